This is an optimization exercise on Yosys and OpenROAD, whose aim is small area, a short achievable clock period and few clock cycles per item, not a production implementation. In this exercise RTL edits were held to simulation tests only and were not proved equivalent to the original. Order is by start time. A run may have started before the one above it ended, and the first run may already hold edits. The series may have gaps, and a smaller design here may also do less where the tests do not look.

File: config.mk
export PLATFORM = sky130hd
export DESIGN_NAME = periodic_priority_dispatcher_top
export DESIGN_NICKNAME = periodic_priority_dispatcher_top
export VERILOG_FILES = /design/flow/design.v
export SDC_FILE = /design/flow/constraint.sdc
export NUM_CORES = 4
export LEC_CHECK = 0
export CAP_MARGIN = 20
export CORE_MARGIN = 2
export CORE_UTILIZATION = 40
export SLEW_MARGIN = 20
File: constraint.sdc
create_clock -name core_clock -period 6.0 [get_ports {clock}]
set_input_delay 1.2000 -clock core_clock [delete_from_list [all_inputs] [get_ports {clock}]]
set_output_delay 1.2000 -clock core_clock [all_outputs]
set_load 0.01 [all_outputs]
File: design.v
package ppd_pkg;
   localparam int TIME_W = 48;
   localparam int IV_W   = 16;
   localparam int PRIO_W = 8;
   localparam int TGT_W  = 2;
   localparam int SLOT_W = 4;
   localparam int STEP_W = $clog2(TIME_W);
   localparam logic KIND_LOAD = 1'b0;
   localparam logic KIND_TICK = 1'b1;
   localparam logic REPORT_DISPATCH = 1'b0;
   localparam logic REPORT_WAKE     = 1'b1;
   localparam logic [TGT_W-1:0] TARGET_NONE = 2'd2;
   typedef struct packed {
      logic              kind;
      logic [SLOT_W-1:0] slot;
      logic [IV_W-1:0]   interval_ms;
      logic [PRIO_W-1:0] priority_req;
      logic              periodic;
      logic [TGT_W-1:0]  target;
      logic [TIME_W-1:0] first_run;
   } req_type;
   typedef struct packed {
      logic              report_kind;
      logic [SLOT_W-1:0] due_slot;
      logic [TGT_W-1:0]  due_target;
      logic [TIME_W-1:0] new_next_run;
      logic              wake_valid;
      logic [TIME_W-1:0] sleep_ms;
      logic              last;
   } rsp_type;
   typedef struct packed {
      logic [TIME_W-1:0] next_run;
      logic [IV_W-1:0]   interval;
      logic [PRIO_W-1:0] prio;
      logic [TGT_W-1:0]  target;
   } entry_type;
   typedef enum logic [2:0] {
      ST_IDLE,
      ST_DUE,
      ST_PICK,
      ST_SERVE,
      ST_DIV,
      ST_EMIT,
      ST_WAKE,
      ST_WAKE_EMIT
   } state_type;
endpackage
import ppd_pkg::*;
module ppd_rem_div (
   input  logic                       clock,
   input  logic                       reset,
   input  logic                       start,
   input  logic [ppd_pkg::TIME_W-1:0] dividend,
   input  logic [ppd_pkg::IV_W-1:0]   divisor,
   output logic                       done,
   output logic [ppd_pkg::IV_W-1:0]   remainder
);
   logic                busy_ff, busy_in;
   logic                done_ff, done_in;
   logic [STEP_W-1:0]   cnt_ff, cnt_in;
   logic [TIME_W-1:0]   dvd_ff, dvd_in;
   logic [IV_W-1:0]     rem_ff, rem_in;
   logic [IV_W-1:0]     div_ff, div_in;
   logic [IV_W:0]       shifted;
   logic [IV_W:0]       diff;
   always_comb begin
      shifted = {rem_ff, dvd_ff[TIME_W-1]};
      diff    = shifted - {1'b0, div_ff};
      busy_in = busy_ff;
      done_in = 1'b0;
      cnt_in  = cnt_ff;
      dvd_in  = dvd_ff;
      rem_in  = rem_ff;
      div_in  = div_ff;
      if (start) begin
         busy_in = 1'b1;
         cnt_in  = '0;
         dvd_in  = dividend;
         rem_in  = '0;
         div_in  = divisor;
      end else if (busy_ff) begin
         rem_in = diff[IV_W] ? shifted[IV_W-1:0] : diff[IV_W-1:0];
         dvd_in = dvd_ff << 1;
         cnt_in = cnt_ff + 1'b1;
         if (cnt_ff == STEP_W'(TIME_W - 1)) begin
            busy_in = 1'b0;
            done_in = 1'b1;
         end
      end
   end
   always_ff @(posedge clock) begin
      if (reset) begin
         busy_ff <= 1'b0;
         done_ff <= 1'b0;
         cnt_ff  <= '0;
      end else begin
         busy_ff <= busy_in;
         done_ff <= done_in;
         cnt_ff  <= cnt_in;
      end
   end
   always_ff @(posedge clock) begin
      dvd_ff <= dvd_in;
      rem_ff <= rem_in;
      div_ff <= div_in;
   end
   assign done      = done_ff;
   assign remainder = rem_ff;
endmodule
import ppd_pkg::*;
module periodic_priority_dispatcher_top #(
   parameter int ENTRIES = 16
) (
   input  logic             clock,
   input  logic             reset,
   input  logic             req_valid,
   output logic             req_ready,
   input  logic [79:0]      req_data,
   output logic             rsp_valid,
   input  logic             rsp_ready,
   output logic [104:0]     rsp_data
);
   ppd_pkg::req_type            req_item;
   ppd_pkg::rsp_type            rsp_item;
   assign req_item      = req_data;
   assign rsp_data      = rsp_item;
   localparam int IDX_W = (ENTRIES > 1) ? $clog2(ENTRIES) : 1;
   localparam int CNT_W = $clog2(ENTRIES + 1);
   localparam logic [IDX_W-1:0] LAST_IDX = IDX_W'(ENTRIES - 1);
   localparam logic [CNT_W-1:0] CNT_END  = CNT_W'(ENTRIES);
   localparam int ENTRY_W = TIME_W + IV_W + PRIO_W + TGT_W;
   ppd_pkg::state_type          state_ff, state_in;
   logic [TIME_W-1:0]   now_ff, now_in;
   logic [ENTRIES-1:0]  periodic_ff, periodic_in;
   logic [ENTRIES-1:0]  due_ff, due_in;
   logic [ENTRY_W-1:0]  mem [0:ENTRIES-1];
   ppd_pkg::entry_type          rd_ff;
   logic                mem_we;
   logic [IDX_W-1:0]    mem_waddr;
   ppd_pkg::entry_type          mem_wdata;
   logic [IDX_W-1:0]    mem_raddr;
   logic [CNT_W-1:0]    scan_cnt_ff, scan_cnt_in;
   logic                rd_vld_ff, rd_vld_in;
   logic [IDX_W-1:0]    rd_idx_ff, rd_idx_in;
   logic                best_vld_ff, best_vld_in;
   logic [IDX_W-1:0]    best_idx_ff, best_idx_in;
   ppd_pkg::entry_type          best_ff, best_in;
   logic                any_ff, any_in;
   logic [TIME_W-1:0]   min_ff, min_in;
   logic                rsp_vld_ff, rsp_vld_in;
   ppd_pkg::rsp_type            rsp_ff, rsp_in;
   logic                div_start;
   logic                div_done;
   logic [IV_W-1:0]     div_rem;
   logic [IV_W-1:0]     best_iv;
   logic [IV_W-1:0]     step;
   logic [TIME_W-1:0]   new_next;
   logic [TIME_W:0]     wake_diff;
   logic [TIME_W-1:0]   sleep;
   logic                scan_end;
   logic                take_best;
   logic                take_min;
   logic                slot_ok;
   logic                out_free;
   ppd_rem_div u_rem_div (
      .clock     (clock),
      .reset     (reset),
      .start     (div_start),
      .dividend  (now_ff - best_ff.next_run),
      .divisor   (best_iv),
      .done      (div_done),
      .remainder (div_rem)
   );
   always_comb begin
      best_iv   = (best_ff.interval == '0) ? IV_W'(1) : best_ff.interval;
      step      = best_iv - div_rem;
      new_next  = now_ff + TIME_W'(step);
      wake_diff = {1'b0, min_ff} - {1'b0, now_ff};
      sleep     = TIME_W'(1);
      if (any_ff && !wake_diff[TIME_W] && wake_diff[TIME_W-1:0] > TIME_W'(1)) begin
         sleep = wake_diff[TIME_W-1:0];
      end
      scan_end  = rd_vld_ff && (rd_idx_ff == LAST_IDX);
      take_best = rd_vld_ff && due_ff[rd_idx_ff]
                  && (!best_vld_ff || rd_ff.prio > best_ff.prio);
      take_min  = rd_vld_ff && periodic_ff[rd_idx_ff]
                  && (!any_ff || rd_ff.next_run < min_ff);
      slot_ok   = (ENTRIES > 15) || (32'(req_item.slot) < ENTRIES);
      out_free  = !rsp_vld_ff || rsp_ready;
   end
   always_comb begin
      state_in    = state_ff;
      now_in      = now_ff;
      periodic_in = periodic_ff;
      due_in      = due_ff;
      scan_cnt_in = scan_cnt_ff;
      rd_vld_in   = 1'b0;
      rd_idx_in   = rd_idx_ff;
      best_vld_in = best_vld_ff;
      best_idx_in = best_idx_ff;
      best_in     = best_ff;
      any_in      = any_ff;
      min_in      = min_ff;
      rsp_vld_in  = rsp_vld_ff && !rsp_ready;
      rsp_in      = rsp_ff;
      mem_we      = 1'b0;
      mem_waddr   = best_idx_ff;
      mem_wdata   = best_ff;
      mem_raddr   = scan_cnt_ff[IDX_W-1:0];
      div_start   = 1'b0;
      req_ready   = 1'b0;
      if (state_ff == ST_DUE || state_ff == ST_PICK || state_ff == ST_WAKE) begin
         if (scan_cnt_ff != CNT_END) begin
            rd_vld_in   = 1'b1;
            rd_idx_in   = scan_cnt_ff[IDX_W-1:0];
            scan_cnt_in = scan_cnt_ff + 1'b1;
         end
      end
      case (state_ff)
         ST_IDLE: begin
            req_ready = 1'b1;
            if (req_valid) begin
               if (req_item.kind == KIND_TICK) begin
                  now_in      = now_ff + 1'b1;
                  scan_cnt_in = '0;
                  state_in    = ST_DUE;
               end else if (slot_ok) begin
                  mem_we             = 1'b1;
                  mem_waddr          = IDX_W'(req_item.slot);
                  mem_wdata.next_run = req_item.first_run;
                  mem_wdata.interval = req_item.interval_ms;
                  mem_wdata.prio     = req_item.priority_req;
                  mem_wdata.target   = req_item.target;
                  periodic_in[IDX_W'(req_item.slot)] = req_item.periodic;
               end
            end
         end
         ST_DUE: begin
            if (rd_vld_ff) begin
               due_in[rd_idx_ff] = periodic_ff[rd_idx_ff] && (now_ff >= rd_ff.next_run);
            end
            if (scan_end) begin
               scan_cnt_in = '0;
               best_vld_in = 1'b0;
               state_in    = ST_PICK;
            end
         end
         ST_PICK: begin
            if (take_best) begin
               best_vld_in = 1'b1;
               best_idx_in = rd_idx_ff;
               best_in     = rd_ff;
            end
            if (scan_end) begin
               scan_cnt_in = '0;
               if (take_best || best_vld_ff) begin
                  state_in = ST_SERVE;
               end else begin
                  any_in   = 1'b0;
                  state_in = ST_WAKE;
               end
            end
         end
         ST_SERVE: begin
            div_start = 1'b1;
            state_in  = ST_DIV;
         end
         ST_DIV: begin
            if (div_done) begin
               state_in = ST_EMIT;
            end
         end
         ST_EMIT: begin
            if (out_free) begin
               mem_we             = 1'b1;
               mem_wdata.next_run = new_next;
               due_in[best_idx_ff] = 1'b0;
               rsp_vld_in          = 1'b1;
               rsp_in.report_kind  = REPORT_DISPATCH;
               rsp_in.due_slot     = SLOT_W'(best_idx_ff);
               rsp_in.due_target   = (best_ff.target > TARGET_NONE) ? TARGET_NONE
                                                                    : best_ff.target;
               rsp_in.new_next_run = new_next;
               rsp_in.wake_valid   = 1'b0;
               rsp_in.sleep_ms     = '0;
               rsp_in.last         = 1'b0;
               best_vld_in         = 1'b0;
               scan_cnt_in         = '0;
               state_in            = ST_PICK;
            end
         end
         ST_WAKE: begin
            if (take_min) begin
               any_in = 1'b1;
               min_in = rd_ff.next_run;
            end
            if (scan_end) begin
               state_in = ST_WAKE_EMIT;
            end
         end
         ST_WAKE_EMIT: begin
            if (out_free) begin
               rsp_vld_in          = 1'b1;
               rsp_in.report_kind  = REPORT_WAKE;
               rsp_in.due_slot     = '0;
               rsp_in.due_target   = '0;
               rsp_in.new_next_run = '0;
               rsp_in.wake_valid   = any_ff;
               rsp_in.sleep_ms     = sleep;
               rsp_in.last         = 1'b1;
               state_in            = ST_IDLE;
            end
         end
         default: begin
            state_in = ST_IDLE;
         end
      endcase
   end
   always_ff @(posedge clock) begin
      if (reset) begin
         state_ff    <= ST_IDLE;
         now_ff      <= '0;
         periodic_ff <= '0;
         due_ff      <= '0;
         scan_cnt_ff <= '0;
         rd_vld_ff   <= 1'b0;
         best_vld_ff <= 1'b0;
         any_ff      <= 1'b0;
         rsp_vld_ff  <= 1'b0;
      end else begin
         state_ff    <= state_in;
         now_ff      <= now_in;
         periodic_ff <= periodic_in;
         due_ff      <= due_in;
         scan_cnt_ff <= scan_cnt_in;
         rd_vld_ff   <= rd_vld_in;
         best_vld_ff <= best_vld_in;
         any_ff      <= any_in;
         rsp_vld_ff  <= rsp_vld_in;
      end
   end
   always_ff @(posedge clock) begin
      rd_idx_ff   <= rd_idx_in;
      best_idx_ff <= best_idx_in;
      best_ff     <= best_in;
      min_ff      <= min_in;
      rsp_ff      <= rsp_in;
   end
   always_ff @(posedge clock) begin
      if (mem_we) begin
         mem[mem_waddr] <= mem_wdata;
      end
      rd_ff <= mem[mem_raddr];
   end
   assign rsp_valid = rsp_vld_ff;
   assign rsp_item  = rsp_ff;
endmodule
File: run.sh
#!/bin/bash
# synth_recipe.tcl (not shown) runs the flow's synth.tcl, then flattens the netlist and writes it again
# the make line also repeats each setting of config.mk as NAME=value (left out here)
make -C /OpenROAD-flow-scripts/flow DESIGN_CONFIG=/design/flow/config.mk WORK_HOME=/design/flow/orfs CLKGATE_MAP_FILE= SYNTH_SCRIPT=/design/flow/synth_recipe.tcl finish
==> results.txt, run 1 <==
- Die area: 189,700 µm²
- Buffers plus inverters on the worst setup path: 1
- Worst r2r dst: mem[6][69]$_DFFE_PP_
- Hold Crit Class: reg2reg
- Max_slew headroom: 0.2169
- Hpwl dp: 136.5 mm
- CP endpoint kind: flip-flop
- Syn avg cell area: 15.29 µm²
- Crit path max-delay cell type: or3_1
- Number of placement rows: 158
- Via count: 44,262
- Max-slew violations: 0
- Syn Nets: 5,224
- GPL Wtd Cong: 0.9261
- RSZ-0062 raised after global routing: no
- Crit path from: best_ff[22]$_DFFE_PP_
- Worst-path maximum fanout: 16
- EDFF count, synth: 1,482
- Per-cell routed wire length: 26.58 µm
- CP most frequent cell: a21o_1
- Synthesized area: 74,480 µm²
- IO buf count: 190
- Total global routing overflow: 0
- Sequential share of the synthesized area: 0.6486
- Final hold violations: 0
- Cell variety after synth: 94
- DRC viols: 0
- Worst Hold Depth: 0
- Area post-placement: 80,500 µm²
- Worst setup endpoint: mem[6][69]$_DFFE_PP_
- # nets final: 5,540
- Die Wd: 435.5 µm
- RR Startpoint: best_ff[22]$_DFFE_PP_
- Status: timing/DRC/antenna clean
- CTS Root Cell: clkbuf_16
- Crit path cell chain: nor3_1, a41oi_2, ha_1, fa_1, o21ai_2, a21o_1, a21o_1, a21o_1, a21o_1, a21o_1, a41o_1, nor2_1, xnor2_1, ha_2, and3_1, a31oi_1, a211o_1, or3_1, nor2_1, xnor2_1, o21ai_0, buf_4
- Final-report setup violation count: 0
- Share of post-route cells with drive strength above 1: 0.1724
- WP data arrival: 6280 ps
- CTS tree: built
- Yosys top cell area share: 0.5975
- Largest net degree at the start of global routing: 121
- Area contributors post-synth: edfxtp_1 (60%), mux4_2 (11%), dfxtp_1 (5.1%)
- Main synth FF type: edfxtp_1
- Number of synthesized register bits: 1,672
- R2R Setup Slk: 260 ps
- Setup TNS: 0 ps
- Max incr delay on CP: 590 ps
- Number of vias per cell: 5.662
- Critical Path RT: 6540 ps
- IO Pins: 191
- Vias in the first global route: 43,586
- DRT iter0 DRCs: 4,547
- Clock Latency Late Sink: 830 ps
- Final ANT Viol Nets: 0
- Min cycle time layout: 5738 ps
- Largest area contributor in the synthesized netlist: edfxtp_1
- WS Path Type: reg2reg
- F_max: 174.3 MHz
- Worst-case clock buffer depth: 3
- Starting Density: 0.4021
- Hold_buf cts: 0
- CTS Buf Count: 171
- Async set or reset register ratio after synthesis: 0
- Core area: 185,200 µm²
- Die Y: 435.5 µm
- Final wirelength: 207.8 mm
- GRT Overall Usage: 0.2162
- Syn. warnings: 2
- Worst-case reg-to-reg path depth: 22
- Final period util: 0.9564
- Skew final: 36.32 ps
- Mapped Cells: 4,871
- Max H-tree Level: 4
- Crit path max-delay family: compound AO/OA/AOI/OAI gates
- Area growth syn-to-layout: 16.02%
- Critical path depth: 22
- Initial antenna violation count: 8
- Clock slew seen by the registers of the worst setup and hold paths: 60 ps
- First-pass GRT wire length: 301.8 mm
- Worst slew pin tran: 1175 ps
- Initial DRT Pass Iterations: 6
- # Post-CTS Setup Buffers: 0
- Max-Cap Viols: 0
- Clock Sink Count: 1,672
- Final Cell Area: 86,410 µm²
- CP Launch Type: flip-flop
-- Yosys cell counts (10+ instances only) --
library cell / count
a211oi_1: 17
a21o_1: 96
a21oi_1: 185
a221o_1: 19
a22o_1: 15
a22oi_1: 49
a31oi_1: 34
and2_1: 16
and3_1: 41
buf_1: 31
buf_2: 19
clkbuf_1: 164
dfxtp_1: 190
edfxtp_1: 1482
ha_1: 264
inv_1: 286
mux2_2: 22
mux2i_1: 21
mux4_2: 380
nand2_1: 246
nand2b_1: 45
nand3_1: 52
nand4_1: 73
nor2_1: 297
nor2b_1: 39
nor3_1: 72
nor3b_1: 10
nor4_1: 19
o211ai_1: 10
o21a_1: 21
o21ai_0: 207
o21bai_1: 22
o22ai_1: 20
o31ai_1: 10
or2_2: 14
or3_1: 26
xnor2_1: 128
xor2_1: 74
-- worst min-delay path by stage --
stage,slack [ps],endpoint,startpoint
after CTS,400,best_ff[23]$_DFFE_PP_,rd_ff[23]$_DFF_P_
final,400,best_ff[10]$_DFFE_PP_,rd_ff[10]$_DFF_P_
after global routing,410,best_ff[10]$_DFFE_PP_,rd_ff[10]$_DFF_P_
after detailed placement,390,best_ff[23]$_DFFE_PP_,rd_ff[23]$_DFF_P_
after global placement,390,best_ff[23]$_DFFE_PP_,rd_ff[23]$_DFF_P_
after floorplan,390,best_ff[0]$_DFFE_PP_,rd_ff[0]$_DFF_P_
-- cells in the final DEF, fill, tap and decap left out, types with 22 or more instances in the layout --
cell / netlist / routed
edfxtp_1: 1482 / 1482
mux4_2: 380 / 380
inv_1: 286 / 285
nor2_1: 297 / 279
ha_1: 264 / 263
nand2_1: 246 / 245
o21ai_0: 207 / 193
clkdlybuf4s50_1: 0 / 189
dfxtp_1: 190 / 186
a21oi_1: 185 / 184
clkbuf_16: 0 / 175
buf_4: 2 / 142
xnor2_1: 128 / 127
a21o_1: 96 / 96
xor2_1: 74 / 74
nand4_1: 73 / 73
nor3_1: 72 / 72
nand3_1: 52 / 52
a22oi_1: 49 / 49
nand2b_1: 45 / 45
clkbuf_1: 164 / 42
and3_1: 41 / 40
nor2b_1: 39 / 39
a31oi_1: 34 / 33
buf_12: 0 / 32
clkinv_2: 0 / 31
or3_1: 26 / 26
mux2_2: 22 / 22
-- registers in the layout, summed over array words and instances (netlist names), 3 cells and up --
signal	flops
due_ff	16
u_rem_div.rem_ff	16
rd_idx_ff	4
best_ff	74
now_ff	48
u_rem_div.cnt_ff	6
min_ff	48
scan_cnt_ff	5
state_ff	3
periodic_ff	16
best_idx_ff	4
rd_ff	74
rsp_ff	104
mem	1184
u_rem_div.dvd_ff	48
u_rem_div.div_ff	16
-- cell families after synthesis --
kind of cell | count (synthesis) | share of synthesized area
buffers and inverters | 508 | 0.02631
multiplexers | 423 | 0.1211
AND/OR/NAND/NOR | 986 | 0.06408
XOR/XNOR | 202 | 0.02376
adder cells (fa/ha/maj) | 269 | 0.04570
flip-flops | 1672 | 0.6486
AO/OA/AOI/OAI | 811 | 0.07049
-- stage by stage --
step / worst slack, ps / std cells / utilization / hold slack [ps]
finish: 261.9 / 7818 / 0.4665 / 401.8
global route: 7.955 / 7818 / 0.4665 / 412.8
CTS: 51.29 / 7815 / 0.4661 / 404.2
detailed placement: -43.08 / 7493 / 0.4346 / 389.5
global placement: 2.219 / 7492 / 0.4345 / 389.7
floorplan: -158.1 / 4871 / - / 385.5
-- area by class of cell --
class	count	area (µm²)
clock inverters	90	1085
fillers	15941	98820
multi-input cells	2691	24470
diodes	2	5.005
clock buffers	232	4743
well taps	2480	3103
repair buffers	364	3610
inverters	287	1077
flip-flops and latches	1672	48320
-- metal layers --
metal	share of wire	track usage	vias to the layer above
li1	-	-	19564
met3	0.059	0.02996	305
met1	0.42	0.2912	22807
met4	0.039	0.08395	0
met5	0	0	-
met2	0.48	0.3553	1586
-- what timing repair did --
item                       CTS  global route
pin swaps                    0             0
resized for setup            3            16
cloned                       0             1
setup endpoints to repair   48           384
Testbench counts, summed over its fixed seeds: cycles 668,699, ticks 2,823.
Power of run 1 is not shown: the default activity estimate is doubtful for this run.
==> run 2: changes to the inputs <==
==> design.v (replaced) <==
package ppd_pkg;
   localparam int TIME_W = 48;
   localparam int IV_W   = 16;
   localparam int PRIO_W = 8;
   localparam int TGT_W  = 2;
   localparam int SLOT_W = 4;
   localparam int STEP_W = $clog2(TIME_W);
   localparam logic KIND_LOAD = 1'b0;
   localparam logic KIND_TICK = 1'b1;
   localparam logic REPORT_DISPATCH = 1'b0;
   localparam logic REPORT_WAKE     = 1'b1;
   localparam logic [TGT_W-1:0] TARGET_NONE = 2'd2;
   typedef struct packed {
      logic              kind;
      logic [SLOT_W-1:0] slot;
      logic [IV_W-1:0]   interval_ms;
      logic [PRIO_W-1:0] priority_req;
      logic              periodic;
      logic [TGT_W-1:0]  target;
      logic [TIME_W-1:0] first_run;
   } req_type;
   typedef struct packed {
      logic              report_kind;
      logic [SLOT_W-1:0] due_slot;
      logic [TGT_W-1:0]  due_target;
      logic [TIME_W-1:0] new_next_run;
      logic              wake_valid;
      logic [TIME_W-1:0] sleep_ms;
      logic              last;
   } rsp_type;
   typedef struct packed {
      logic [TIME_W-1:0] next_run;
      logic [IV_W-1:0]   interval;
      logic [PRIO_W-1:0] prio;
      logic [TGT_W-1:0]  target;
   } entry_type;
   typedef enum logic [2:0] {
      ST_IDLE,
      ST_DUE,
      ST_PICK,
      ST_SERVE,
      ST_DIV,
      ST_EMIT,
      ST_WAKE,
      ST_WAKE_EMIT
   } state_type;
endpackage
module ppd_rem_div (
   input  logic [15:0] rem_in,
   input  logic [15:0] divisor,
   input  logic [17:0] d3,
   input  logic        b1,
   input  logic        b0,
   output logic [15:0] rem_out
);
   logic [17:0] sh;
   logic [18:0] t1, t2, t3;
   always_comb begin
      sh = {rem_in, b1, b0};
      t1 = {1'b0, sh} - {3'b0, divisor};
      t2 = {1'b0, sh} - {2'b0, divisor, 1'b0};
      t3 = {1'b0, sh} - {1'b0, d3};
      if (!t3[18])      rem_out = t3[15:0];
      else if (!t2[18]) rem_out = t2[15:0];
      else if (!t1[18]) rem_out = t1[15:0];
      else              rem_out = sh[15:0];
   end
endmodule
module periodic_priority_dispatcher_top (
   input  logic             clock,
   input  logic             reset,
   input  logic             req_valid,
   output logic             req_ready,
   input  logic [79:0]      req_data,
   output logic             rsp_valid,
   input  logic             rsp_ready,
   output logic [104:0]     rsp_data
);
   localparam int N  = 16;
   localparam int TW = 48;
   localparam int NP = N * (N - 1) / 2;
   localparam int KW = 17;
   function automatic integer pidx(input integer i, input integer j);
      pidx = i * N - (i * (i + 1)) / 2 + (j - i - 1);
   endfunction
   function automatic logic [48:0] sub48(input logic [47:0] a, input logic [47:0] b);
      logic [16:0] d0, d10, d11, d20, d21;
      logic [16:0] d1, d2;
      d0  = {1'b0, a[15:0]}  - {1'b0, b[15:0]};
      d10 = {1'b0, a[31:16]} - {1'b0, b[31:16]};
      d11 = {1'b0, a[31:16]} - {1'b0, b[31:16]} - 17'd1;
      d20 = {1'b0, a[47:32]} - {1'b0, b[47:32]};
      d21 = {1'b0, a[47:32]} - {1'b0, b[47:32]} - 17'd1;
      d1  = d0[16] ? d11 : d10;
      d2  = d1[16] ? d21 : d20;
      sub48 = {d2[16], d2[15:0], d1[15:0], d0[15:0]};
   endfunction
   function automatic logic klt(input logic [16:0] a, input logic [16:0] b);
      logic [31:0] g0, l0;
      logic [15:0] g1, l1;
      logic [7:0]  g2, l2;
      logic [3:0]  g3, l3;
      logic [1:0]  g4, l4;
      g0 = {15'd0, ~a & b};
      l0 = {15'd0, a & ~b};
      for (int i = 0; i < 16; i++) begin
         g1[i] = g0[2*i+1] | (~l0[2*i+1] & g0[2*i]);
         l1[i] = l0[2*i+1] | (~g0[2*i+1] & l0[2*i]);
      end
      for (int i = 0; i < 8; i++) begin
         g2[i] = g1[2*i+1] | (~l1[2*i+1] & g1[2*i]);
         l2[i] = l1[2*i+1] | (~g1[2*i+1] & l1[2*i]);
      end
      for (int i = 0; i < 4; i++) begin
         g3[i] = g2[2*i+1] | (~l2[2*i+1] & g2[2*i]);
         l3[i] = l2[2*i+1] | (~g2[2*i+1] & l2[2*i]);
      end
      for (int i = 0; i < 2; i++) begin
         g4[i] = g3[2*i+1] | (~l3[2*i+1] & g3[2*i]);
         l4[i] = l3[2*i+1] | (~g3[2*i+1] & l3[2*i]);
      end
      klt = g4[1] | (~l4[1] & g4[0]);
   endfunction
   function automatic logic hlt(input logic [31:0] a, input logic [31:0] b);
      logic [31:0] g0, l0;
      logic [15:0] g1, l1;
      logic [7:0]  g2, l2;
      logic [3:0]  g3, l3;
      logic [1:0]  g4, l4;
      g0 = ~a & b;
      l0 = a & ~b;
      for (int i = 0; i < 16; i++) begin
         g1[i] = g0[2*i+1] | (~l0[2*i+1] & g0[2*i]);
         l1[i] = l0[2*i+1] | (~g0[2*i+1] & l0[2*i]);
      end
      for (int i = 0; i < 8; i++) begin
         g2[i] = g1[2*i+1] | (~l1[2*i+1] & g1[2*i]);
         l2[i] = l1[2*i+1] | (~g1[2*i+1] & l1[2*i]);
      end
      for (int i = 0; i < 4; i++) begin
         g3[i] = g2[2*i+1] | (~l2[2*i+1] & g2[2*i]);
         l3[i] = l2[2*i+1] | (~g2[2*i+1] & l2[2*i]);
      end
      for (int i = 0; i < 2; i++) begin
         g4[i] = g3[2*i+1] | (~l3[2*i+1] & g3[2*i]);
         l4[i] = l3[2*i+1] | (~g3[2*i+1] & l3[2*i]);
      end
      hlt = g4[1] | (~l4[1] & g4[0]);
   endfunction
   function automatic logic [N-1:0] lowest(input logic [N-1:0] m);
      logic [N-1:0] r;
      logic         seen;
      r    = '0;
      seen = 1'b0;
      for (int i = 0; i < N; i++) begin
         r[i] = m[i] & ~seen;
         seen = seen | m[i];
      end
      lowest = r;
   endfunction
   logic             rq_tick;
   logic [3:0]       rq_slot;
   logic [15:0]      rq_iv;
   logic [7:0]       rq_prio;
   logic             rq_per;
   logic [1:0]       rq_tgt;
   logic [TW-1:0]    rq_first;
   assign rq_tick  = req_data[79];
   assign rq_slot  = req_data[78:75];
   assign rq_iv    = req_data[74:59];
   assign rq_prio  = req_data[58:51];
   assign rq_per   = req_data[50];
   assign rq_tgt   = req_data[49:48];
   assign rq_first = req_data[47:0];
   logic [TW-1:0]    now_q, nxt_q;              
   logic [N*TW-1:0]  v_q;                       
   logic [N*16-1:0]  st_q;                      
   logic [N*8-1:0]   pr_q;                      
   logic [N*2-1:0]   tg_q;                      
   logic [N*2-1:0]   c_q;                       
   logic [N-1:0]     en_q;                      
   logic [N-1:0]     nn_q;                      
   logic [N-1:0]     rq_q;                      
   logic [NP-1:0]    bt_q;                      
   logic [N-1:0]     sel_q;                     
   logic [TW-1:0]    m_v_q;                     
   logic [15:0]      m_s_q;
   logic [1:0]       m_t_q, m_c_q;
   logic [3:0]       m_i_q;
   logic [15:0]      dst_q;                     
   logic             selv_q;                    
   logic             selr_q;                    
   logic             self_q;                    
   logic [N-1:0]     pend_q;                    
   logic             wowe_q;                    
   logic             stl_q;                     
   logic             xrdy_q;
   logic             anyen_q;
   logic             wrap_q;
   logic             yv_q;
   logic [15:0]      y_q;                       
   logic [3:0]       s1v_q;
   logic [4*KW-1:0]  s1_q;                      
   logic             xv_q;
   logic [KW-1:0]    x_q;                       
   logic             fast_q;                    
   logic             rwk_q;                     
   logic [N-1:0]     fsm_q;                     
   logic             accv_q;                    
   logic             fsph_q;                    
   logic             take_q;                    
   logic             rv_q, rk_q, rwv_q, rdf_q;
   logic [3:0]       rs_q;
   logic [1:0]       rt_q;
   logic [TW-1:0]    rval_q;
   logic             ov_q, ok_q, owv_q;
   logic [3:0]       os_q;
   logic [1:0]       ot_q;
   logic [TW-1:0]    oval_q;
   localparam logic [3:0] NU_IDLE = 4'd0, NU_FD = 4'd1, NU_CHK2 = 4'd2, NU_DIV = 4'd3,
                          NU_WR = 4'd4, NU_VAL = 4'd5, NU_FS = 4'd6, NU_FF = 4'd7,
                          NU_CHK1 = 4'd8;
   logic [3:0]       nu_q;
   logic [3:0]       nus_q;                     
   logic [TW-1:0]    nuf_q;                     
   logic [15:0]      nud_q;                     
   logic [17:0]      nud3_q;                    
   logic [15:0]      nur_q;                     
   logic [4:0]       nuc_q;                     
   logic             nun_q;                     
   logic             nua_q;                     
   logic             nul_q;                     
   logic             nuraw_q;                   
   logic [31:0]      hh;
   logic [15:0]      nl;
   logic [N-1:0]     due, lv, farv;
   logic [N*KW-1:0]  key;
   logic [N-1:0]     msk, pk, rql, fsl, sel_d;
   logic [TW-1:0]    rd_v;
   logic [15:0]      rd_s;
   logic [1:0]       rd_t, rd_c;
   logic [3:0]       rd_i;
   logic             byp;
   logic             disp_busy, out_free, sel_nn, adv, rq_any, scan_busy;
   logic             wake_rdy, wake_now, start, load;
   logic [TW-1:0]    vs;
   logic [15:0]      ss;
   logic [1:0]       ts, cs;
   logic [3:0]       is;
   logic             rqs;
   logic [16:0]      lsum;
   logic [TW:0]      sum;
   logic [1:0]       dcode;
   logic             drq;
   logic [15:0]      dst, dst_r, y_eff;
   logic             yv_eff;
   logic [KW-1:0]    xd;
   logic [TW-1:0]    sleep;
   logic             fs_start, fsd, fsbusy;
   logic [TW-1:0]    nb, nv;
   logic             nu_need, nu_wr, nu_tw;
   logic [TW-1:0]    nu_base;
   logic [TW:0]      cap_diff;
   logic [1:0]       ncode_q;
   logic [15:0]      nu_rem2;
   logic             pre_job, assist, ld_done, ld_ok, pre_cap, ld_nval, rwk_d;
   logic [15:0]      ld_step;
   logic [TW-1:0]    cin;
   logic [31:0]      hp1;
   logic [1:0]       ccode;
   logic             ldpast;
   logic [TW-1:0]    wbus;
   logic [N-1:0]     wv;
   logic [7:0]       l1v;
   logic [8*KW-1:0]  l1;
   logic [3:0]       l2v;
   logic [4*KW-1:0]  l2;
   logic [1:0]       l3v;
   logic [2*KW-1:0]  l3;
   logic             l4v;
   logic [KW-1:0]    l4;
   assign hh      = nxt_q[TW-1:16];
   assign nl      = nxt_q[15:0];
   assign ld_step = (rq_iv == 16'd0) ? 16'd1 : rq_iv;
   always_comb begin
      for (int i = 0; i < N; i++) begin
         logic [1:0] c;
         logic       lle;
         c       = c_q[i*2 +: 2];
         lle     = ~klt({1'b0, nl}, {1'b0, v_q[i*TW +: 16]});
         due[i]  = en_q[i] & ((c == 2'd0) | ((c == 2'd1) & lle));
         lv[i]   = en_q[i] & (((c == 2'd1) & ~lle) | (c == 2'd2));
         farv[i] = en_q[i] & (c == 2'd3);
         key[i*KW +: KW] = {c[1], v_q[i*TW +: 16]};
      end
   end
   always_comb begin
      for (int k = 0; k < 8; k++) begin
         logic tb;
         tb = lv[2*k+1] & (~lv[2*k] | klt(key[(2*k+1)*KW +: KW], key[(2*k)*KW +: KW]));
         l1[k*KW +: KW] = tb ? key[(2*k+1)*KW +: KW] : key[(2*k)*KW +: KW];
         l1v[k] = lv[2*k] | lv[2*k+1];
      end
      for (int k = 0; k < 4; k++) begin
         logic tb;
         tb = l1v[2*k+1] & (~l1v[2*k] | klt(l1[(2*k+1)*KW +: KW], l1[(2*k)*KW +: KW]));
         l2[k*KW +: KW] = tb ? l1[(2*k+1)*KW +: KW] : l1[(2*k)*KW +: KW];
         l2v[k] = l1v[2*k] | l1v[2*k+1];
      end
      for (int k = 0; k < 2; k++) begin
         logic tb;
         tb = s1v_q[2*k+1] & (~s1v_q[2*k] | klt(s1_q[(2*k+1)*KW +: KW], s1_q[(2*k)*KW +: KW]));
         l3[k*KW +: KW] = tb ? s1_q[(2*k+1)*KW +: KW] : s1_q[(2*k)*KW +: KW];
         l3v[k] = s1v_q[2*k] | s1v_q[2*k+1];
      end
      begin
         logic tb;
         tb  = l3v[1] & (~l3v[0] | klt(l3[KW +: KW], l3[0 +: KW]));
         l4  = tb ? l3[KW +: KW] : l3[0 +: KW];
         l4v = l3v[0] | l3v[1];
      end
   end
   assign disp_busy = selv_q | (|pend_q);
   assign out_free  = ~rv_q | ~ov_q | rsp_ready;
   assign rq_any    = |rq_q;
   assign scan_busy = selr_q | self_q;
   assign sel_nn    = |(sel_q & nn_q);
   assign adv       = selv_q & ~sel_nn & out_free;
   always_comb begin
      logic ty, tx, xy, xr, wy, wr, wx;
      dst_r  = dst_q;
      xd     = x_q - {1'b0, now_q[15:0]};
      ty     = y_q < dst_r;
      xy     = xd < {1'b0, y_q};
      xr     = xd < {1'b0, dst_r};
      wy     = yv_q & (~rdf_q | ty) & (~xv_q | ~xy);
      wx     = xv_q & (~yv_q | xy) & (~rdf_q | xr);
      wr     = rdf_q & ~wy & ~wx;
      y_eff  = (yv_q && (!rdf_q || ty)) ? y_q : dst_r;
      yv_eff = rdf_q | yv_q;
      if (!anyen_q || wrap_q)  sleep = TW'(1);
      else if (fast_q)         sleep = rval_q - 1'b1;
      else if (wx)             sleep = {{(TW-KW){1'b0}}, xd};
      else if (wy)             sleep = {32'd0, y_q};
      else if (wr)             sleep = {32'd0, dst_r};
      else                     sleep = nuf_q;
   end
   assign fsd       = (nu_q == NU_FD);
   assign fsbusy    = (nu_q == NU_FS) | (nu_q == NU_FF);
   assign fs_start  = wowe_q & xrdy_q & ~disp_busy & ~fast_q & ~xv_q & ~yv_eff & anyen_q
                      & ~wrap_q & ~fsd & ~fsbusy & (fsm_q != '0)
                      & ((nu_q == NU_IDLE) | ~nua_q);
   assign wake_rdy  = wowe_q & ~disp_busy & ~fsbusy
                      & (fast_q | (xrdy_q & (xv_q | yv_eff | fsd | ~anyen_q | wrap_q)));
   assign wake_now  = wake_rdy & out_free;
   assign req_ready = ~disp_busy & (~wowe_q | wake_now) & ~rq_any & ~scan_busy
                      & ~((nu_q == NU_WR) & nua_q);
   assign start     = req_valid & req_ready & rq_tick;
   assign load      = req_valid & req_ready & ~rq_tick;
   assign msk = pend_q | (due & {N{start}});
   always_comb begin
      for (int i = 0; i < N; i++) begin
         logic ok;
         ok = msk[i];
         for (int j = 0; j < N; j++) begin
            if (j < i) ok = ok & (~msk[j] | ~bt_q[pidx(j, i)]);
            else if (j > i) ok = ok & (~msk[j] | bt_q[pidx(i, j)]);
         end
         pk[i] = ok;
      end
   end
   assign rql = lowest(rq_q & ~(sel_q & {N{selr_q}}));
   assign fsl = lowest(fsm_q);
   always_comb begin
      if (start | adv)                  sel_d = pk;
      else if (fs_start | (self_q & fsph_q)) sel_d = fsl;
      else if (!disp_busy && !fsbusy)   sel_d = rql;
      else                              sel_d = sel_q;
      rd_v = '0;
      rd_s = '0;
      rd_t = '0;
      rd_c = '0;
      rd_i = '0;
      for (int i = 0; i < N; i++) begin
         rd_v = rd_v | (v_q[i*TW +: TW] & {TW{sel_d[i]}});
         rd_s = rd_s | (st_q[i*16 +: 16] & {16{sel_d[i]}});
         rd_t = rd_t | (tg_q[i*2 +: 2] & {2{sel_d[i]}});
         rd_c = rd_c | (c_q[i*2 +: 2] & {2{sel_d[i]}});
         rd_i = rd_i | (4'(i) & {4{sel_d[i]}});
      end
      byp = nu_wr & (nus_q == rd_i);
   end
   always_comb begin
      vs  = m_v_q;
      ss  = m_s_q;
      ts  = m_t_q;
      cs  = m_c_q;
      is  = m_i_q;
      rqs = |(rq_q & sel_q);
      lsum = {1'b0, vs[15:0]} + {1'b0, ss};
      sum  = {1'b0, vs} + {{(TW-15){1'b0}}, ss};
      dst  = sum[15:0] - now_q[15:0];
      drq  = 1'b0;
      if (sum[TW]) begin
         dcode = 2'd0;
      end else if (cs == 2'd1) begin
         dcode = lsum[16] ? 2'd2 : 2'd1;
      end else begin
         dcode = 2'd0;
         drq   = lsum[16] | (cs != 2'd0);
      end
      drq = drq | rqs;
   end
   always_comb begin
      cin   = selr_q ? vs : rq_first;
      hp1   = hh + 32'd1;
      if (hlt(cin[TW-1:16], hh))           ccode = 2'd0;
      else if (cin[TW-1:16] == hh)         ccode = 2'd1;
      else if (cin[TW-1:16] == hp1)        ccode = 2'd2;
      else                                 ccode = 2'd3;
      ldpast = rq_per & ((ccode == 2'd0) | ((ccode == 2'd1) & (rq_first[15:0] <= nl)));
   end
   always_comb begin
      nu_base = nun_q ? now_q : nxt_q;
      if (fsbusy)                                  nb = nuf_q;
      else if (nu_q == NU_VAL || nu_q == NU_CHK1)  nb = nu_base;
      else                                         nb = nxt_q;
      if (nu_q == NU_FS)         nv = vs;
      else if (nu_q == NU_FF)    nv = now_q;
      else if (nu_q == NU_VAL)   nv = {32'd0, nur_q};
      else if (nu_q == NU_CHK1)  nv = nuf_q;
      else                       nv = rq_first;
      cap_diff = sub48(nb, nv);
      nu_need = nul_q & ((nuf_q[TW-1:16] != '0) | (nuf_q[15:0] >= nud_q));
      nu_wr   = (nu_q == NU_WR) & nua_q & ~adv;
      pre_job = (nu_q != NU_IDLE) & ~nua_q;
      assist  = selv_q & sel_nn & ((nu_q == NU_IDLE) | pre_job);
      ld_done = pre_job & (nu_q == NU_WR);
      ld_ok   = ld_done | (pre_job & (nu_q == NU_CHK2) & ~nu_need);
      ld_nval = ld_done & ~nuraw_q;
      pre_cap = (nu_q == NU_IDLE) & ~assist & req_valid & ~rq_tick & rq_per & ~load;
      nu_tw   = nu_wr | (load & ld_nval);
      rwk_d   = (adv | load | nu_wr) ? 1'b0 : (wake_now ? (anyen_q & ~wrap_q) : rwk_q);
   end
   ppd_rem_div u_rem (
      .rem_in  (nur_q),
      .divisor (nud_q),
      .d3      (nud3_q),
      .b1      (nuf_q[TW-1]),
      .b0      (nuf_q[TW-2]),
      .rem_out (nu_rem2)
   );
   always_comb begin
      if (adv)                  wbus = sum[TW-1:0];
      else if (load && !ld_nval) wbus = rq_first;
      else                      wbus = nuf_q;
      for (int i = 0; i < N; i++) begin
         wv[i] = (adv & sel_q[i]) | (load & (rq_slot == 4'(i)))
               | (nu_wr & (nus_q == 4'(i)));
      end
   end
   always_ff @(posedge clock) begin
      for (int i = 0; i < N; i++) begin
         if (wv[i]) v_q[i*TW +: TW] <= wbus;
         if (load && rq_slot == 4'(i)) begin
            st_q[i*16 +: 16] <= ld_step;
            pr_q[i*8 +: 8]   <= rq_prio;
            tg_q[i*2 +: 2]   <= (rq_tgt == 2'd3) ? 2'd2 : rq_tgt;
            c_q[i*2 +: 2]    <= ld_nval ? ncode_q : ccode;
         end else if (adv && sel_q[i]) begin
            c_q[i*2 +: 2]    <= dcode;
         end else if (nu_wr && nus_q == 4'(i)) begin
            c_q[i*2 +: 2]    <= ncode_q;
         end else if (selr_q && sel_q[i]) begin
            c_q[i*2 +: 2]    <= ccode;
         end
      end
      for (int i = 0; i < N; i++) begin
         for (int j = i + 1; j < N; j++) begin
            if (load && rq_slot == 4'(i)) bt_q[pidx(i, j)] <= rq_prio >= pr_q[j*8 +: 8];
            else if (load && rq_slot == 4'(j)) bt_q[pidx(i, j)] <= pr_q[i*8 +: 8] >= rq_prio;
         end
      end
      s1_q  <= l2;
      s1v_q <= l2v;
      if (stl_q) begin
         x_q  <= l4;
         xv_q <= l4v;
      end
      if (start) anyen_q <= |en_q;
      sel_q <= sel_d;
      take_q <= ~accv_q | ~cap_diff[TW];
      m_v_q <= byp ? nuf_q : rd_v;
      m_c_q <= byp ? ncode_q : rd_c;
      m_s_q <= rd_s;
      m_t_q <= rd_t;
      m_i_q <= rd_i;
      if (adv) dst_q <= dst;
      if (rdf_q) y_q <= y_eff;
      if (wake_now) begin
         rk_q   <= 1'b1;
         rs_q   <= '0;
         rt_q   <= '0;
         rval_q <= sleep;
         rwv_q  <= anyen_q;
      end else if (adv) begin
         rk_q   <= 1'b0;
         rs_q   <= is;
         rt_q   <= ts;
         rval_q <= sum[TW-1:0];
         rwv_q  <= 1'b0;
      end
      if (rv_q && (!ov_q || rsp_ready)) begin
         ok_q   <= rk_q;
         os_q   <= rs_q;
         ot_q   <= rt_q;
         oval_q <= rval_q;
         owv_q  <= rwv_q;
      end
      case (nu_q)
         NU_CHK2: begin
            nur_q  <= '0;
            nud3_q <= {2'b0, nud_q} + {1'b0, nud_q, 1'b0};
            if (nuf_q[TW-1:10] == '0) begin
               nuf_q <= {nuf_q[9:0], 38'd0};
               nuc_q <= 5'd5;
            end else if (nuf_q[TW-1:16] == '0) begin
               nuf_q <= {nuf_q[15:0], 32'd0};
               nuc_q <= 5'd8;
            end else if (nuf_q[TW-1:32] == '0) begin
               nuf_q <= {nuf_q[31:0], 16'd0};
               nuc_q <= 5'd16;
            end else begin
               nuc_q <= 5'd24;
            end
         end
         NU_DIV: begin
            nur_q <= nu_rem2;
            nuf_q <= {nuf_q[TW-3:0], 2'b00};
            nuc_q <= nuc_q - 5'd1;
         end
         NU_CHK1: begin
            nuf_q <= cap_diff[TW-1:0];
            nul_q <= ~cap_diff[TW];
         end
         NU_FS: if (self_q && fsph_q && take_q) nuf_q <= vs;
         NU_FF: nuf_q <= cap_diff[TW-1:0];
         NU_VAL: begin
            nuf_q   <= cap_diff[TW-1:0];
            ncode_q <= (nu_base[15:0] < nur_q) ? 2'd0 : 2'd1;
         end
         default: ;
      endcase
      if ((load && !pre_job && nu_q == NU_IDLE) || pre_cap) begin
         nus_q <= rq_slot;
         nuf_q <= cap_diff[TW-1:0];
         nul_q <= ~cap_diff[TW];
         nud_q <= ld_step;
      end else if (assist) begin
         nus_q <= is;
         nuf_q <= vs;
         nud_q <= ss;
      end
   end
   always_ff @(posedge clock) begin
      if (reset) begin
         now_q  <= '0;
         nxt_q  <= TW'(1);
         en_q   <= '0;
         nn_q   <= '0;
         rq_q   <= '0;
         selv_q <= 1'b0;
         selr_q <= 1'b0;
         self_q <= 1'b0;
         pend_q <= '0;
         wowe_q <= 1'b0;
         stl_q  <= 1'b0;
         xrdy_q <= 1'b0;
         wrap_q <= 1'b0;
         yv_q   <= 1'b0;
         fast_q <= 1'b0;
         rwk_q  <= 1'b0;
         fsm_q  <= '0;
         accv_q <= 1'b0;
         fsph_q <= 1'b0;
         rv_q   <= 1'b0;
         rdf_q  <= 1'b0;
         ov_q   <= 1'b0;
         nu_q   <= NU_IDLE;
         nun_q  <= 1'b0;
         nua_q  <= 1'b0;
      end else begin
         stl_q <= start;
         if (start) begin
            now_q <= nxt_q;
            nxt_q <= nxt_q + 1'b1;
         end
         if (start | adv) begin
            selv_q <= |msk;
            pend_q <= msk & ~pk;
         end
         selr_q <= ~(start | adv) & ~fs_start & ~fsbusy & ~disp_busy & (|rql);
         if (start) begin
            fsm_q  <= farv;
         end else if (fs_start | (self_q & fsph_q)) begin
            self_q <= |fsl;
            fsm_q  <= fsm_q & ~fsl;
         end
         if (start)         wowe_q <= 1'b1;
         else if (wake_now) wowe_q <= 1'b0;
         if (start)         xrdy_q <= 1'b0;
         else if (stl_q)    xrdy_q <= 1'b1;
         if (wake_now) begin
            wrap_q <= 1'b0;
            yv_q   <= 1'b0;
            accv_q <= 1'b0;
         end else begin
            if (adv) wrap_q <= wrap_q | sum[TW];
            if (rdf_q) yv_q <= 1'b1;
            if (self_q && fsph_q) accv_q <= 1'b1;
         end
         rwk_q <= rwk_d;
         if (fs_start)    fsph_q <= 1'b0;
         else if (self_q) fsph_q <= ~fsph_q;
         if (start)         fast_q <= ~(|due) & rwk_d;
         else if (wake_now) fast_q <= 1'b0;
         rv_q  <= wake_now | adv | (rv_q & ~out_free);
         rdf_q <= adv;
         if (rv_q && (!ov_q || rsp_ready)) ov_q <= 1'b1;
         else if (rsp_ready)               ov_q <= 1'b0;
         if (start && nl == 16'hFFFF) rq_q <= '1;
         for (int i = 0; i < N; i++) begin
            if (load && rq_slot == 4'(i)) begin
               en_q[i] <= rq_per;
               nn_q[i] <= ldpast & ~ld_ok;
               rq_q[i] <= 1'b0;
            end else if (adv && sel_q[i]) begin
               nn_q[i] <= sum[TW];
               if (drq) rq_q[i] <= 1'b1;
            end else begin
               if (nua_q && nus_q == 4'(i) && ((nu_q == NU_CHK2 && !nu_need) || nu_wr))
                  nn_q[i] <= 1'b0;
               if (selr_q && sel_q[i] && !(start && nl == 16'hFFFF))
                  rq_q[i] <= 1'b0;
            end
         end
         if (load && pre_job) begin
            nua_q <= 1'b1;
            if (ld_done) nu_q <= NU_IDLE;
            else if (nu_q == NU_CHK2) nu_q <= nu_need ? NU_DIV : NU_IDLE;
            else if (nu_q == NU_DIV && nuc_q == 5'd1) nu_q <= NU_VAL;
            else if (nu_q == NU_VAL) nu_q <= NU_WR;
         end else if (load && rq_per && nu_q == NU_IDLE) begin
            nu_q  <= NU_CHK2;
            nua_q <= 1'b1;
            nun_q <= 1'b0;
         end else if (load && nus_q == rq_slot && !fsbusy && !fsd) begin
            nu_q  <= NU_IDLE;
         end else if (fs_start) begin
            nu_q  <= NU_FS;
            nua_q <= 1'b1;
         end else if (assist) begin
            nu_q  <= NU_CHK1;
            nua_q <= 1'b1;
            nun_q <= 1'b1;
         end else if (pre_cap) begin
            nu_q  <= NU_CHK2;
            nua_q <= 1'b0;
            nun_q <= 1'b0;
         end else if (start && pre_job) begin
            nu_q  <= NU_IDLE;
         end else begin
            case (nu_q)
               NU_CHK2: begin
                  if (nu_need)     nu_q <= NU_DIV;
                  else if (nua_q)  nu_q <= NU_IDLE;
                  else             nu_q <= NU_WR;
                  nuraw_q <= ~nu_need;
               end
               NU_DIV:  if (nuc_q == 5'd1) begin
                  nu_q    <= NU_VAL;
                  nuraw_q <= 1'b0;
               end
               NU_CHK1: nu_q <= NU_CHK2;
               NU_VAL:  nu_q <= NU_WR;
               NU_WR:   if (nu_wr) nu_q <= NU_IDLE;
               NU_FS:   if (self_q && fsph_q && !(|fsl)) nu_q <= NU_FF;
               NU_FF:   nu_q <= NU_FD;
               NU_FD:   if (wake_now) nu_q <= NU_IDLE;
               default: nu_q <= NU_IDLE;
            endcase
            if (start && nu_q != NU_IDLE) nun_q <= 1'b1;
         end
      end
   end
   assign rsp_valid = ov_q;
   assign rsp_data  = {ok_q, os_q, ot_q,
                       ok_q ? {TW{1'b0}} : oval_q,
                       owv_q,
                       ok_q ? oval_q : {TW{1'b0}},
                       ok_q};
endmodule
--- a/config.mk
+++ b/config.mk
@@ -8,4 +8,5 @@
 export CAP_MARGIN = 20
 export CORE_MARGIN = 2
 export CORE_UTILIZATION = 40
+export SETUP_SLACK_MARGIN = 2.0
 export SLEW_MARGIN = 20
==> run 2 against run 1 <==
The layout now fails its checks (max-capacitance violations, max-slew violations). Die area rose by 46%. Cell count grew 99%. Synthesized area up 47%. Hold slack improved by 20 ps. Largest cell class unchanged.
==> results.txt, run 2 <==
- Setup TNS: 0 ps
- WHS Endpoint: take_q$_DFF_P_
- Clock Sink Count: 1,967
- WS Path Type: reg2reg
- Main synth FF type: edfxtp_1
- Worst Hold Depth: 1
- R2R Setup Slk: 670 ps
- Number of vias per cell: 6.401
- Syn avg cell area: 10.48 µm²
- Max incr delay on CP: 590 ps
- Top layer in use: met5
- IO buf count: 190
- Starting Density: 0.4027
- Worst r2r dst: s1_q[25]$_DFF_P_
- Cell variety after synth: 134
- # nets final: 12,352
- DRT iter0 DRCs: 16,385
- GPL Wtd Cong: 1.055
- First-pass GRT wire length: 704.6 mm
- Largest area contributor in the synthesized netlist: edfxtp_1
- Hold wc startpoint: accv_q$_SDFFE_PP0P_
- Number of placement rows: 191
- GRT Overall Usage: 0.3551
- Worst slew pin tran: 1501 ps
- Syn Nets: 10,958
- Final wirelength: 532.3 mm
- Final period util: 0.8884
- WL met3: 67.12 mm
- Crit path cell chain: nor2b_4, maj3_2, or4_4, nor4b_4, a2111oi_2, o21a_1, a211oi_4, buf_12, buf_4, nor2_2, a21o_1, maj3_2, o21bai_4, a22oi_2, o211ai_1, nand4b_1, a311o_1, buf_12, buf_6, mux2i_1, buf_4
- Buffers plus inverters on the worst setup path: 5
- Core area: 271,000 µm²
- Multi-input gate area in the final layout: 54,810 µm²
- Initial DRT Pass Iterations: 10
- Most frequent cells in the layout: edfxtp_1 (1,602), buf_4 (1,092), nand2_1 (933), inv_1 (660), nor2_1 (529)
- Via count: 99,770
- Hpwl dp: 378.4 mm
- WP data arrival: 6110 ps
- IO Pins: 191
- Most common cell in the netlist: edfxtp_1
- Number of flip-flops in the largest register: 768
- Yosys top cell area share: 0.4408
- DRC viols: 0
- EDFF count, synth: 1,602
- Skew final: 91.49 ps
- Status: failed layout checks
- Number of synthesized register bits: 1,967
- Top Registers: v_q x768, st_q x256, pr_q x128
- Crit path max-delay family: compound AO/OA/AOI/OAI gates
- Async set or reset register ratio after synthesis: 0
- Max-slew violations: 5
- WL met1: 204.7 mm
- CTS Buf Count: 221
- Max-Cap Viols: 1
- CTS Root Cell: clkbuf_16
- Share of post-route cells with drive strength above 1: 0.2559
- Mapped Cells: 10,412
- Layout check failures: max-capacitance violations, max-slew violations
- Commonest cells in the netlist: edfxtp_1 (1,602), nand2_1 (984), inv_1 (686)
- Reg area: 55,530 µm²
- Clock Latency Late Sink: 970 ps
- Largest net degree at the start of global routing: 99
- Max H-tree Level: 4
- Die area: 277,000 µm²
- Critical path depth: 21
- Max_slew headroom: -0.02632
- Worst-path maximum fanout: 7
- Vias in the first global route: 91,255
- Final-report setup violation count: 0
- Worst-case reg-to-reg path depth: 21
- Commonest non-fill, non-tap cell in the layout: edfxtp_1
- Area growth syn-to-layout: 31.03%
- Met2 routed WL: 224.7 mm
- Sequential share of the synthesized area: 0.5078
- F_max: 187.6 MHz
- Worst-case clock buffer depth: 4
- Min cycle time layout: 5330 ps
- CTS tree: built
- Clock slew seen by the registers of the worst setup and hold paths: 60 ps
- Die Wd: 526.3 µm
- Die Y: 526.3 µm
- Syn. warnings: 2
- RR Startpoint: v_q[254]$_DFFE_PP_
- Final hold violations: 0
- CP endpoint kind: flip-flop
- Crit path max-delay cell type: or4_4
- Per-cell routed wire length: 34.15 µm
- RSZ-0062 raised after global routing: yes
- Initial antenna violation count: 35
- Total global routing overflow: 0
- Synthesized area: 109,100 µm²
- Top reg by flops: v_q
- Hold_buf cts: 0
- Critical Path RT: 6780 ps
- CP Launch Type: flip-flop
- Fill cells: 23,644
- Final ANT Viol Nets: 0
- Area contributors post-synth: edfxtp_1 (44%), dfxtp_1 (6.7%), ha_1 (5.2%)
- Hold Crit Class: reg2reg
[run 2: logic make-up (layout without fill, tap and decap cells)]
logic type               after synthesis  after routing  synth area share
AND/OR/NAND/NOR                     3015           3020            0.1358
AO/OA/AOI/OAI                       2858           2863            0.1807
flip-flops                          1967           1967            0.5078
buffers and inverters               1284           2861           0.04685
adder cells (fa/ha/maj)              589            589           0.06544
multiplexers                         389            389           0.03853
XOR/XNOR                             310            310           0.02488
other                                  0             18                 0
[run 2: worst max path at each step]
stage                                endpoint                 start
after CTS                 nuf_q[31]$_DFFE_PP_  nu_q[0]$_SDFFE_PP0P_
after global placement         take_q$_DFF_P_          req_data[17]
after floorplan             c_q[29]$_DFFE_PP_             rsp_ready
final                        s1_q[25]$_DFF_P_    v_q[254]$_DFFE_PP_
after detailed placement     m_v_q[7]$_DFF_P_             rsp_ready
after global routing      nuf_q[38]$_DFFE_PP_  nu_q[0]$_SDFFE_PP0P_
[run 2: metrics by stage]
stage	area [µm²]	hold slack (ps)	instances	setup slack, ps	util
finish	143000	421.4	15587	669.9	0.5276
global route	143000	423.2	15574	496.3	0.5275
CTS	133100	420.2	15106	871.6	0.4910
detailed placement	122100	404.9	14532	-267.1	0.4505
global placement	122100	415.8	14532	-386.3	0.4505
floorplan	109600	369.5	10412	793.2	-
[run 2: worst reg2reg max path: cells and delay by family (launching register included)]
family | cells | cell delay, ps
buf+inv | 5 | 820
fa+ha+maj | 2 | 650
mux | 1 | 130
compound gates | 8 | 1770
flops | 1 | 440
simple gates | 5 | 1410
[run 2: metal layers]
metal | GRT usage | vias to the layer above
met5 | 0 | -
met4 | 0.1882 | 20
met3 | 0.09159 | 1394
met2 | 0.5269 | 6929
met1 | 0.4746 | 49317
li1 | - | 42110
[run 2: area by class of cell]
type | instances | area share
repair buffers | 1748 | 0.1255
clock buffers | 276 | 0.04143
clock inverters | 140 | 0.01100
flip-flops and latches | 1967 | 0.3883
inverters | 697 | 0.01880
well taps | 3570 | 0.03124
diodes | 18 | 0.0003150
multi-input cells | 7171 | 0.3833
[run 2: what timing repair did]
action                     4_1_cts  5_1_grt
setup buffers                  146      406
setup endpoints to repair     2573     1976
gates resized for setup        420     1321
pin swaps                       95      464
cloned                          12       57
Testbench counts for the RTL of run 2, summed over its fixed seeds: cycles 11,334, ticks 2,823.
Power of run 2 is not shown: the default activity estimate is doubtful for this run.
==> run 3: changes to the inputs <==
--- a/design.v
+++ b/design.v
@@ -48,22 +48,19 @@
 module ppd_rem_div (
    input  logic [15:0] rem_in,
    input  logic [15:0] divisor,
-   input  logic [17:0] d3,
    input  logic        b1,
    input  logic        b0,
    output logic [15:0] rem_out
 );
-   logic [17:0] sh;
-   logic [18:0] t1, t2, t3;
+   logic [16:0] sh1, t1, sh2, t2;
+   logic [15:0] r1;
    always_comb begin
-      sh = {rem_in, b1, b0};
-      t1 = {1'b0, sh} - {3'b0, divisor};
-      t2 = {1'b0, sh} - {2'b0, divisor, 1'b0};
-      t3 = {1'b0, sh} - {1'b0, d3};
-      if (!t3[18])      rem_out = t3[15:0];
-      else if (!t2[18]) rem_out = t2[15:0];
-      else if (!t1[18]) rem_out = t1[15:0];
-      else              rem_out = sh[15:0];
+      sh1     = {rem_in, b1};
+      t1      = sh1 - {1'b0, divisor};
+      r1      = t1[16] ? sh1[15:0] : t1[15:0];
+      sh2     = {r1, b0};
+      t2      = sh2 - {1'b0, divisor};
+      rem_out = t2[16] ? sh2[15:0] : t2[15:0];
    end
 endmodule
 module periodic_priority_dispatcher_top (
@@ -83,70 +80,6 @@
    function automatic integer pidx(input integer i, input integer j);
       pidx = i * N - (i * (i + 1)) / 2 + (j - i - 1);
    endfunction
-   function automatic logic [48:0] sub48(input logic [47:0] a, input logic [47:0] b);
-      logic [16:0] d0, d10, d11, d20, d21;
-      logic [16:0] d1, d2;
-      d0  = {1'b0, a[15:0]}  - {1'b0, b[15:0]};
-      d10 = {1'b0, a[31:16]} - {1'b0, b[31:16]};
-      d11 = {1'b0, a[31:16]} - {1'b0, b[31:16]} - 17'd1;
-      d20 = {1'b0, a[47:32]} - {1'b0, b[47:32]};
-      d21 = {1'b0, a[47:32]} - {1'b0, b[47:32]} - 17'd1;
-      d1  = d0[16] ? d11 : d10;
-      d2  = d1[16] ? d21 : d20;
-      sub48 = {d2[16], d2[15:0], d1[15:0], d0[15:0]};
-   endfunction
-   function automatic logic klt(input logic [16:0] a, input logic [16:0] b);
-      logic [31:0] g0, l0;
-      logic [15:0] g1, l1;
-      logic [7:0]  g2, l2;
-      logic [3:0]  g3, l3;
-      logic [1:0]  g4, l4;
-      g0 = {15'd0, ~a & b};
-      l0 = {15'd0, a & ~b};
-      for (int i = 0; i < 16; i++) begin
-         g1[i] = g0[2*i+1] | (~l0[2*i+1] & g0[2*i]);
-         l1[i] = l0[2*i+1] | (~g0[2*i+1] & l0[2*i]);
-      end
-      for (int i = 0; i < 8; i++) begin
-         g2[i] = g1[2*i+1] | (~l1[2*i+1] & g1[2*i]);
-         l2[i] = l1[2*i+1] | (~g1[2*i+1] & l1[2*i]);
-      end
-      for (int i = 0; i < 4; i++) begin
-         g3[i] = g2[2*i+1] | (~l2[2*i+1] & g2[2*i]);
-         l3[i] = l2[2*i+1] | (~g2[2*i+1] & l2[2*i]);
-      end
-      for (int i = 0; i < 2; i++) begin
-         g4[i] = g3[2*i+1] | (~l3[2*i+1] & g3[2*i]);
-         l4[i] = l3[2*i+1] | (~g3[2*i+1] & l3[2*i]);
-      end
-      klt = g4[1] | (~l4[1] & g4[0]);
-   endfunction
-   function automatic logic hlt(input logic [31:0] a, input logic [31:0] b);
-      logic [31:0] g0, l0;
-      logic [15:0] g1, l1;
-      logic [7:0]  g2, l2;
-      logic [3:0]  g3, l3;
-      logic [1:0]  g4, l4;
-      g0 = ~a & b;
-      l0 = a & ~b;
-      for (int i = 0; i < 16; i++) begin
-         g1[i] = g0[2*i+1] | (~l0[2*i+1] & g0[2*i]);
-         l1[i] = l0[2*i+1] | (~g0[2*i+1] & l0[2*i]);
-      end
-      for (int i = 0; i < 8; i++) begin
-         g2[i] = g1[2*i+1] | (~l1[2*i+1] & g1[2*i]);
-         l2[i] = l1[2*i+1] | (~g1[2*i+1] & l1[2*i]);
-      end
-      for (int i = 0; i < 4; i++) begin
-         g3[i] = g2[2*i+1] | (~l2[2*i+1] & g2[2*i]);
-         l3[i] = l2[2*i+1] | (~g2[2*i+1] & l2[2*i]);
-      end
-      for (int i = 0; i < 2; i++) begin
-         g4[i] = g3[2*i+1] | (~l3[2*i+1] & g3[2*i]);
-         l4[i] = l3[2*i+1] | (~g3[2*i+1] & l3[2*i]);
-      end
-      hlt = g4[1] | (~l4[1] & g4[0]);
-   endfunction
    function automatic logic [N-1:0] lowest(input logic [N-1:0] m);
       logic [N-1:0] r;
       logic         seen;
@@ -183,11 +116,6 @@
    logic [N-1:0]     rq_q;                      
    logic [NP-1:0]    bt_q;                      
    logic [N-1:0]     sel_q;                     
-   logic [TW-1:0]    m_v_q;                     
-   logic [15:0]      m_s_q;
-   logic [1:0]       m_t_q, m_c_q;
-   logic [3:0]       m_i_q;
-   logic [15:0]      dst_q;                     
    logic             selv_q;                    
    logic             selr_q;                    
    logic             self_q;                    
@@ -206,9 +134,9 @@
    logic             fast_q;                    
    logic             rwk_q;                     
    logic [N-1:0]     fsm_q;                     
-   logic             accv_q;                    
-   logic             fsph_q;                    
-   logic             take_q;                    
+   logic             fsd_q;                     
+   logic             accv_q;
+   logic [TW-1:0]    acc_q;                     
    logic             rv_q, rk_q, rwv_q, rdf_q;
    logic [3:0]       rs_q;
    logic [1:0]       rt_q;
@@ -217,14 +145,12 @@
    logic [3:0]       os_q;
    logic [1:0]       ot_q;
    logic [TW-1:0]    oval_q;
-   localparam logic [3:0] NU_IDLE = 4'd0, NU_FD = 4'd1, NU_CHK2 = 4'd2, NU_DIV = 4'd3,
-                          NU_WR = 4'd4, NU_VAL = 4'd5, NU_FS = 4'd6, NU_FF = 4'd7,
-                          NU_CHK1 = 4'd8;
-   logic [3:0]       nu_q;
+   localparam logic [2:0] NU_IDLE = 3'd0, NU_CHK1 = 3'd1, NU_CHK2 = 3'd2, NU_DIV = 3'd3,
+                          NU_WR = 3'd4, NU_VAL = 3'd5;
+   logic [2:0]       nu_q;
    logic [3:0]       nus_q;                     
    logic [TW-1:0]    nuf_q;                     
    logic [15:0]      nud_q;                     
-   logic [17:0]      nud3_q;                    
    logic [15:0]      nur_q;                     
    logic [4:0]       nuc_q;                     
    logic             nun_q;                     
@@ -235,12 +161,7 @@
    logic [15:0]      nl;
    logic [N-1:0]     due, lv, farv;
    logic [N*KW-1:0]  key;
-   logic [N-1:0]     msk, pk, rql, fsl, sel_d;
-   logic [TW-1:0]    rd_v;
-   logic [15:0]      rd_s;
-   logic [1:0]       rd_t, rd_c;
-   logic [3:0]       rd_i;
-   logic             byp;
+   logic [N-1:0]     msk, pk, rql, fsl;
    logic             disp_busy, out_free, sel_nn, adv, rq_any, scan_busy;
    logic             wake_rdy, wake_now, start, load;
    logic [TW-1:0]    vs;
@@ -252,21 +173,20 @@
    logic [TW:0]      sum;
    logic [1:0]       dcode;
    logic             drq;
-   logic [15:0]      dst, dst_r, y_eff;
+   logic [15:0]      dst_r, y_eff;
    logic             yv_eff;
    logic [KW-1:0]    xd;
-   logic [TW-1:0]    sleep;
-   logic             fs_start, fsd, fsbusy;
-   logic [TW-1:0]    nb, nv;
+   logic [TW-1:0]    sleep, accd;
+   logic             fs_start;
    logic             nu_need, nu_wr, nu_tw;
-   logic [TW-1:0]    nu_base;
-   logic [TW:0]      cap_diff;
+   logic [TW-1:0]    nu_base, nu_val;
+   logic [TW:0]      nu_diff, cap_diff;
    logic [1:0]       ncode_q;
    logic [15:0]      nu_rem2;
    logic             pre_job, assist, ld_done, ld_ok, pre_cap, ld_nval, rwk_d;
    logic [15:0]      ld_step;
    logic [TW-1:0]    cin;
-   logic [31:0]      hp1;
+   logic [32:0]      cdf;
    logic [1:0]       ccode;
    logic             ldpast;
    logic [TW-1:0]    wbus;
@@ -287,7 +207,7 @@
          logic [1:0] c;
          logic       lle;
          c       = c_q[i*2 +: 2];
-         lle     = ~klt({1'b0, nl}, {1'b0, v_q[i*TW +: 16]});
+         lle     = v_q[i*TW +: 16] <= nl;
          due[i]  = en_q[i] & ((c == 2'd0) | ((c == 2'd1) & lle));
          lv[i]   = en_q[i] & (((c == 2'd1) & ~lle) | (c == 2'd2));
          farv[i] = en_q[i] & (c == 2'd3);
@@ -297,25 +217,25 @@
    always_comb begin
       for (int k = 0; k < 8; k++) begin
          logic tb;
-         tb = lv[2*k+1] & (~lv[2*k] | klt(key[(2*k+1)*KW +: KW], key[(2*k)*KW +: KW]));
+         tb = lv[2*k+1] & (~lv[2*k] | (key[(2*k+1)*KW +: KW] < key[(2*k)*KW +: KW]));
          l1[k*KW +: KW] = tb ? key[(2*k+1)*KW +: KW] : key[(2*k)*KW +: KW];
          l1v[k] = lv[2*k] | lv[2*k+1];
       end
       for (int k = 0; k < 4; k++) begin
          logic tb;
-         tb = l1v[2*k+1] & (~l1v[2*k] | klt(l1[(2*k+1)*KW +: KW], l1[(2*k)*KW +: KW]));
+         tb = l1v[2*k+1] & (~l1v[2*k] | (l1[(2*k+1)*KW +: KW] < l1[(2*k)*KW +: KW]));
          l2[k*KW +: KW] = tb ? l1[(2*k+1)*KW +: KW] : l1[(2*k)*KW +: KW];
          l2v[k] = l1v[2*k] | l1v[2*k+1];
       end
       for (int k = 0; k < 2; k++) begin
          logic tb;
-         tb = s1v_q[2*k+1] & (~s1v_q[2*k] | klt(s1_q[(2*k+1)*KW +: KW], s1_q[(2*k)*KW +: KW]));
+         tb = s1v_q[2*k+1] & (~s1v_q[2*k] | (s1_q[(2*k+1)*KW +: KW] < s1_q[(2*k)*KW +: KW]));
          l3[k*KW +: KW] = tb ? s1_q[(2*k+1)*KW +: KW] : s1_q[(2*k)*KW +: KW];
          l3v[k] = s1v_q[2*k] | s1v_q[2*k+1];
       end
       begin
          logic tb;
-         tb  = l3v[1] & (~l3v[0] | klt(l3[KW +: KW], l3[0 +: KW]));
+         tb  = l3v[1] & (~l3v[0] | (l3[KW +: KW] < l3[0 +: KW]));
          l4  = tb ? l3[KW +: KW] : l3[0 +: KW];
          l4v = l3v[0] | l3v[1];
       end
@@ -328,8 +248,9 @@
    assign adv       = selv_q & ~sel_nn & out_free;
    always_comb begin
       logic ty, tx, xy, xr, wy, wr, wx;
-      dst_r  = dst_q;
+      dst_r  = rval_q[15:0] - now_q[15:0];
       xd     = x_q - {1'b0, now_q[15:0]};
+      accd   = acc_q - now_q;
       ty     = y_q < dst_r;
       xy     = xd < {1'b0, y_q};
       xr     = xd < {1'b0, dst_r};
@@ -343,15 +264,12 @@
       else if (wx)             sleep = {{(TW-KW){1'b0}}, xd};
       else if (wy)             sleep = {32'd0, y_q};
       else if (wr)             sleep = {32'd0, dst_r};
-      else                     sleep = nuf_q;
+      else                     sleep = accd;
    end
-   assign fsd       = (nu_q == NU_FD);
-   assign fsbusy    = (nu_q == NU_FS) | (nu_q == NU_FF);
    assign fs_start  = wowe_q & xrdy_q & ~disp_busy & ~fast_q & ~xv_q & ~yv_eff & anyen_q
-                      & ~wrap_q & ~fsd & ~fsbusy & (fsm_q != '0)
-                      & ((nu_q == NU_IDLE) | ~nua_q);
-   assign wake_rdy  = wowe_q & ~disp_busy & ~fsbusy
-                      & (fast_q | (xrdy_q & (xv_q | yv_eff | fsd | ~anyen_q | wrap_q)));
+                      & ~wrap_q & ~fsd_q & ~self_q & (fsm_q != '0);
+   assign wake_rdy  = wowe_q & ~disp_busy & ~self_q
+                      & (fast_q | (xrdy_q & (xv_q | yv_eff | fsd_q | ~anyen_q | wrap_q)));
    assign wake_now  = wake_rdy & out_free;
    assign req_ready = ~disp_busy & (~wowe_q | wake_now) & ~rq_any & ~scan_busy
                       & ~((nu_q == NU_WR) & nua_q);
@@ -372,34 +290,22 @@
    assign rql = lowest(rq_q & ~(sel_q & {N{selr_q}}));
    assign fsl = lowest(fsm_q);
    always_comb begin
-      if (start | adv)                  sel_d = pk;
-      else if (fs_start | (self_q & fsph_q)) sel_d = fsl;
-      else if (!disp_busy && !fsbusy)   sel_d = rql;
-      else                              sel_d = sel_q;
-      rd_v = '0;
-      rd_s = '0;
-      rd_t = '0;
-      rd_c = '0;
-      rd_i = '0;
+      vs  = '0;
+      ss  = '0;
+      ts  = '0;
+      cs  = '0;
+      is  = '0;
+      rqs = 1'b0;
       for (int i = 0; i < N; i++) begin
-         rd_v = rd_v | (v_q[i*TW +: TW] & {TW{sel_d[i]}});
-         rd_s = rd_s | (st_q[i*16 +: 16] & {16{sel_d[i]}});
-         rd_t = rd_t | (tg_q[i*2 +: 2] & {2{sel_d[i]}});
-         rd_c = rd_c | (c_q[i*2 +: 2] & {2{sel_d[i]}});
-         rd_i = rd_i | (4'(i) & {4{sel_d[i]}});
+         vs  = vs  | (v_q[i*TW +: TW] & {TW{sel_q[i]}});
+         ss  = ss  | (st_q[i*16 +: 16] & {16{sel_q[i]}});
+         ts  = ts  | (tg_q[i*2 +: 2] & {2{sel_q[i]}});
+         cs  = cs  | (c_q[i*2 +: 2] & {2{sel_q[i]}});
+         is  = is  | (4'(i) & {4{sel_q[i]}});
+         rqs = rqs | (rq_q[i] & sel_q[i]);
       end
-      byp = nu_wr & (nus_q == rd_i);
-   end
-   always_comb begin
-      vs  = m_v_q;
-      ss  = m_s_q;
-      ts  = m_t_q;
-      cs  = m_c_q;
-      is  = m_i_q;
-      rqs = |(rq_q & sel_q);
       lsum = {1'b0, vs[15:0]} + {1'b0, ss};
       sum  = {1'b0, vs} + {{(TW-15){1'b0}}, ss};
-      dst  = sum[15:0] - now_q[15:0];
       drq  = 1'b0;
       if (sum[TW]) begin
          dcode = 2'd0;
@@ -413,25 +319,19 @@
    end
    always_comb begin
       cin   = selr_q ? vs : rq_first;
-      hp1   = hh + 32'd1;
-      if (hlt(cin[TW-1:16], hh))           ccode = 2'd0;
-      else if (cin[TW-1:16] == hh)         ccode = 2'd1;
-      else if (cin[TW-1:16] == hp1)        ccode = 2'd2;
-      else                                 ccode = 2'd3;
+      cdf   = {1'b0, cin[TW-1:16]} - {1'b0, hh};
+      if (cdf[32])                 ccode = 2'd0;
+      else if (cdf[31:0] == 32'd0) ccode = 2'd1;
+      else if (cdf[31:0] == 32'd1) ccode = 2'd2;
+      else                         ccode = 2'd3;
       ldpast = rq_per & ((ccode == 2'd0) | ((ccode == 2'd1) & (rq_first[15:0] <= nl)));
    end
    always_comb begin
       nu_base = nun_q ? now_q : nxt_q;
-      if (fsbusy)                                  nb = nuf_q;
-      else if (nu_q == NU_VAL || nu_q == NU_CHK1)  nb = nu_base;
-      else                                         nb = nxt_q;
-      if (nu_q == NU_FS)         nv = vs;
-      else if (nu_q == NU_FF)    nv = now_q;
-      else if (nu_q == NU_VAL)   nv = {32'd0, nur_q};
-      else if (nu_q == NU_CHK1)  nv = nuf_q;
-      else                       nv = rq_first;
-      cap_diff = sub48(nb, nv);
+      nu_diff = {1'b0, nu_base} - {1'b0, nuf_q};
+      cap_diff = {1'b0, (assist ? now_q : nxt_q)} - {1'b0, (assist ? vs : rq_first)};
       nu_need = nul_q & ((nuf_q[TW-1:16] != '0) | (nuf_q[15:0] >= nud_q));
+      nu_val  = nu_base - {32'd0, nur_q};
       nu_wr   = (nu_q == NU_WR) & nua_q & ~adv;
       pre_job = (nu_q != NU_IDLE) & ~nua_q;
       assist  = selv_q & sel_nn & ((nu_q == NU_IDLE) | pre_job);
@@ -445,7 +345,6 @@
    ppd_rem_div u_rem (
       .rem_in  (nur_q),
       .divisor (nud_q),
-      .d3      (nud3_q),
       .b1      (nuf_q[TW-1]),
       .b0      (nuf_q[TW-2]),
       .rem_out (nu_rem2)
@@ -488,15 +387,11 @@
          xv_q <= l4v;
       end
       if (start) anyen_q <= |en_q;
-      sel_q <= sel_d;
-      take_q <= ~accv_q | ~cap_diff[TW];
-      m_v_q <= byp ? nuf_q : rd_v;
-      m_c_q <= byp ? ncode_q : rd_c;
-      m_s_q <= rd_s;
-      m_t_q <= rd_t;
-      m_i_q <= rd_i;
-      if (adv) dst_q <= dst;
+      if (start | adv)       sel_q <= pk;
+      else if (fs_start | self_q) sel_q <= fsl;
+      else if (!disp_busy && !self_q) sel_q <= rql;
       if (rdf_q) y_q <= y_eff;
+      if (self_q && (!accv_q || vs < acc_q)) acc_q <= vs;
       if (wake_now) begin
          rk_q   <= 1'b1;
          rs_q   <= '0;
@@ -518,9 +413,12 @@
          owv_q  <= rwv_q;
       end
       case (nu_q)
+         NU_CHK1: begin
+            nuf_q <= nu_diff[TW-1:0];
+            nul_q <= ~nu_diff[TW];
+         end
          NU_CHK2: begin
-            nur_q  <= '0;
-            nud3_q <= {2'b0, nud_q} + {1'b0, nud_q, 1'b0};
+            nur_q <= '0;
             if (nuf_q[TW-1:10] == '0) begin
                nuf_q <= {nuf_q[9:0], 38'd0};
                nuc_q <= 5'd5;
@@ -539,26 +437,21 @@
             nuf_q <= {nuf_q[TW-3:0], 2'b00};
             nuc_q <= nuc_q - 5'd1;
          end
-         NU_CHK1: begin
-            nuf_q <= cap_diff[TW-1:0];
-            nul_q <= ~cap_diff[TW];
-         end
-         NU_FS: if (self_q && fsph_q && take_q) nuf_q <= vs;
-         NU_FF: nuf_q <= cap_diff[TW-1:0];
          NU_VAL: begin
-            nuf_q   <= cap_diff[TW-1:0];
+            nuf_q   <= nu_val;
             ncode_q <= (nu_base[15:0] < nur_q) ? 2'd0 : 2'd1;
          end
          default: ;
       endcase
-      if ((load && !pre_job && nu_q == NU_IDLE) || pre_cap) begin
+      if ((load && !pre_job && (nu_q == NU_IDLE || nus_q == rq_slot)) || pre_cap) begin
          nus_q <= rq_slot;
          nuf_q <= cap_diff[TW-1:0];
          nul_q <= ~cap_diff[TW];
          nud_q <= ld_step;
       end else if (assist) begin
          nus_q <= is;
-         nuf_q <= vs;
+         nuf_q <= cap_diff[TW-1:0];
+         nul_q <= ~cap_diff[TW];
          nud_q <= ss;
       end
    end
@@ -581,8 +474,8 @@
          fast_q <= 1'b0;
          rwk_q  <= 1'b0;
          fsm_q  <= '0;
+         fsd_q  <= 1'b0;
          accv_q <= 1'b0;
-         fsph_q <= 1'b0;
          rv_q   <= 1'b0;
          rdf_q  <= 1'b0;
          ov_q   <= 1'b0;
@@ -599,10 +492,10 @@
             selv_q <= |msk;
             pend_q <= msk & ~pk;
          end
-         selr_q <= ~(start | adv) & ~fs_start & ~fsbusy & ~disp_busy & (|rql);
+         selr_q <= ~(start | adv) & ~fs_start & ~self_q & ~disp_busy & (|rql);
          if (start) begin
             fsm_q  <= farv;
-         end else if (fs_start | (self_q & fsph_q)) begin
+         end else if (fs_start | self_q) begin
             self_q <= |fsl;
             fsm_q  <= fsm_q & ~fsl;
          end
@@ -613,15 +506,15 @@
          if (wake_now) begin
             wrap_q <= 1'b0;
             yv_q   <= 1'b0;
+            fsd_q  <= 1'b0;
             accv_q <= 1'b0;
          end else begin
             if (adv) wrap_q <= wrap_q | sum[TW];
             if (rdf_q) yv_q <= 1'b1;
-            if (self_q && fsph_q) accv_q <= 1'b1;
+            if (self_q && !(|fsl)) fsd_q <= 1'b1;
+            if (self_q) accv_q <= 1'b1;
          end
          rwk_q <= rwk_d;
-         if (fs_start)    fsph_q <= 1'b0;
-         else if (self_q) fsph_q <= ~fsph_q;
          if (start)         fast_q <= ~(|due) & rwk_d;
          else if (wake_now) fast_q <= 1'b0;
          rv_q  <= wake_now | adv | (rv_q & ~out_free);
@@ -647,20 +540,18 @@
          if (load && pre_job) begin
             nua_q <= 1'b1;
             if (ld_done) nu_q <= NU_IDLE;
+            else if (nu_q == NU_CHK1) nu_q <= NU_CHK2;
             else if (nu_q == NU_CHK2) nu_q <= nu_need ? NU_DIV : NU_IDLE;
             else if (nu_q == NU_DIV && nuc_q == 5'd1) nu_q <= NU_VAL;
             else if (nu_q == NU_VAL) nu_q <= NU_WR;
-         end else if (load && rq_per && nu_q == NU_IDLE) begin
+         end else if (load && rq_per && (nu_q == NU_IDLE || nus_q == rq_slot)) begin
             nu_q  <= NU_CHK2;
             nua_q <= 1'b1;
             nun_q <= 1'b0;
-         end else if (load && nus_q == rq_slot && !fsbusy && !fsd) begin
+         end else if (load && !rq_per && nus_q == rq_slot) begin
             nu_q  <= NU_IDLE;
-         end else if (fs_start) begin
-            nu_q  <= NU_FS;
-            nua_q <= 1'b1;
          end else if (assist) begin
-            nu_q  <= NU_CHK1;
+            nu_q  <= NU_CHK2;
             nua_q <= 1'b1;
             nun_q <= 1'b1;
          end else if (pre_cap) begin
@@ -671,6 +562,7 @@
             nu_q  <= NU_IDLE;
          end else begin
             case (nu_q)
+               NU_CHK1: nu_q <= NU_CHK2;
                NU_CHK2: begin
                   if (nu_need)     nu_q <= NU_DIV;
                   else if (nua_q)  nu_q <= NU_IDLE;
@@ -681,12 +573,8 @@
                   nu_q    <= NU_VAL;
                   nuraw_q <= 1'b0;
                end
-               NU_CHK1: nu_q <= NU_CHK2;
                NU_VAL:  nu_q <= NU_WR;
                NU_WR:   if (nu_wr) nu_q <= NU_IDLE;
-               NU_FS:   if (self_q && fsph_q && !(|fsl)) nu_q <= NU_FF;
-               NU_FF:   nu_q <= NU_FD;
-               NU_FD:   if (wake_now) nu_q <= NU_IDLE;
                default: nu_q <= NU_IDLE;
             endcase
             if (start && nu_q != NU_IDLE) nun_q <= 1'b1;
==> run 3 against run 2 <==
The run now finishes clean. Critical path depth is 10 higher. Largest cell class is now multi-input gates. Synthesized area is 4.9% higher. Via count is 2.8% higher. Cell count is 3.0% higher. Global-route usage is 0.99 points lower. Clock-buffer cell count is 6 lower. Maximum frequency is 6.9% lower. Die area is 4.9% higher. Hold slack better by 1.7 ps.
==> results.txt, run 3 <==
- Number of flip-flops in the largest register: 768
- Final hold violations: 0
- Max_slew headroom: 0.1836
- Max incr delay on CP: 370 ps
- Area contributors post-synth: edfxtp_1 (43%), ha_1 (11%), dfxtp_1 (4.8%)
- Sequential share of the synthesized area: 0.4760
- Main synth FF type: edfxtp_1
- EDFF count, synth: 1,632
- CTS Root Cell: clkbuf_16
- Initial DRT Pass Iterations: 9
- First-pass GRT wire length: 724.3 mm
- Pre-CTS setup slack: -554.4 ps
- Hold_buf cts: 0
- GPL Wtd Cong: 1.068
- Skew final: 114.8 ps
- Worst-path maximum fanout: 7
- Die Y: 539.1 µm
- Initial antenna violation count: 35
- GRT Overall Usage: 0.3451
- CP Launch Type: flip-flop
- Crit path max-delay cell type: a211oi_2
- Share of post-route cells with drive strength above 1: 0.1802
- CP endpoint kind: flip-flop
- Final ANT Viol Nets: 0
- Clock Latency Late Sink: 990 ps
- Top reg by flops: v_q
- Worst slew pin tran: 1219 ps
- R2R Setup Slk: 270 ps
- Clock Sink Count: 1,907
- Worst-case clock buffer depth: 4
- Final-report setup violation count: 0
- Commonest non-fill, non-tap cell in the layout: edfxtp_1
- Via count: 102,584
- Synthesized area: 114,500 µm²
- Async set or reset register ratio after synthesis: 0
- Largest area contributor in the synthesized netlist: edfxtp_1
- Final wirelength: 527.3 mm
- Commonest cells in the netlist: edfxtp_1 (1,632), ha_1 (1,022), nand2_1 (857)
- Number of placement rows: 196
- Number of vias per cell: 6.391
- Clock slew seen by the registers of the worst setup and hold paths: 60 ps
- Largest net degree at the start of global routing: 87
- Core area: 285,000 µm²
- DRT iter0 DRCs: 14,593
- RR Startpoint: nxt_q[15]$_SDFFE_PP0P_
- Min cycle time layout: 5727 ps
- Hold wc startpoint: rwv_q$_SDFFCE_PN0P_
- CTS Buf Count: 223
- Most frequent cells in the layout: edfxtp_1 (1,632), ha_1 (958), buf_4 (906), nand2_1 (842), inv_1 (711)
- Max-slew violations: 0
- Hpwl dp: 381.5 mm
- IO Pins: 191
- Starting Density: 0.4019
- Syn Nets: 12,185
- IO buf count: 190
- Most common cell in the netlist: edfxtp_1
- Cell variety after synth: 94
- CP most frequent cell: a21o_1
- Die area: 290,600 µm²
- F_max: 174.6 MHz
- Max-Cap Viols: 0
- Final period util: 0.9544
- Worst r2r dst: s1_q[12]$_DFF_P_
- Syn. warnings: 2
- Min setup slack post-route: 273.5 ps
- Die Wd: 539.1 µm
- RSZ-0062 raised after global routing: yes
- DRC viols: 0
- Yosys top cell area share: 0.4279
- Buffers plus inverters on the worst setup path: 10
- # nets final: 13,207
- WHS Endpoint: owv_q$_DFFE_PP_
- Worst-case reg-to-reg path depth: 31
- Area growth syn-to-layout: 23.59%
- Critical Path RT: 6810 ps
- Number of synthesized register bits: 1,907
- Worst Hold Depth: 0
- Status: timing/DRC/antenna clean
- Top Registers: v_q x768, st_q x256, pr_q x128
- Total global routing overflow: 0
- WS Path Type: reg2reg
- Vias in the first global route: 97,152
- Mapped Cells: 11,069
- Syn avg cell area: 10.35 µm²
- WP data arrival: 6540 ps
- Per-cell routed wire length: 32.85 µm
- Hold Crit Class: reg2reg
- Crit path max-delay family: compound AO/OA/AOI/OAI gates
- CTS tree: built
- Max H-tree Level: 4
==> run 3: worst max path at each step <==
stage                     slack (ps)  cells past startpoint                    from                end
after global placement          -830                     22            req_data[16]   c_q[2]$_DFFE_PP_
final                            270                     31  nxt_q[15]$_SDFFE_PP0P_   s1_q[12]$_DFF_P_
after floorplan                  810                     26  nxt_q[13]$_SDFFE_PP0P_   s1_q[57]$_DFF_P_
after global routing              50                     26      sel_q[5]$_DFFE_PP_  c_q[30]$_DFFE_PP_
after CTS                        300                     27     sel_q[15]$_DFFE_PP_  c_q[10]$_DFFE_PP_
after detailed placement        -550                     22            req_data[16]  c_q[10]$_DFFE_PP_
==> run 3: cell families (layout without fill, tap and decap cells) <==
kind of cell / after synthesis / in the layout / share of synthesized area
adders and majority gates: 1032 / 1032 / 0.1134
DFF: 1907 / 1907 / 0.4760
xor gates and xnor gates: 353 / 353 / 0.02699
buffers and inverters: 1308 / 2511 / 0.04324
other: 0 / 15 / 0
and+or+nand+nor: 2937 / 2937 / 0.1251
AOI/OAI and AO/OA: 3308 / 3310 / 0.1953
muxes: 224 / 224 / 0.01997
==> run 3: per-stage QoR <==
stage | area, µm² | utilization | hold slack, ps | std cells | TNS (ps)
3_3_place_gp | 127600 | 0.4477 | 406.8 | 15339 | -34550
6_report | 141600 | 0.4967 | 423.1 | 16051 | 0
4_1_cts | 138300 | 0.4853 | 419.9 | 15883 | 0
2_1_floorplan | 116200 | - | 400.3 | 11069 | 0
5_1_grt | 141500 | 0.4966 | 424.5 | 16038 | 0
3_5_place_dp | 127600 | 0.4478 | 406.2 | 15340 | -21750
==> run 3: timing repair <==
| action | 4_1_cts | 5_1_grt |
|---|---|---|
| resized for setup | 378 | 403 |
| setup buffers | 126 | 135 |
| pin swaps | 121 | 164 |
| endpoints found under the hold margin | 0 | 0 |
| cloned | 9 | 18 |
| endpoints found under the setup margin | 2091 | 2381 |
==> run 3: layer usage <==
layer	up-vias	routed length, µm	GRT usage
li1	44119	-	-
met2	6231	222400	0.5139
met4	26	33560	0.1799
met5	-	152	0
met1	50891	210700	0.4612
met3	1317	60560	0.08767
==> run 3: final cells by class <==
cell class                      count  area (µm²)
Fill cell                       25653      143400
Timing Repair Buffer             1331       12820
Multi-Input combinational cell   7856       58910
Tap cell                         3762        4707
Sequential cell                  1907       54560
Clock inverter                    138        1677
Antenna cell                       15       37.54
Clock buffer                      270        5881
Inverter                          772        2954
==> run 3: worst register-to-register path, delay by kind of cell, from the launching register on <==
family | cells | cell delay, ps
buffers and inverters | 10 | 1490
DFF | 1 | 360
AOI/OAI and AO/OA | 15 | 2750
and+or+nand+nor | 3 | 370
muxes | 1 | 200
adders and majority gates | 2 | 500
Testbench counts for the RTL of run 3, summed over its fixed seeds: cycles 11,306, ticks 2,823.
Power of run 3 is not shown: the default activity estimate is doubtful for this run.

==> separate check: timing with driven ports <==
In the flow no input, the clock included, has a driving cell. The finished layouts below were timed again as built, in two steps.
Step 1 sets driving cells, clkbuf_16 on the clock port and buf_2 on the other inputs (assumed; they add their load-dependent delay and slew).
Step 2 moves the port delays by t, midway between the first and last clock arrival at a register: inputs arrive t later, outputs are due t later. That takes back most of the time a late clock gives input paths.
a / b / c = no drivers / after step 1 / after step 2; a / b = the first two.
| run | t, ns | slack for setup (ns) | worst register clock-pin slew, ns |
|---|---|---|---|
| run 1 | 0.900 | 0.262 / 0.262 / 0.262 | 0.07 / 0.07 |
| run 2 | 1.026 | 0.670 / 0.670 / -0.038 | 0.08 / 0.08 |
| run 3 | 1.037 | 0.273 / 0.273 / 0.042 | 0.07 / 0.07 |
For run 2, which loses most, drivers alone change the setup slack by 0.000 ns; drivers and shift together by -0.708 ns.
